What follows belongs to an exercise in optimizing a design on an open flow for small area, a short achievable clock period and few clock cycles; a production flow would make more cautious choices.
RTL that was checked went through simulation tests only; none was proved equivalent to the original.
Runs are listed by start time; runs that overlapped did not see each other's results, and the first one shown may already differ from the original design.
Not every run is shown, and edits may drop behaviour that the tests do not exercise.
No functional check of the RTL was part of run 3.
No activity file was given, so power comes from the tool's default toggle rates.

$ cat flow/run.sh
#!/bin/bash
# synth_recipe.tcl (not shown) runs the flow's synth.tcl, then flattens the netlist and writes it again
# the make line also repeats each setting of config.mk as NAME=value (left out here)
make -C /OpenROAD-flow-scripts/flow DESIGN_CONFIG=/design/flow/config.mk WORK_HOME=/design/flow/orfs CLKGATE_MAP_FILE= SYNTH_SCRIPT=/design/flow/synth_recipe.tcl finish
$ cat flow/config.mk
export PLATFORM = sky130hd
export DESIGN_NAME = rv_top
export DESIGN_NICKNAME = rv_top
export VERILOG_FILES = /design/flow/design.v
export SDC_FILE = /design/flow/constraint.sdc
export NUM_CORES = 4
export LEC_CHECK = 0
export CAP_MARGIN = 20
export CORE_MARGIN = 2
export CORE_UTILIZATION = 40
export SLEW_MARGIN = 20
$ cat flow/constraint.sdc
create_clock -name core_clock -period 14.0 [get_ports {clk}]
set_input_delay 2.8000 -clock core_clock [delete_from_list [all_inputs] [get_ports {clk}]]
set_output_delay 2.8000 -clock core_clock [all_outputs]
set_load 0.01 [all_outputs]
$ cat flow/design.v
`default_nettype none
package rv_pkg;
    localparam int XLEN = 32;
    typedef logic [XLEN-1:0] word_t;
    typedef logic [4:0]      reg_addr_t;
    localparam word_t RESET_PC = 32'h0000_0000;
    typedef struct packed {
        logic       cyc;
        logic       stb;
        logic       we;
        word_t      adr;
        word_t      dat_w;
        logic [3:0] sel;
    } wb_req_t;
    typedef struct packed {
        word_t dat_r;
        logic  ack;
    } wb_rsp_t;
endpackage
`default_nettype wire
`timescale 1ns/1ps
`default_nettype none
module rv_decoder (
    input  rv_pkg::word_t inst,
    output logic          is_load,
    output logic          is_store,
    output logic          is_branch,
    output logic          is_jal,
    output logic          is_jalr,
    output logic          is_lui,
    output logic          is_auipc,
    output logic          is_op,
    output logic          is_opimm,
    output logic          is_system,
    output logic          use_imm,
    output logic          sub,
    output rv_pkg::word_t imm,       
    output rv_pkg::word_t imm_t      
);
    logic [4:0] opc;
    logic [2:0] f3;
    assign opc = inst[6:2];
    assign f3  = inst[14:12];
    assign is_load   = (opc == 5'b00000);
    assign is_opimm  = (opc == 5'b00100);
    assign is_auipc  = (opc == 5'b00101);
    assign is_store  = (opc == 5'b01000);
    assign is_op     = (opc == 5'b01100);
    assign is_lui    = (opc == 5'b01101);
    assign is_branch = (opc == 5'b11000);
    assign is_jalr   = (opc == 5'b11001);
    assign is_jal    = (opc == 5'b11011);
    assign is_system = (opc == 5'b11100);
    assign use_imm = !(is_op || is_branch);
    assign sub = is_branch ||
                 ((is_op || is_opimm) && f3[2:1] == 2'b01) ||
                 (is_op && f3 == 3'b000 && inst[30]);
    assign imm = is_store ? {{20{inst[31]}}, inst[31:25], inst[11:7]}
                          : {{20{inst[31]}}, inst[31:20]};
    always_comb begin
        if (is_jal)
            imm_t = {{12{inst[31]}}, inst[19:12], inst[20], inst[30:21], 1'b0};
        else if (is_branch)
            imm_t = {{20{inst[31]}}, inst[7], inst[30:25], inst[11:8], 1'b0};
        else
            imm_t = {inst[31:12], 12'b0};
    end
endmodule
`default_nettype wire
`timescale 1ns/1ps
`default_nettype none
module rv_regfile (
    input  logic              clk,
    input  rv_pkg::reg_addr_t raddr1,
    input  rv_pkg::reg_addr_t raddr2,
    output rv_pkg::word_t     rdata1,
    output rv_pkg::word_t     rdata2,
    input  logic              we,
    input  rv_pkg::reg_addr_t waddr,
    input  rv_pkg::word_t     wdata
);
    rv_pkg::word_t regs [1:31];
    always_ff @(posedge clk) begin
        for (int i = 1; i < 32; i++) begin
            if (we && waddr == 5'(i)) begin
                regs[i] <= wdata;
            end
        end
    end
    always_comb begin
        rdata1 = '0;
        rdata2 = '0;
        for (int i = 1; i < 32; i++) begin
            rdata1 = rdata1 | (regs[i] & {32{raddr1 == 5'(i)}});
            rdata2 = rdata2 | (regs[i] & {32{raddr2 == 5'(i)}});
        end
    end
endmodule
`default_nettype wire
`timescale 1ns/1ps
`default_nettype none
module rv_execute (
    input  rv_pkg::word_t op_a,
    input  rv_pkg::word_t op_b,
    input  logic          sub,
    input  logic [2:0]    f3,
    input  logic          arith,      
    output rv_pkg::word_t sum,        
    output rv_pkg::word_t alu_out,    
    output logic          take        
);
    logic [32:0] addr_sum;
    logic        lt;
    logic        ltu;
    logic        eq;
    rv_pkg::word_t x;
    rv_pkg::word_t shin;
    rv_pkg::word_t shr;
    rv_pkg::word_t shl;
    logic [4:0]  shamt;
    assign addr_sum = {1'b0, op_a} + {1'b0, op_b ^ {32{sub}}} + {32'b0, sub};
    assign sum      = addr_sum[31:0];
    assign ltu      = !addr_sum[32];
    assign lt       = (op_a[31] != op_b[31]) ? op_a[31] : addr_sum[31];
    assign x        = op_a ^ op_b;
    assign eq       = (x == '0);
    assign shamt = op_b[4:0];
    always_comb begin
        for (int i = 0; i < 32; i++) shin[i] = f3[2] ? op_a[i] : op_a[31-i];
        shr = rv_pkg::word_t'($signed({arith && f3[2] && op_a[31], shin}) >>> shamt);
        for (int i = 0; i < 32; i++) shl[i] = shr[31-i];
    end
    always_comb begin
        unique case (f3)
            3'b000:  alu_out = sum;
            3'b001:  alu_out = shl;
            3'b010:  alu_out = {31'b0, lt};
            3'b011:  alu_out = {31'b0, ltu};
            3'b100:  alu_out = x;
            3'b101:  alu_out = shr;
            3'b110:  alu_out = op_a | op_b;
            default: alu_out = op_a & op_b;
        endcase
    end
    always_comb begin
        unique case (f3[2:1])
            2'b00:   take = eq;
            2'b10:   take = lt;
            2'b11:   take = ltu;
            default: take = 1'b0;
        endcase
        take = take ^ f3[0];
    end
endmodule
`default_nettype wire
`timescale 1ns/1ps
`default_nettype none
module rv_lsu (
    input  logic [2:0]    st_f3,
    input  logic [1:0]    st_lane,
    input  rv_pkg::word_t store_data,
    output logic [3:0]    sel,
    output rv_pkg::word_t bus_wdata,
    input  logic [2:0]    ld_f3,
    input  logic [1:0]    ld_lane,
    input  rv_pkg::word_t bus_rdata,
    output rv_pkg::word_t load_data
);
    always_comb begin
        unique case (st_f3[1:0])
            2'b00: begin
                sel       = 4'b0001 << st_lane;
                bus_wdata = {4{store_data[7:0]}};
            end
            2'b01: begin
                sel       = st_lane[1] ? 4'b1100 : 4'b0011;
                bus_wdata = {2{store_data[15:0]}};
            end
            default: begin
                sel       = 4'b1111;
                bus_wdata = store_data;
            end
        endcase
    end
    logic [15:0] half;
    logic [7:0]  byte_v;
    assign half   = ld_lane[1] ? bus_rdata[31:16] : bus_rdata[15:0];
    assign byte_v = ld_lane[0] ? half[15:8] : half[7:0];
    always_comb begin
        unique case (ld_f3[1:0])
            2'b00:   load_data = {{24{byte_v[7] && !ld_f3[2]}}, byte_v};
            2'b01:   load_data = {{16{half[15] && !ld_f3[2]}}, half};
            default: load_data = bus_rdata;
        endcase
    end
endmodule
`default_nettype wire
`timescale 1ns/1ps
`default_nettype none
module rv_core (
    input  logic            clk,
    input  logic            reset,
    output rv_pkg::wb_req_t wb_req,
    input  rv_pkg::wb_rsp_t wb_rsp,
    output logic            halted
);
    logic          cyc;
    logic          we;
    logic [31:2]   adr;
    logic [1:0]    lane;
    logic [3:0]    sel;
    rv_pkg::word_t dat_w;
    logic          mem;       
    logic          v;         
    rv_pkg::word_t ir;
    logic [31:2]   xpc;       
    logic [4:0]    ld_rd;
    logic [2:0]    ld_f3;
    logic          bus_ack;
    assign bus_ack = cyc && wb_rsp.ack;
    logic is_load, is_store, is_branch, is_jal, is_jalr, is_lui, is_auipc;
    logic is_op, is_opimm, is_system, use_imm, sub;
    rv_pkg::word_t imm, imm_t;
    logic [2:0] f3;
    logic [4:0] rd;
    assign f3 = ir[14:12];
    assign rd = ir[11:7];
    rv_decoder u_decoder (
        .inst      (ir),
        .is_load   (is_load),
        .is_store  (is_store),
        .is_branch (is_branch),
        .is_jal    (is_jal),
        .is_jalr   (is_jalr),
        .is_lui    (is_lui),
        .is_auipc  (is_auipc),
        .is_op     (is_op),
        .is_opimm  (is_opimm),
        .is_system (is_system),
        .use_imm   (use_imm),
        .sub       (sub),
        .imm       (imm),
        .imm_t     (imm_t)
    );
    rv_pkg::word_t rs1_data, rs2_data;
    logic          rf_we;
    logic [4:0]    rf_waddr;
    rv_pkg::word_t rf_wdata;
    rv_regfile u_regfile (
        .clk    (clk),
        .raddr1 (ir[19:15]),
        .raddr2 (ir[24:20]),
        .rdata1 (rs1_data),
        .rdata2 (rs2_data),
        .we     (rf_we),
        .waddr  (rf_waddr),
        .wdata  (rf_wdata)
    );
    rv_pkg::word_t sum, alu_out;
    logic          take;
    rv_execute u_execute (
        .op_a    (rs1_data),
        .op_b    (use_imm ? imm : rs2_data),
        .sub     (sub),
        .f3      (f3),
        .arith   (ir[30]),
        .sum     (sum),
        .alu_out (alu_out),
        .take    (take)
    );
    rv_pkg::word_t tgt;
    assign tgt = {xpc, 2'b00} + imm_t;
    rv_pkg::word_t result;
    always_comb begin
        if (is_lui)                 result = imm_t;
        else if (is_auipc)          result = tgt;
        else if (is_jal || is_jalr) result = {adr, 2'b00};
        else if (is_op || is_opimm) result = alu_out;
        else                        result = sum;
    end
    logic redir, needs_ack, xfire, writes_rd;
    assign redir     = is_jal || is_jalr || (is_branch && take);
    assign needs_ack = is_load || is_store || redir || is_system;
    assign xfire     = v && !mem && (!needs_ack || bus_ack);
    assign writes_rd = is_op || is_opimm || is_lui || is_auipc || is_jal || is_jalr;
    logic [3:0]    st_sel;
    rv_pkg::word_t st_data, load_data;
    rv_lsu u_lsu (
        .st_f3      (f3),
        .st_lane    (sum[1:0]),
        .store_data (rs2_data),
        .sel        (st_sel),
        .bus_wdata  (st_data),
        .ld_f3      (ld_f3),
        .ld_lane    (lane),
        .bus_rdata  (wb_rsp.dat_r),
        .load_data  (load_data)
    );
    assign rf_we    = mem ? (bus_ack && !we) : (xfire && writes_rd);
    assign rf_waddr = mem ? ld_rd : rd;
    assign rf_wdata = mem ? load_data : result;
    logic [31:2] seq_adr;
    assign seq_adr = (mem ? xpc : adr) + 30'd1;
    always_ff @(posedge clk or posedge reset) begin
        if (reset) begin
            cyc    <= 1'b0;
            we     <= 1'b0;
            mem    <= 1'b0;
            v      <= 1'b0;
            halted <= 1'b0;
            adr    <= rv_pkg::RESET_PC[31:2];
        end else if (!halted) begin
            cyc <= 1'b1;
            if (mem) begin
                if (bus_ack) begin
                    mem <= 1'b0;
                    we  <= 1'b0;
                    adr <= seq_adr;
                end
            end else if (bus_ack) begin
                if (v && redir) begin
                    v   <= 1'b0;
                    adr <= is_jalr ? sum[31:2] : tgt[31:2];
                end else if (v && is_system) begin
                    v      <= 1'b0;
                    cyc    <= 1'b0;
                    halted <= 1'b1;
                end else begin
                    v <= 1'b1;
                    if (v && (is_load || is_store)) begin
                        mem <= 1'b1;
                        we  <= is_store;
                        adr <= sum[31:2];
                    end else begin
                        adr <= seq_adr;
                    end
                end
            end else if (v && !needs_ack) begin
                v <= 1'b0;
            end
        end
    end
    always_ff @(posedge clk) begin
        if (!mem && bus_ack) begin
            ir  <= wb_rsp.dat_r;
            xpc <= adr;
        end
        if (!mem && bus_ack && v) begin
            lane  <= sum[1:0];
            sel   <= st_sel;
            dat_w <= st_data;
            ld_rd <= rd;
            ld_f3 <= f3;
        end
    end
    always_comb begin
        wb_req.cyc   = cyc;
        wb_req.stb   = cyc;
        wb_req.we    = we;
        wb_req.adr   = {adr, lane};
        wb_req.sel   = sel;
        wb_req.dat_w = dat_w;
    end
endmodule
`default_nettype wire
`timescale 1ns/1ps
`default_nettype none
module rv_top (
    input  logic        clk,
    input  logic        reset,
    output logic        wb_cyc,
    output logic        wb_stb,
    output logic        wb_we,
    output logic [31:0] wb_adr,
    output logic [31:0] wb_dat_w,
    output logic [3:0]  wb_sel,
    input  logic [31:0] wb_dat_r,
    input  logic        wb_ack,
    output logic        halted
);
    rv_pkg::wb_req_t wb_req;
    rv_pkg::wb_rsp_t wb_rsp;
    rv_core u_core (
        .clk    (clk),
        .reset  (reset),
        .wb_req (wb_req),
        .wb_rsp (wb_rsp),
        .halted (halted)
    );
    assign wb_cyc       = wb_req.cyc;
    assign wb_stb       = wb_req.stb;
    assign wb_we        = wb_req.we;
    assign wb_adr       = wb_req.adr;
    assign wb_dat_w     = wb_req.dat_w;
    assign wb_sel       = wb_req.sel;
    assign wb_rsp.dat_r = wb_dat_r;
    assign wb_rsp.ack   = wb_ack;
endmodule
`default_nettype wire
==> flow_metrics.py, run 1 <==
metrics = {
    "run_status": {
        "status": "finished clean",
    },
    "floorplanning": {
        "die_height_microns": 397,
        "io_pins": 107,
        "core_area_sq_mm": 0.154,
        "initial_core_util_pct": 40.2,
        "chipWidth_microns": 397,
        "row_count": 144,
        "fp.dieArea_sq_mm": 0.158,
    },
    "yosys": {
        "netlist-cell-type-count": 110,
        "most_used_flip_flop_cell_after_synthesis": "edfxtp_1",
        "sequential_area_share_after_synthesis_pct": 54.7,
        "synthArstFlopShare_pct": 3.09,
        "synthCells": 5539,
        "mapped_avg_cell_area_sq_um": 11.2,
        "synth-edff-count": 1098,
        "synth_area_sq_mm": 0.0619,
        "ys_seq_elements": 1133,
        "warnings_synthesis": 6,
    },
    "hold_path": {
        "hold_class": "flip-flop to flip-flop",
        "hold_path_depth": 0,
    },
    "sta": {
        "tightestPinTransition_ns": 1.28,
        "grt_setup_unrepaired": "no",
        "slew_headroom_pct": 13.8,
        "totalNegativeSetupSlack_ns": 0,
        "max_fclk_mhz": 116,
        "timing_hold_violations_final": 0,
        "final_max_slew_viol_count": 0,
        "post-route-period-util_pct": 61.7,
        "setup_viol": 0,
        "layout_setup_ws_ns": 5.37,
        "final_period_demand_of_the_worst_path_ns": 8.63,
        "clock-skew-final_ns": 0.0730,
    },
    "placed_design": {
        "gp_congestion": 1.10,
        "placement.setup.worst_slack_ns": 5.73,
        "placement.io_buffers": 106,
        "place.detailed.hpwl_microns": 215000,
    },
    "clock_network": {
        "postCtsResizedCells": 0,
        "clock_sink_count": 1133,
        "htreeDepth": 3,
        "cts.repair_timing.setup_buffer_count": 0,
        "tritoncts_clock_tree": "done",
        "cts_root_buf": "clkbuf_16",
        "hold_buffers": 0,
        "clock_insertion_delay_at_the_later_pin_of_the_skew_report_ns": 0.81,
        "path_clk_slew_ns": 0.06,
        "cts-buffers-inserted": 121,
        "cts.path.max_buffers": 3,
    },
    "worst_setup_path": {
        "worstPathArrival_ns": 9.28,
        "crit_family": "simple AND/OR/NAND/NOR gates",
        "timing.critical_path.from_type": "flip-flop",
        "setup.worst_path.end_class": "flip-flop",
        "critPathBufInv": 2,
        "critPathMaxFanout": 50,
        "reg2reg_depth": 22,
        "slowest_stage": "edfxtp_1",
        "levels_on_crit_path": 22,
        "timing_worst_setup_path_type": "flip-flop to flip-flop",
        "worst_path_largest_cell_delay_ns": 0.89,
        "crit_chain": "nand2_1 -> nor2_4 -> buf_4 -> a221o_1 -> nor4_1 -> a31oi_4 -> buf_4 -> mux2i_1 -> fa_1 -> nor2b_1 -> o21ai_0 -> nand4b_1 -> nand3_1 -> a211oi_1 -> o21bai_1 -> and3_1 -> a2111oi_0 -> nand3_1 -> a21o_1 -> nand2_1 -> mux2_2 -> a22o_1",
        "required_ns": 14.65,
    },
    "drt": {
        "drt-total-wl_microns": 343000,
        "route.detailed.vias_per_inst": 7.57,
        "postRouteAntennaNets": 0,
        "dr.pass1.iters": 12,
        "dr_total_vias": 58597,
        "post-route-drc-count": 0,
        "routed_wire_length_per_instance_microns": 44.4,
        "drt_initial_violations": 13657,
    },
    "cells_and_area": {
        "numnets_final": 5747,
        "finalCoreUtilization_pct": 45.8,
        "layout-area-overhead-vs-synth_pct": 13.8,
        "drive_above_1_share_pct": 12.0,
    },
    "power": {
        "leakage_nw": 24.5,
        "irDropWorstVdd_uv": 109,
        "power_per_cell_area_mw_per_mm2": 155,
    },
    "global_routing": {
        "via_count_of_the_first_global_routing_pass": 53431,
        "grt_usage_pct": 41.9,
        "grt_first_pass_wirelength_microns": 455000,
        "grt_start_max_net_pins": 73,
        "antenna_found_initial": 14,
        "overflow_left_after_global_routing": 0,
    },
    "flow_run": {
        "drv.max_cap_violation_count": 0,
    },
}
[stage by stage]
step,instances,hold slack [ns],power [mW],instance area [sq um]
2_1_floorplan,5539,0.424,6.05,61900
3_3_place_gp,7505,0.525,7.52,66300
3_5_place_dp,7505,0.507,7.54,66300
4_1_cts,7730,0.540,10.8,70400
5_1_grt,7732,0.561,11.1,70400
6_report,7741,0.530,10.9,70400
[kinds of logic (layout without fill, tap and decap cells)]
group | after synthesis | in the layout | share of synthesized area, %
mux | 148 | 148 | 3.18
buf+inv | 541 | 689 | 3.62
fa+ha+maj | 127 | 127 | 2.59
simple gates | 1880 | 1880 | 15.7
other cells | 0 | 10 | 0
flops | 1133 | 1133 | 54.7
xor+xnor | 132 | 132 | 1.87
compound gates | 1578 | 1578 | 18.3
[placed cells by master (no fill, tap or decap), drive strengths merged, types with 85 or more instances in the layout]
cell,count
a21oi,227
a22oi,554
and3,230
buf,243
clkbuf,140
clkdlybuf4s50,106
edfxtp,1098
ha,125
inv,117
mux2i,88
nand2,354
nand3,435
nand4,166
nor2,334
o21ai,173
xnor2,85
[layer usage]
layer	global-route usage [%]	wire [microns]	part of all wire, %	vias up
li1	-	-	-	22145
met1	52.5	119000	35	28470
met2	58.1	136000	40	6226
met3	18.4	57300	17	1737
met4	27.8	30500	8.9	19
met5	0.515	250	0.073	-
[synth_stat cells, types with 62 or more instances]
cell	count	share of area, %
a2111oi_0	65	0.92
a21o_1	62	0.75
a21oi_1	226	1.8
a22oi_1	554	6.7
a31oi_1	62	0.63
and3_1	228	2.3
buf_2	62	0.50
clkbuf_1	285	1.7
edfxtp_1	1098	53
ha_1	125	2.5
inv_1	110	0.67
mux2i_1	87	1.4
nand2_1	354	2.1
nand3_1	435	3.5
nand4_1	166	1.7
nor2_1	333	2.0
nor3_1	68	0.55
o21ai_0	166	1.3
xnor2_1	85	1.2
[power breakdown]
| part | leakage (nW) | switching (mW) | internal, mW |
|---|---|---|---|
| combinational | 12.2 | 2.23 | 0.863 |
| clock | 1.90 | 1.47 | 1.83 |
| sequential | 10.4 | 0.214 | 4.33 |
| total | 24.5 | 3.92 | 7.02 |
[path summary, 6_finish.rpt]
check	from	end	slack, ns
worst max-delay path	u_core.ir[20]	u_core.adr[27]	5.37
worst max register to register	u_core.ir[20]	u_core.adr[27]	5.37
max in group asynchronous	reset	u_core.mem	11.04
worst min register to register	u_core.ir[8]	u_core.ld_rd[1]	0.53
min in group asynchronous	reset	u_core.adr[17]	2.50
worst min-delay path	u_core.ir[8]	u_core.ld_rd[1]	0.53
[flip-flops by register name, summed over array words and instances, names as in the netlist, 2 cells and up]
register / count
u_core.adr: 30
u_core.dat_w: 32
u_core.ld_rd: 5
u_core.sel: 4
u_core.u_regfile.regs: 992
u_core.xpc: 30
u_core.ir: 30
u_core.lane: 2
u_core.ld_f3: 3
[final cells by class]
type | instances | area (sq um)
clock buffers | 139 | 3120
well taps | 2044 | 2560
fillers | 14101 | 83400
multi-input cells | 3865 | 26600
diodes | 10 | 25.0
flip-flops and latches | 1133 | 33900
clock inverters | 86 | 918
repair buffers | 350 | 2910
inverters | 114 | 428
Testbench counts, summed over its fixed seeds: cycles 151,834.
==> run 2, diff against run 1 <==
--- a/flow/design.v
+++ b/flow/design.v
@@ -69,6 +69,37 @@
 `default_nettype wire
 `timescale 1ns/1ps
 `default_nettype none
+module rv_rf_sel3 (
+    input  logic [2:0] d,
+    input  logic [2:0] s,
+    output logic       y_n
+);
+    assign y_n = !((d[0] && s[0]) || (d[1] && s[1]) || (d[2] && s[2]));
+endmodule
+module rv_rf_port (
+    input  rv_pkg::reg_addr_t raddr,
+    input  logic [31:0][31:0] q,
+    output rv_pkg::word_t     rdata
+);
+    logic [32:0] s;
+    logic [31:0][10:0] y_n;
+    always_comb begin
+        for (int i = 0; i < 32; i++) s[i] = (raddr == 5'(i)) && (i != 0);
+        s[32] = 1'b0;
+    end
+    for (genvar b = 0; b < 32; b++) begin : g_bit
+        for (genvar k = 0; k < 11; k++) begin : g_grp
+            logic [2:0] d;
+            assign d = {(3*k+2 < 32) ? q[(3*k+2) % 32][b] : 1'b0, q[3*k+1][b], q[3*k][b]};
+            rv_rf_sel3 u_sel (
+                .d   (d),
+                .s   (s[3*k+2:3*k]),
+                .y_n (y_n[b][k])
+            );
+        end
+        assign rdata[b] = !(&y_n[b]);
+    end
+endmodule
 module rv_regfile (
     input  logic              clk,
     input  rv_pkg::reg_addr_t raddr1,
@@ -80,6 +111,7 @@
     input  rv_pkg::word_t     wdata
 );
     rv_pkg::word_t regs [1:31];
+    logic [31:0][31:0] q;
     always_ff @(posedge clk) begin
         for (int i = 1; i < 32; i++) begin
             if (we && waddr == 5'(i)) begin
@@ -88,13 +120,11 @@
         end
     end
     always_comb begin
-        rdata1 = '0;
-        rdata2 = '0;
-        for (int i = 1; i < 32; i++) begin
-            rdata1 = rdata1 | (regs[i] & {32{raddr1 == 5'(i)}});
-            rdata2 = rdata2 | (regs[i] & {32{raddr2 == 5'(i)}});
-        end
+        q[0] = '0;
+        for (int i = 1; i < 32; i++) q[i] = regs[i];
     end
+    rv_rf_port u_rd1 (.raddr (raddr1), .q (q), .rdata (rdata1));
+    rv_rf_port u_rd2 (.raddr (raddr2), .q (q), .rdata (rdata2));
 endmodule
 `default_nettype wire
 `timescale 1ns/1ps
@@ -216,6 +246,8 @@
     logic [31:2]   xpc;       
     logic [4:0]    ld_rd;
     logic [2:0]    ld_f3;
+    rv_pkg::word_t opa;       
+    rv_pkg::word_t opb;       
     logic          bus_ack;
     assign bus_ack = cyc && wb_rsp.ack;
     logic is_load, is_store, is_branch, is_jal, is_jalr, is_lui, is_auipc;
@@ -248,8 +280,8 @@
     rv_pkg::word_t rf_wdata;
     rv_regfile u_regfile (
         .clk    (clk),
-        .raddr1 (ir[19:15]),
-        .raddr2 (ir[24:20]),
+        .raddr1 (wb_rsp.dat_r[19:15]),
+        .raddr2 (wb_rsp.dat_r[24:20]),
         .rdata1 (rs1_data),
         .rdata2 (rs2_data),
         .we     (rf_we),
@@ -259,8 +291,8 @@
     rv_pkg::word_t sum, alu_out;
     logic          take;
     rv_execute u_execute (
-        .op_a    (rs1_data),
-        .op_b    (use_imm ? imm : rs2_data),
+        .op_a    (opa),
+        .op_b    (use_imm ? imm : opb),
         .sub     (sub),
         .f3      (f3),
         .arith   (ir[30]),
@@ -288,7 +320,7 @@
     rv_lsu u_lsu (
         .st_f3      (f3),
         .st_lane    (sum[1:0]),
-        .store_data (rs2_data),
+        .store_data (opb),
         .sel        (st_sel),
         .bus_wdata  (st_data),
         .ld_f3      (ld_f3),
@@ -340,10 +372,21 @@
             end
         end
     end
+    logic fwd1, fwd2, lfwd1, lfwd2;
+    assign fwd1  = xfire && writes_rd && rd != 5'd0 && wb_rsp.dat_r[19:15] == rd;
+    assign fwd2  = xfire && writes_rd && rd != 5'd0 && wb_rsp.dat_r[24:20] == rd;
+    assign lfwd1 = ld_rd != 5'd0 && ir[19:15] == ld_rd;
+    assign lfwd2 = ld_rd != 5'd0 && ir[24:20] == ld_rd;
     always_ff @(posedge clk) begin
         if (!mem && bus_ack) begin
             ir  <= wb_rsp.dat_r;
             xpc <= adr;
+            opa <= fwd1 ? result : rs1_data;
+            opb <= fwd2 ? result : rs2_data;
+        end
+        if (mem && bus_ack && !we) begin
+            if (lfwd1) opa <= load_data;
+            if (lfwd2) opb <= load_data;
         end
         if (!mem && bus_ack && v) begin
             lane  <= sum[1:0];
--- a/flow/config.mk
+++ b/flow/config.mk
@@ -9,3 +9,4 @@
 export CORE_MARGIN = 2
 export CORE_UTILIZATION = 40
 export SLEW_MARGIN = 20
+export SYNTH_HIERARCHICAL = 1
==> run 2 against run 1 <==
  * Still clean on timing, DRC and antenna
  * Synthesized cell count shrank 14%
  * Clock-buffer cell count is 24 higher
  * Cell area is 1.4% higher
  * Critical path depth is 3 lower
  * Core utilization rose by 1.1 points
  * Die area decreased by 0.57%
  * Clock skew fell by 0.0042 ns
  * Clock power grew 3%
  * Wire length is 21% lower
  * Critical path type unchanged
  * Critical endpoint is now u_core.u_regfile.regs[10][19]
==> flow_metrics.py, run 2 <==
metrics = {
    "clock_network": {
        "cts-buffers-inserted": 132,
        "postCtsResizedCells": 0,
        "cts.repair_timing.setup_buffer_count": 0,
        "cts.path.max_buffers": 3,
        "clock_sink_count": 1197,
        "tritoncts_clock_tree": "done",
        "cts_root_buf": "clkbuf_16",
        "path_clk_slew_ns": 0.06,
        "clock_insertion_delay_at_the_later_pin_of_the_skew_report_ns": 0.80,
        "hold_buffers": 0,
        "htreeDepth": 4,
    },
    "worst_setup_path": {
        "setup.worst_path.end_class": "flip-flop",
        "worstPathArrival_ns": 9.45,
        "required_ns": 14.47,
        "timing_worst_setup_path_type": "flip-flop to flip-flop",
        "timing.critical_path.from_type": "flip-flop",
        "critPathMaxFanout": 32,
    },
    "floorplanning": {
        "chipWidth_microns": 396,
        "core_area_sq_mm": 0.152,
        "row_count": 143,
        "die_height_microns": 396,
        "fp.dieArea_sq_mm": 0.157,
        "initial_core_util_pct": 40.4,
        "io_pins": 107,
    },
    "placed_design": {
        "gp_congestion": 1.03,
        "place.detailed.hpwl_microns": 185000,
        "numPlacedInstances": 7105,
        "placement.setup.worst_slack_ns": 5.35,
        "placement.cell_area_sq_mm": 0.0669,
        "placement.io_buffers": 106,
    },
    "sta": {
        "layout_setup_ws_ns": 5.02,
        "grt_setup_unrepaired": "no",
        "totalNegativeSetupSlack_ns": 0,
        "holdWs_ns": 0.558,
        "tightestPinTransition_ns": 1.18,
        "post-route-period-util_pct": 64.1,
        "final_max_slew_viol_count": 0,
        "max_fclk_mhz": 111,
        "slew_headroom_pct": 21.1,
        "setup_viol": 0,
        "final_period_demand_of_the_worst_path_ns": 8.98,
        "clock-skew-final_ns": 0.0688,
        "timing_hold_violations_final": 0,
    },
    "yosys": {
        "synth_area_sq_mm": 0.0615,
        "mapped_avg_cell_area_sq_um": 12.8,
        "warnings_synthesis": 13,
        "synthCells": 4790,
    },
    "power": {
        "irDropWorstVdd_uv": 98.0,
        "leakage_nw": 24.5,
        "power_per_cell_area_mw_per_mm2": 157,
        "report.power.total_mw": 11.2,
    },
    "global_routing": {
        "via_count_of_the_first_global_routing_pass": 47706,
        "grt_usage_pct": 33.6,
        "antenna_found_initial": 25,
        "grtUsageMet2_pct": 50.9,
        "groute.layer.met3.usage_pct": 6.60,
        "grt_first_pass_wirelength_microns": 373000,
        "groute.layer.met1.usage_pct": 43.0,
        "overflow_left_after_global_routing": 0,
        "grt-busiest-layer": "met2",
        "grt_start_max_net_pins": 71,
    },
    "drt": {
        "drt-total-wl_microns": 271000,
        "drt_initial_violations": 10223,
        "postRouteAntennaNets": 0,
        "post-route-drc-count": 0,
        "route.detailed.vias_per_inst": 6.95,
        "dr.pass1.iters": 13,
        "routed_wire_length_per_instance_microns": 36.8,
        "dr_total_vias": 51164,
    },
    "cells_and_area": {
        "mostFrequentLayoutCells": "1098 x edfxtp_1, 707 x a222oi_1, 308 x nand2_1",
        "drive_above_1_share_pct": 13.1,
        "largest_register_ff_count": 992,
        "numnets_final": 5381,
        "registers.top_by_ff_count": "u_core.u_regfile.regs",
        "layout-area-overhead-vs-synth_pct": 16.1,
        "final_area_sq_mm": 0.0714,
        "layout_commonest_cell": "edfxtp_1",
        "fill_cells": 13490,
        "finalCoreUtilization_pct": 46.9,
        "instances_no_fill": 7363,
    },
    "run_status": {
        "status": "finished clean",
    },
    "flow_run": {
        "drv.max_cap_violation_count": 0,
    },
    "hold_path": {
        "hold_class": "flip-flop to flip-flop",
    },
}
==> run 2: critical path, stage by stage (launching register included) <==
cell and delay [ns]:
edfxtp_1 0.55, nor3b_4 0.44, o21ai_2 0.11, buf_4 0.30
mux2_2 0.71, clkinv_1 0.92, ha_1 0.65, nor4_1 0.32
nand4_1 0.14, nor4_1 0.52, mux2i_1 0.15, a41oi_1 0.20
o211ai_1 0.41, a211o_1 0.44, nor4_1 0.36, o21ai_1 0.18
nand2_1 0.39, nand4bb_1 0.78, nor2_4 0.80, buf_16 0.25
==> run 2: worst paths after layout <==
kind,start,endpoint,slack [ns],depth (start not counted)
min in group asynchronous,reset,u_core.adr[17],2.51,3
max,u_core.ir[2],u_core.u_regfile.regs[10][19],5.02,19
max in group asynchronous,reset,u_core.mem,11.01,3
min,u_core.ir[13],u_core.ld_f3[1],0.56,1
max reg2reg,u_core.ir[2],u_core.u_regfile.regs[10][19],5.02,19
min reg2reg,u_core.ir[13],u_core.ld_f3[1],0.56,1
==> run 2: layout make-up <==
type	count	area (sq um)	area share (%)
flip-flops and latches	1197	35100	49.2
multi-input cells	3508	26500	37.1
clock buffers	163	3430	4.80
repair buffers	270	2610	3.65
well taps	2030	2540	3.56
clock inverters	74	777	1.09
inverters	110	415	0.582
diodes	11	27.5	0.0385
==> run 2: report_power, final <==
part | total [mW] | internal (mW) | switching, mW | leakage [nW]
logic | 2.99 | 0.832 | 2.16 | 11.6
registers | 4.80 | 4.51 | 0.281 | 10.9
clock network | 3.41 | 1.88 | 1.52 | 2.02
total | 11.2 | 7.23 | 3.97 | 24.5
==> run 2: metal layers <==
layer | vias up | part of all wire [%]
met5 | - | 0.029
li1 | 21249 | -
met3 | 712 | 11
met1 | 25576 | 37
met4 | 12 | 8.3
met2 | 3615 | 44
Testbench counts for the RTL of run 2, summed over its fixed seeds: cycles 151,834.
==> run 3, diff against run 2 <==
--- a/flow/design.v
+++ b/flow/design.v
@@ -238,14 +238,13 @@
     logic          we;
     logic [31:2]   adr;
     logic [1:0]    lane;
-    logic [3:0]    sel;
-    rv_pkg::word_t dat_w;
     logic          mem;       
     logic          v;         
     rv_pkg::word_t ir;
     logic [31:2]   xpc;       
-    logic [4:0]    ld_rd;
-    logic [2:0]    ld_f3;
+    logic          xpred;     
+    logic [4:0]    ld_rd;     
+    logic [2:0]    ld_f3;     
     rv_pkg::word_t opa;       
     rv_pkg::word_t opb;       
     logic          bus_ack;
@@ -280,8 +279,8 @@
     rv_pkg::word_t rf_wdata;
     rv_regfile u_regfile (
         .clk    (clk),
-        .raddr1 (wb_rsp.dat_r[19:15]),
-        .raddr2 (wb_rsp.dat_r[24:20]),
+        .raddr1 (mem ? ir[19:15] : wb_rsp.dat_r[19:15]),
+        .raddr2 (mem ? ir[24:20] : wb_rsp.dat_r[24:20]),
         .rdata1 (rs1_data),
         .rdata2 (rs2_data),
         .we     (rf_we),
@@ -301,25 +300,27 @@
         .take    (take)
     );
     rv_pkg::word_t tgt;
-    assign tgt = {xpc, 2'b00} + imm_t;
+    logic [31:2]   xpc4;
+    assign tgt  = {xpc, 2'b00} + imm_t;
+    assign xpc4 = xpc + 30'd1;
     rv_pkg::word_t result;
     always_comb begin
         if (is_lui)                 result = imm_t;
         else if (is_auipc)          result = tgt;
-        else if (is_jal || is_jalr) result = {adr, 2'b00};
+        else if (is_jal || is_jalr) result = {xpc4, 2'b00};
         else if (is_op || is_opimm) result = alu_out;
         else                        result = sum;
     end
     logic redir, needs_ack, xfire, writes_rd;
-    assign redir     = is_jal || is_jalr || (is_branch && take);
-    assign needs_ack = is_load || is_store || redir || is_system;
+    assign redir     = is_jalr || (is_branch && (take != xpred));
+    assign needs_ack = is_load || is_store || is_branch || is_jalr || is_system;
     assign xfire     = v && !mem && (!needs_ack || bus_ack);
     assign writes_rd = is_op || is_opimm || is_lui || is_auipc || is_jal || is_jalr;
     logic [3:0]    st_sel;
     rv_pkg::word_t st_data, load_data;
     rv_lsu u_lsu (
-        .st_f3      (f3),
-        .st_lane    (sum[1:0]),
+        .st_f3      (ld_f3),
+        .st_lane    (lane),
         .store_data (opb),
         .sel        (st_sel),
         .bus_wdata  (st_data),
@@ -331,8 +332,15 @@
     assign rf_we    = mem ? (bus_ack && !we) : (xfire && writes_rd);
     assign rf_waddr = mem ? ld_rd : rd;
     assign rf_wdata = mem ? load_data : result;
-    logic [31:2] seq_adr;
-    assign seq_adr = (mem ? xpc : adr) + 30'd1;
+    rv_pkg::word_t fi;
+    logic          fpred;
+    logic [31:2]   fimm;
+    logic [31:2]   next_adr;
+    assign fi    = wb_rsp.dat_r;
+    assign fpred = (fi[6:2] == 5'b11011) || (fi[6:2] == 5'b11000 && fi[31]);
+    assign fimm  = fi[3] ? {{12{fi[31]}}, fi[19:12], fi[20], fi[30:22]}
+                         : {{20{fi[31]}}, fi[7], fi[30:25], fi[11:9]};
+    assign next_adr = adr + (fpred ? fimm : 30'd1);
     always_ff @(posedge clk or posedge reset) begin
         if (reset) begin
             cyc    <= 1'b0;
@@ -347,12 +355,12 @@
                 if (bus_ack) begin
                     mem <= 1'b0;
                     we  <= 1'b0;
-                    adr <= seq_adr;
+                    adr <= xpred ? tgt[31:2] : xpc4;
                 end
             end else if (bus_ack) begin
                 if (v && redir) begin
                     v   <= 1'b0;
-                    adr <= is_jalr ? sum[31:2] : tgt[31:2];
+                    adr <= is_jalr ? sum[31:2] : xpred ? xpc4 : tgt[31:2];
                 end else if (v && is_system) begin
                     v      <= 1'b0;
                     cyc    <= 1'b0;
@@ -364,7 +372,7 @@
                         we  <= is_store;
                         adr <= sum[31:2];
                     end else begin
-                        adr <= seq_adr;
+                        adr <= next_adr;
                     end
                 end
             end else if (v && !needs_ack) begin
@@ -379,19 +387,20 @@
     assign lfwd2 = ld_rd != 5'd0 && ir[24:20] == ld_rd;
     always_ff @(posedge clk) begin
         if (!mem && bus_ack) begin
-            ir  <= wb_rsp.dat_r;
-            xpc <= adr;
+            ir    <= wb_rsp.dat_r;
+            xpc   <= adr;
+            xpred <= fpred;
+        end
+        if (!mem && bus_ack && !(v && (is_load || is_store))) begin
             opa <= fwd1 ? result : rs1_data;
             opb <= fwd2 ? result : rs2_data;
         end
-        if (mem && bus_ack && !we) begin
-            if (lfwd1) opa <= load_data;
-            if (lfwd2) opb <= load_data;
+        if (mem && bus_ack) begin
+            opa <= (lfwd1 && !we) ? load_data : rs1_data;
+            opb <= (lfwd2 && !we) ? load_data : rs2_data;
         end
         if (!mem && bus_ack && v) begin
             lane  <= sum[1:0];
-            sel   <= st_sel;
-            dat_w <= st_data;
             ld_rd <= rd;
             ld_f3 <= f3;
         end
@@ -401,8 +410,8 @@
         wb_req.stb   = cyc;
         wb_req.we    = we;
         wb_req.adr   = {adr, lane};
-        wb_req.sel   = sel;
-        wb_req.dat_w = dat_w;
+        wb_req.sel   = st_sel;
+        wb_req.dat_w = st_data;
     end
 endmodule
 `default_nettype wire
==> flow/flow/run.sh (new file) <==
#!/bin/bash
# Standard layout, with timing repair aimed below the clock period: the
# repair steps work towards the setup margin set here, so that the achieved
# period (period less setup slack) shrinks. Constraints are unchanged.
set -o pipefail
cp standard.sh standard_sh.txt
cat >> config.mk <<'CFG'
export SETUP_SLACK_MARGIN = 8.5
CFG
bash standard.sh > standard.log 2>&1
==> flow/standard.sh (new file) <==
#!/bin/bash
# synth_recipe.tcl (not shown) runs the flow's synth.tcl, then flattens the netlist and writes it again
# the make line also repeats each setting of config.mk as NAME=value (left out here)
make -C /OpenROAD-flow-scripts/flow DESIGN_CONFIG=/design/flow/config.mk WORK_HOME=/design/flow/orfs CLKGATE_MAP_FILE= SYNTH_SCRIPT=/design/flow/synth_recipe.tcl "${@:-finish}"
--- a/flow/config.mk
+++ b/flow/config.mk
@@ -10,3 +10,4 @@
 export CORE_UTILIZATION = 40
 export SLEW_MARGIN = 20
 export SYNTH_HIERARCHICAL = 1
+export SETUP_SLACK_MARGIN = 8.5
removed: flow/run.sh
==> run 3 against run 2 <==
  * Register-to-register slack gained 2.9 ns
  * Highest routed layer unchanged
  * Via count rose by 9.3%
  * Clock skew up 0.020 ns
  * Largest power group unchanged
==> flow_metrics.py, run 3 <==
metrics = {
    "run_status": {
        "status": "finished clean",
    },
    "sta": {
        "post-route-period-util_pct": 43.4,
        "clock-skew-final_ns": 0.0889,
        "final_period_demand_of_the_worst_path_ns": 6.07,
        "slew_headroom_pct": 25.4,
        "timing_hold_violations_final": 0,
        "max_fclk_mhz": 165,
        "final_max_slew_viol_count": 0,
        "tightestPinTransition_ns": 1.12,
        "setup_viol": 0,
        "totalNegativeSetupSlack_ns": 0,
        "grt_setup_unrepaired": "yes",
    },
    "power": {
        "report.power.total_mw": 11.7,
        "irDropWorstVdd_uv": 127,
        "power_per_cell_area_mw_per_mm2": 150,
        "leakage_nw": 27.4,
    },
    "drt": {
        "post-route-drc-count": 0,
        "drt_initial_violations": 12034,
        "dr.pass1.iters": 15,
        "drt-total-wl_microns": 299000,
        "route.detailed.vias_per_inst": 7.10,
        "routed_wire_length_per_instance_microns": 37.9,
        "dr_total_vias": 55940,
        "postRouteAntennaNets": 0,
    },
    "cells_and_area": {
        "mostFrequentLayoutCells": "1127 x edfxtp_1, 705 x a222oi_1, 351 x nand2_1",
        "layout-area-overhead-vs-synth_pct": 25.4,
        "largest_register_ff_count": 992,
        "registers.top_by_ff_count": "u_core.u_regfile.regs",
        "layout_top_registers": "u_core.u_regfile.regs x992, u_core.opa x32, u_core.opb x32",
        "layout_commonest_cell": "edfxtp_1",
        "drive_above_1_share_pct": 22.8,
        "numnets_final": 5901,
    },
    "floorplanning": {
        "row_count": 144,
        "core_area_sq_mm": 0.154,
        "chipWidth_microns": 399,
        "io_pins": 107,
        "initial_core_util_pct": 40.4,
        "fp.dieArea_sq_mm": 0.159,
        "die_height_microns": 399,
    },
    "clock_network": {
        "clock_insertion_delay_at_the_later_pin_of_the_skew_report_ns": 0.82,
        "cts.path.max_buffers": 3,
        "cts-buffers-inserted": 121,
        "path_clk_slew_ns": 0.07,
        "htreeDepth": 3,
        "tritoncts_clock_tree": "done",
        "cts_root_buf": "clkbuf_16",
        "clock_sink_count": 1162,
    },
    "worst_setup_path": {
        "slowest_stage": "edfxtp_1",
        "worstPathArrival_ns": 6.74,
        "required_ns": 14.66,
        "worst_path_largest_cell_delay_ns": 0.44,
        "timing.critical_path.from_type": "flip-flop",
        "critPathMaxFanout": 8,
        "setup.worst_path.end_class": "flip-flop",
        "timing_worst_setup_path_type": "flip-flop to flip-flop",
        "critical-path-top-cell-by-count": "buf_4",
    },
    "global_routing": {
        "grt_usage_pct": 36.0,
        "via_count_of_the_first_global_routing_pass": 52036,
        "antenna_found_initial": 10,
        "grt_first_pass_wirelength_microns": 403000,
        "overflow_left_after_global_routing": 0,
        "grt_start_max_net_pins": 65,
    },
    "flow_run": {
        "drv.max_cap_violation_count": 0,
    },
    "yosys": {
        "mapped_avg_cell_area_sq_um": 12.4,
        "warnings_synthesis": 13,
        "synthCells": 5010,
        "synth_area_sq_mm": 0.0624,
    },
    "placed_design": {
        "gp_congestion": 1.01,
        "placement.io_buffers": 106,
        "place.detailed.hpwl_microns": 186000,
    },
    "hold_path": {
        "hold_class": "flip-flop to flip-flop",
    },
}
run 3: what timing repair did:
item	4_1_cts	5_1_grt
resized for setup	507	194
pin swaps	144	91
endpoints found under the setup margin	2096	1473
hold buffers	0	0
cloned	37	10
setup buffers	206	70
run 3: layer usage:
| layer | track usage (%) | vias up | wire, microns |
|---|---|---|---|
| li1 | - | 22708 | - |
| met1 | 42.8 | 27669 | 101000 |
| met2 | 55.0 | 4451 | 131000 |
| met3 | 9.97 | 1106 | 37000 |
| met4 | 28.1 | 6 | 30000 |
| met5 | 0 | - | 47 |
run 3: final timing paths:
| check | from | endpoint | slack, ns | depth (start not counted) |
|---|---|---|---|---|
| min in group asynchronous | reset | u_core.adr[22] | 2.45 | 3 |
| worst min-delay path | u_core.adr[6] | u_core.xpc[6] | 0.56 | 0 |
| worst max-delay path | u_core.ir[3] | u_core.adr[21] | 7.93 | 33 |
| worst min register to register | u_core.adr[6] | u_core.xpc[6] | 0.56 | 0 |
| worst max register to register | u_core.ir[3] | u_core.adr[21] | 7.93 | 33 |
| max in group asynchronous | reset | u_core.mem | 11.14 | 3 |
run 3: power by group:
part,total (mW),switching [mW],internal [mW]
Clock,3.23,1.43,1.79
Sequential,4.59,0.265,4.32
Combinational,3.89,2.51,1.38
run 3: metrics by stage:
| step | setup slack (ns) | instance area, sq um | hold slack, ns | instances | utilization, % |
|---|---|---|---|---|---|
| finish | 7.93 | 78200 | 0.565 | 7878 | 50.6 |
| floorplan | 8.32 | 63900 | 0.473 | 5263 | - |
| global placement | 6.58 | 67900 | 0.569 | 7315 | 44.0 |
| global route | 7.86 | 78200 | 0.583 | 7868 | 50.6 |
| CTS | 8.14 | 76500 | 0.587 | 7785 | 49.5 |
| detailed placement | 6.45 | 68000 | 0.573 | 7316 | 44.0 |
run 3: layout make-up:
type                       instances  area (sq um)
clock inverter                    73           766
fill                           13291         76200
sequential                      1162         34700
antenna                           11          27.5
multi-input combinational       3764         30900
tap                             2044          2560
timing repair inverter             1          5.00
clock buffer                     153          3170
timing repair buffer             548          5580
inverter                         122           464
run 3: critical path: cells and delay by family, from the launching register on:
family          cells  cell delay [ns]
simple gates        3             0.56
mux                 2             0.53
fa+ha+maj           1             0.27
flops               1             0.44
buf+inv            14             2.01
xor+xnor            2             0.48
compound gates     11             1.62
==> run 4, diff against run 3 <==
--- a/flow/design.v
+++ b/flow/design.v
@@ -243,6 +243,8 @@
     rv_pkg::word_t ir;
     logic [31:2]   xpc;       
     logic          xpred;     
+    logic          x_use_imm;  
+    logic          x_sub;
     logic [4:0]    ld_rd;     
     logic [2:0]    ld_f3;     
     rv_pkg::word_t opa;       
@@ -273,6 +275,24 @@
         .imm       (imm),
         .imm_t     (imm_t)
     );
+    logic f_use_imm, f_sub;
+    rv_decoder u_fdecoder (
+        .inst      (wb_rsp.dat_r),
+        .is_load   (),
+        .is_store  (),
+        .is_branch (),
+        .is_jal    (),
+        .is_jalr   (),
+        .is_lui    (),
+        .is_auipc  (),
+        .is_op     (),
+        .is_opimm  (),
+        .is_system (),
+        .use_imm   (f_use_imm),
+        .sub       (f_sub),
+        .imm       (),
+        .imm_t     ()
+    );
     rv_pkg::word_t rs1_data, rs2_data;
     logic          rf_we;
     logic [4:0]    rf_waddr;
@@ -291,8 +311,8 @@
     logic          take;
     rv_execute u_execute (
         .op_a    (opa),
-        .op_b    (use_imm ? imm : opb),
-        .sub     (sub),
+        .op_b    (x_use_imm ? imm : opb),
+        .sub     (x_sub),
         .f3      (f3),
         .arith   (ir[30]),
         .sum     (sum),
@@ -341,6 +361,17 @@
     assign fimm  = fi[3] ? {{12{fi[31]}}, fi[19:12], fi[20], fi[30:22]}
                          : {{20{fi[31]}}, fi[7], fi[30:25], fi[11:9]};
     assign next_adr = adr + (fpred ? fimm : 30'd1);
+    logic        sel_sum, sel_br;
+    logic [31:2] br_adr, base_adr, adr_d;
+    assign sel_sum = !mem && bus_ack && v && (is_jalr || is_load || is_store);
+    assign sel_br  = !mem && bus_ack && v && is_branch && (take != xpred);
+    assign br_adr  = xpred ? xpc4 : tgt[31:2];
+    always_comb begin
+        if (!bus_ack)  base_adr = adr;
+        else if (mem)  base_adr = xpred ? tgt[31:2] : xpc4;
+        else           base_adr = next_adr;
+    end
+    assign adr_d = sel_sum ? sum[31:2] : sel_br ? br_adr : base_adr;
     always_ff @(posedge clk or posedge reset) begin
         if (reset) begin
             cyc    <= 1'b0;
@@ -351,16 +382,15 @@
             adr    <= rv_pkg::RESET_PC[31:2];
         end else if (!halted) begin
             cyc <= 1'b1;
+            adr <= adr_d;
             if (mem) begin
                 if (bus_ack) begin
                     mem <= 1'b0;
                     we  <= 1'b0;
-                    adr <= xpred ? tgt[31:2] : xpc4;
                 end
             end else if (bus_ack) begin
                 if (v && redir) begin
                     v   <= 1'b0;
-                    adr <= is_jalr ? sum[31:2] : xpred ? xpc4 : tgt[31:2];
                 end else if (v && is_system) begin
                     v      <= 1'b0;
                     cyc    <= 1'b0;
@@ -370,9 +400,6 @@
                     if (v && (is_load || is_store)) begin
                         mem <= 1'b1;
                         we  <= is_store;
-                        adr <= sum[31:2];
-                    end else begin
-                        adr <= next_adr;
                     end
                 end
             end else if (v && !needs_ack) begin
@@ -389,7 +416,9 @@
         if (!mem && bus_ack) begin
             ir    <= wb_rsp.dat_r;
             xpc   <= adr;
-            xpred <= fpred;
+            xpred     <= fpred;
+            x_use_imm <= f_use_imm;
+            x_sub     <= f_sub;
         end
         if (!mem && bus_ack && !(v && (is_load || is_store))) begin
             opa <= fwd1 ? result : rs1_data;
==> flow/run.sh (new file) <==
#!/bin/bash
# synth_recipe.tcl (not shown) runs the flow's synth.tcl, then flattens the netlist and writes it again
# the make line also repeats each setting of config.mk as NAME=value (left out here)
make -C /OpenROAD-flow-scripts/flow DESIGN_CONFIG=/design/flow/config.mk WORK_HOME=/design/flow/orfs CLKGATE_MAP_FILE= SYNTH_SCRIPT=/design/flow/synth_recipe.tcl finish
--- a/flow/config.mk
+++ b/flow/config.mk
@@ -10,4 +10,3 @@
 export CORE_UTILIZATION = 40
 export SLEW_MARGIN = 20
 export SYNTH_HIERARCHICAL = 1
-export SETUP_SLACK_MARGIN = 8.5
removed: flow/flow/run.sh
removed: flow/standard.sh
==> run 4 against run 3 <==
  * Still clean
  * Setup slack got worse by 1.6 ns
  * Critical path depth is 12 lower
  * Clock skew fell by 0.019 ns
  * Total power is 3.2% lower
  * Core utilization down 4.3 points
  * Flip-flop and latch count is 2 higher
  * Critical path type unchanged
  * Largest cell class unchanged
==> flow_metrics.py, run 4 <==
metrics = {
    "floorplanning": {
        "initial_core_util_pct": 40.2,
        "io_pins": 107,
        "core_area_sq_mm": 0.156,
        "row_count": 145,
        "fp.dieArea_sq_mm": 0.159,
        "die_height_microns": 399,
        "chipWidth_microns": 399,
    },
    "yosys": {
        "warnings_synthesis": 13,
        "mapped_avg_cell_area_sq_um": 12.4,
        "synth_area_sq_mm": 0.0625,
        "synthCells": 5022,
    },
    "clock_network": {
        "cts.path.max_buffers": 3,
        "cts.repair_timing.setup_buffer_count": 0,
        "cts-buffers-inserted": 130,
        "clock_insertion_delay_at_the_later_pin_of_the_skew_report_ns": 0.80,
        "htreeDepth": 4,
        "path_clk_slew_ns": 0.07,
        "cts_root_buf": "clkbuf_16",
        "clock_sink_count": 1164,
        "hold_buffers": 0,
        "postCtsResizedCells": 0,
        "tritoncts_clock_tree": "done",
    },
    "cells_and_area": {
        "registers.top_by_ff_count": "u_core.u_regfile.regs",
        "layout_commonest_cell": "edfxtp_1",
        "mostFrequentLayoutCells": "1129 x edfxtp_1, 704 x a222oi_1, 342 x nand2_1",
        "drive_above_1_share_pct": 12.4,
        "instances_no_fill": 7588,
        "layout_top_registers": "u_core.u_regfile.regs x992, u_core.opa x32, u_core.opb x32",
        "largest_register_ff_count": 992,
        "layout-area-overhead-vs-synth_pct": 15.3,
        "fill_cells": 14055,
        "numnets_final": 5608,
    },
    "worst_setup_path": {
        "critPathMaxFanout": 29,
        "worstPathArrival_ns": 8.34,
        "setup.worst_path.end_class": "flip-flop",
        "worst_setup_path_endpoint": "u_core.adr[19]",
        "reg2reg_depth": 21,
        "worstReg2RegStart": "u_core.ir[5]",
        "timing.critical_path.from_type": "flip-flop",
        "timing_worst_setup_path_type": "flip-flop to flip-flop",
        "regToRegEndpoint": "u_core.adr[19]",
        "worst_path_largest_cell_delay_ns": 0.75,
        "crit_chain": "nor3b_4 -> nand2_4 -> mux2_2 -> mux2_2 -> xor2_1 -> ha_1 -> nand4_1 -> o221ai_1 -> a21boi_0 -> o211ai_1 -> nand2_1 -> o311a_1 -> mux2i_1 -> o211ai_1 -> xor2_1 -> and3_1 -> nand2_1 -> and2_1 -> o221ai_1 -> a221oi_1 -> nor3_1",
        "reg2reg_setup_slack_ns": 6.30,
        "worst_setup_path_startpoint": "u_core.ir[5]",
        "required_ns": 14.65,
        "slowest_stage": "o221ai_1",
    },
    "drt": {
        "dr_total_vias": 52756,
        "drt-total-wl_microns": 282000,
        "dr.pass1.iters": 15,
        "routed_wire_length_per_instance_microns": 37.1,
        "drt_initial_violations": 11665,
        "post-route-drc-count": 0,
        "postRouteAntennaNets": 0,
        "route.detailed.vias_per_inst": 6.95,
    },
    "sta": {
        "grt_setup_unrepaired": "no",
        "final_period_demand_of_the_worst_path_ns": 7.70,
        "post-route-period-util_pct": 55.0,
        "setup_viol": 0,
        "timing_hold_violations_final": 0,
        "slew_headroom_pct": 15.8,
        "totalNegativeSetupSlack_ns": 0,
        "tightestPinTransition_ns": 1.25,
        "final_max_slew_viol_count": 0,
        "clock-skew-final_ns": 0.0699,
        "max_fclk_mhz": 130,
        "holdWs_ns": 0.560,
    },
    "power": {
        "share_seq_of_total_power_pct": 41.2,
        "power_switching_share_pct": 36.5,
        "power.switching_mw": 4.14,
        "power_per_cell_area_mw_per_mm2": 157,
        "leakage_nw": 24.5,
        "clkPwrFrac_pct": 29.9,
        "report.power.total_mw": 11.3,
        "irDropWorstVdd_uv": 127,
        "p_int_mw": 7.19,
        "comb_power_share_pct": 29.0,
    },
    "hold_path": {
        "hold_class": "flip-flop to flip-flop",
    },
    "global_routing": {
        "grt_first_pass_wirelength_microns": 386000,
        "grt_start_max_net_pins": 66,
        "antenna_found_initial": 10,
        "overflow_left_after_global_routing": 0,
        "grt_usage_pct": 34.4,
        "via_count_of_the_first_global_routing_pass": 49318,
    },
    "flow_run": {
        "drv.max_cap_violation_count": 0,
    },
    "placed_design": {
        "gp_congestion": 1.02,
        "numPlacedInstances": 7353,
        "placement.io_buffers": 106,
        "place.detailed.hpwl_microns": 189000,
    },
    "run_status": {
        "status": "finished clean",
    },
}
[run 4: worst max-delay path, delay by kind of cell, from the launching register on]
kind / cells / cell delay (ns)
flip-flops: 1 / 0.50
AND/OR/NAND/NOR: 8 / 2.23
AO/OA/AOI/OAI: 7 / 2.89
XOR/XNOR: 2 / 0.45
multiplexers: 3 / 1.06
adder cells (fa/ha/maj): 1 / 0.42
[run 4: power groups by stage]
stage	logic, mW	registers [mW]	clock network, mW
floorplan	1.67	4.61	0
global placement	3.14	4.73	0
detailed placement	3.15	4.72	0
CTS	3.16	4.65	3.41
global route	3.39	4.67	3.56
finish	3.28	4.66	3.38
[run 4: layer usage]
metal  GRT usage [%]  share of wire [%]
met1            42.5                 35
met2            53.8                 45
met3            7.69                 11
met4            23.5                8.2
met5               0              0.015
[run 4: worst min-delay path by stage]
stage	to	startpoint	slack [ns]	cells after the start
finish	u_core.xpc[8]	u_core.adr[8]	0.56	0
global route	u_core.xpc[8]	u_core.adr[8]	0.58	0
CTS	u_core.xpc[8]	u_core.adr[8]	0.56	0
detailed placement	u_core.xpc[8]	u_core.adr[8]	0.56	0
global placement	u_core.xpc[8]	u_core.adr[8]	0.57	0
floorplan	u_core.ld_f3[1]	u_core.ir[13]	0.45	0
[run 4: per-stage QoR]
stage / cell area [sq um] / worst slack, ns / util [%]
after floorplan: 63500 / 7.44 / -
after global placement: 67800 / 5.83 / 43.6
after detailed placement: 67900 / 5.83 / 43.6
after CTS: 72100 / 6.56 / 46.3
after global routing: 72100 / 6.09 / 46.3
final: 72100 / 6.30 / 46.3
[run 4: final cells by class]
class | count | area, sq um | area share [%]
antenna | 6 | 15.0 | 0.0208
sequential | 1164 | 34800 | 48.2
timing repair buffer | 263 | 2240 | 3.11
clock inverter | 69 | 851 | 1.18
clock buffer | 160 | 3380 | 4.68
multi-input combinational | 3752 | 27800 | 38.6
inverter | 116 | 435 | 0.604
tap | 2058 | 2570 | 3.57
Testbench counts for the RTL of run 4, summed over its fixed seeds: cycles 143,241.
==> run 5, diff against run 4 <==
--- a/flow/design.v
+++ b/flow/design.v
@@ -133,27 +133,41 @@
     input  rv_pkg::word_t op_a,
     input  rv_pkg::word_t op_b,
     input  logic          sub,
+    input  rv_pkg::word_t rs1,        
+    input  rv_pkg::word_t rs2,        
     input  logic [2:0]    f3,
     input  logic          arith,      
+    input  logic          alu_en,     
+    input  logic          sel_lui,
+    input  logic          sel_auipc,
+    input  logic          sel_link,
+    input  rv_pkg::word_t imm_u,
+    input  rv_pkg::word_t tgt,
+    input  rv_pkg::word_t link,
     output rv_pkg::word_t sum,        
-    output rv_pkg::word_t alu_out,    
+    output rv_pkg::word_t result,     
     output logic          take        
 );
     logic [32:0] addr_sum;
     logic        lt;
     logic        ltu;
-    logic        eq;
+    logic        beq;
+    logic        blt;
+    logic        bltu;
     rv_pkg::word_t x;
     rv_pkg::word_t shin;
     rv_pkg::word_t shr;
     rv_pkg::word_t shl;
     logic [4:0]  shamt;
+    logic [7:0]  sel;
     assign addr_sum = {1'b0, op_a} + {1'b0, op_b ^ {32{sub}}} + {32'b0, sub};
     assign sum      = addr_sum[31:0];
     assign ltu      = !addr_sum[32];
     assign lt       = (op_a[31] != op_b[31]) ? op_a[31] : addr_sum[31];
     assign x        = op_a ^ op_b;
-    assign eq       = (x == '0);
+    assign beq      = (rs1 == rs2);
+    assign bltu     = (rs1 < rs2);
+    assign blt      = (rs1[31] != rs2[31]) ? rs1[31] : bltu;
     assign shamt = op_b[4:0];
     always_comb begin
         for (int i = 0; i < 32; i++) shin[i] = f3[2] ? op_a[i] : op_a[31-i];
@@ -161,22 +175,24 @@
         for (int i = 0; i < 32; i++) shl[i] = shr[31-i];
     end
     always_comb begin
-        unique case (f3)
-            3'b000:  alu_out = sum;
-            3'b001:  alu_out = shl;
-            3'b010:  alu_out = {31'b0, lt};
-            3'b011:  alu_out = {31'b0, ltu};
-            3'b100:  alu_out = x;
-            3'b101:  alu_out = shr;
-            3'b110:  alu_out = op_a | op_b;
-            default: alu_out = op_a & op_b;
-        endcase
+        for (int i = 0; i < 8; i++) sel[i] = alu_en && f3 == 3'(i);
     end
+    assign result = (sum          & {32{sel[0]}})
+                  | (shl          & {32{sel[1]}})
+                  | ({31'b0, lt}  & {32{sel[2]}})
+                  | ({31'b0, ltu} & {32{sel[3]}})
+                  | (x            & {32{sel[4]}})
+                  | (shr          & {32{sel[5]}})
+                  | ((op_a | op_b) & {32{sel[6]}})
+                  | ((op_a & op_b) & {32{sel[7]}})
+                  | (imm_u        & {32{sel_lui}})
+                  | (tgt          & {32{sel_auipc}})
+                  | (link         & {32{sel_link}});
     always_comb begin
         unique case (f3[2:1])
-            2'b00:   take = eq;
-            2'b10:   take = lt;
-            2'b11:   take = ltu;
+            2'b00:   take = beq;
+            2'b10:   take = blt;
+            2'b11:   take = bltu;
             default: take = 1'b0;
         endcase
         take = take ^ f3[0];
@@ -245,6 +261,7 @@
     logic          xpred;     
     logic          x_use_imm;  
     logic          x_sub;
+    logic [4:0]    x_imm_lo;   
     logic [4:0]    ld_rd;     
     logic [2:0]    ld_f3;     
     rv_pkg::word_t opa;       
@@ -307,30 +324,31 @@
         .waddr  (rf_waddr),
         .wdata  (rf_wdata)
     );
-    rv_pkg::word_t sum, alu_out;
+    rv_pkg::word_t sum, result;
     logic          take;
-    rv_execute u_execute (
-        .op_a    (opa),
-        .op_b    (x_use_imm ? imm : opb),
-        .sub     (x_sub),
-        .f3      (f3),
-        .arith   (ir[30]),
-        .sum     (sum),
-        .alu_out (alu_out),
-        .take    (take)
-    );
     rv_pkg::word_t tgt;
     logic [31:2]   xpc4;
     assign tgt  = {xpc, 2'b00} + imm_t;
     assign xpc4 = xpc + 30'd1;
-    rv_pkg::word_t result;
-    always_comb begin
-        if (is_lui)                 result = imm_t;
-        else if (is_auipc)          result = tgt;
-        else if (is_jal || is_jalr) result = {xpc4, 2'b00};
-        else if (is_op || is_opimm) result = alu_out;
-        else                        result = sum;
-    end
+    rv_execute u_execute (
+        .op_a    (opa),
+        .op_b      (x_use_imm ? {{20{ir[31]}}, ir[31:25], x_imm_lo} : opb),
+        .sub       (x_sub),
+        .rs1       (opa),
+        .rs2       (opb),
+        .f3        (f3),
+        .arith     (ir[30]),
+        .alu_en    (is_op || is_opimm),
+        .sel_lui   (is_lui),
+        .sel_auipc (is_auipc),
+        .sel_link  (is_jal || is_jalr),
+        .imm_u     (imm_t),
+        .tgt       (tgt),
+        .link      ({xpc4, 2'b00}),
+        .sum       (sum),
+        .result    (result),
+        .take      (take)
+    );
     logic redir, needs_ack, xfire, writes_rd;
     assign redir     = is_jalr || (is_branch && (take != xpred));
     assign needs_ack = is_load || is_store || is_branch || is_jalr || is_system;
@@ -419,6 +437,7 @@
             xpred     <= fpred;
             x_use_imm <= f_use_imm;
             x_sub     <= f_sub;
+            x_imm_lo  <= (wb_rsp.dat_r[6:2] == 5'b01000) ? wb_rsp.dat_r[11:7] : wb_rsp.dat_r[24:20];
         end
         if (!mem && bus_ack && !(v && (is_load || is_store))) begin
             opa <= fwd1 ? result : rs1_data;
==> flow/flow/run.sh (new file) <==
#!/bin/bash
# Standard layout (standard.sh, unchanged synthesis), with the
# timing repair steps aimed below the clock period: repair_timing works on
# the worst path towards the setup margin set here, so that the achieved
# period (period less setup slack) shrinks. Clock period, I/O delays and
# loads are the design's, unchanged.
set -o pipefail
cat >> config.mk <<'CFG'
export SETUP_SLACK_MARGIN = 9
export TNS_END_PERCENT = 0
CFG
bash standard.sh > standard.log 2>&1
==> flow/standard.sh (new file) <==
#!/bin/bash
# synth_recipe.tcl (not shown) runs the flow's synth.tcl, then flattens the netlist and writes it again
# the make line also repeats each setting of config.mk as NAME=value (left out here)
make -C /OpenROAD-flow-scripts/flow DESIGN_CONFIG=/design/flow/config.mk WORK_HOME=/design/flow/orfs CLKGATE_MAP_FILE= SYNTH_SCRIPT=/design/flow/synth_recipe.tcl "${@:-finish}"
--- a/flow/config.mk
+++ b/flow/config.mk
@@ -10,3 +10,5 @@
 export CORE_UTILIZATION = 40
 export SLEW_MARGIN = 20
 export SYNTH_HIERARCHICAL = 1
+export SETUP_SLACK_MARGIN = 9
+export TNS_END_PERCENT = 0
removed: flow/run.sh
==> run 5 against run 4 <==
  * Now fails the layout checks on max-capacitance violations, max-slew violations
  * Maximum frequency up 35%
  * Wire length about the same
  * Flip-flop and latch count is 5 higher
  * Clock power fell by 6.5%
  * Critical endpoint is now u_core.opa[21]
==> flow_metrics.py, run 5 <==
metrics = {
    "placed_design": {
        "place.detailed.hpwl_microns": 175000,
        "gp_congestion": 0.985,
        "placement.io_buffers": 106,
    },
    "worst_setup_path": {
        "timing.critical_path.from_type": "primary input",
        "critPathBufInv": 4,
        "slowest_stage": "or3_1",
        "crit_chain": "clkdlybuf4s50_1 -> buf_4 -> mux2_4 -> buf_4 -> nand2b_4 -> buf_4 -> nor2_4 -> a222oi_1 -> nand4_1 -> or3_1 -> nand2_1 -> nand2_1",
        "critPathMaxFanout": 16,
        "worstReg2RegStart": "u_core.x_use_imm",
        "timing_worst_setup_path_type": "primary input to flip-flop",
        "setup.worst_path.end_class": "flip-flop",
        "critical-path-top-cell-by-count": "buf_4",
        "worst_path_largest_cell_delay_ns": 0.61,
        "required_ns": 14.44,
        "worst_setup_path_startpoint": "wb_dat_r[15]",
        "worstPathArrival_ns": 6.16,
        "crit_family": "simple AND/OR/NAND/NOR gates",
    },
    "clock_network": {
        "cts_root_buf": "clkbuf_16",
        "clock_insertion_delay_at_the_later_pin_of_the_skew_report_ns": 0.82,
        "clock_sink_count": 1169,
        "cts.path.max_buffers": 3,
        "path_clk_slew_ns": 0.06,
        "hold_buffers": 0,
        "cts-buffers-inserted": 120,
        "htreeDepth": 3,
        "tritoncts_clock_tree": "done",
    },
    "power": {
        "report.power.total_mw": 9.81,
        "irDropWorstVdd_uv": 109,
        "power_per_cell_area_mw_per_mm2": 134,
        "leakage_nw": 25.8,
    },
    "global_routing": {
        "via_count_of_the_first_global_routing_pass": 49571,
        "grt_first_pass_wirelength_microns": 383000,
        "overflow_left_after_global_routing": 0,
        "grt_start_max_net_pins": 65,
        "antenna_found_initial": 18,
        "grt_usage_pct": 34.3,
    },
    "yosys": {
        "synthCells": 4844,
        "synth_area_sq_mm": 0.0617,
        "warnings_synthesis": 13,
        "mapped_avg_cell_area_sq_um": 12.7,
    },
    "floorplanning": {
        "core_area_sq_mm": 0.154,
        "initial_core_util_pct": 40.2,
        "row_count": 144,
        "io_pins": 107,
        "die_height_microns": 397,
        "fp.dieArea_sq_mm": 0.157,
        "chipWidth_microns": 397,
    },
    "sta": {
        "max_fclk_mhz": 175,
        "tightestPinTransition_ns": 1.59,
        "final_max_slew_viol_count": 6,
        "post-route-period-util_pct": 40.8,
        "grt_setup_unrepaired": "yes",
        "final_period_demand_of_the_worst_path_ns": 5.72,
        "timing_hold_violations_final": 0,
        "totalNegativeSetupSlack_ns": 0,
        "clock-skew-final_ns": 0.132,
        "slew_headroom_pct": -5.82,
        "setup_viol": 0,
    },
    "cells_and_area": {
        "fill_cells": 13730,
        "numnets_final": 5588,
        "layout_commonest_cell": "edfxtp_1",
        "layout_top_registers": "u_core.u_regfile.regs x992, u_core.opa x32, u_core.opb x32",
        "mostFrequentLayoutCells": "1134 x edfxtp_1, 737 x a222oi_1, 335 x nand2_1",
        "drive_above_1_share_pct": 15.3,
        "registers.top_by_ff_count": "u_core.u_regfile.regs",
        "largest_register_ff_count": 992,
        "layout-area-overhead-vs-synth_pct": 18.6,
    },
    "drt": {
        "drt_initial_violations": 11156,
        "drt-total-wl_microns": 282000,
        "postRouteAntennaNets": 0,
        "dr.pass1.iters": 17,
        "post-route-drc-count": 0,
        "route.detailed.vias_per_inst": 7.09,
        "routed_wire_length_per_instance_microns": 37.5,
        "dr_total_vias": 53231,
    },
    "hold_path": {
        "hold_class": "flip-flop to flip-flop",
        "holdCritStartpoint": "u_core.adr[31]",
    },
    "flow_run": {
        "drv.max_cap_violation_count": 1,
    },
    "run_status": {
        "checkFailReasons": "max-capacitance violations, max-slew violations",
        "status": "complete, but fails checks",
    },
}
run 5: per-layer routing:
metal	vias to the layer above	global-route usage (%)	part of all wire (%)
met5	-	0	0.037
met4	14	23.8	8.4
met3	757	7.98	12
met2	4099	52.7	44
met1	26589	42.7	35
li1	21772	-	-
run 5: per-stage QoR:
step                cell area (sq um)  std cells  util (%)  setup slack, ns  hold slack [ns]
floorplan                       62800       5098         -             8.37            0.483
global placement                67100       7189      43.7             6.46            0.530
detailed placement              67200       7191      43.8             6.45            0.528
CTS                             72300       7471      47.1             8.48            0.537
global route                    73100       7512      47.6             8.33            0.553
finish                          73100       7513      47.6             8.28            0.554
run 5: path summary, 6_finish.rpt:
check / to / slack [ns] / cells past startpoint
max: u_core.opa[21] / 8.28 / 12
min: u_core.xpc[31] / 0.55 / 0
max reg2reg: u_core.u_regfile.regs[5][15] / 8.30 / 13
min reg2reg: u_core.xpc[31] / 0.55 / 0
max in group asynchronous: u_core.mem / 11.06 / 3
min in group asynchronous: u_core.adr[25] / 2.51 / 3
run 5: final cells by class:
cell class / instances / area, sq um / area share [%]
Sequential cell: 1169 / 34900 / 47.8
Antenna cell: 1 / 2.50 / 0.00342
Tap cell: 2044 / 2560 / 3.50
Clock inverter: 69 / 692 / 0.946
Inverter: 163 / 618 / 0.845
Multi-Input combinational cell: 3611 / 28400 / 38.9
Clock buffer: 146 / 3100 / 4.24
Timing Repair Buffer: 310 / 2790 / 3.82
run 5: report_power, final:
group	internal, mW	switching (mW)
registers	4.03	0.234
clock network	1.74	1.42
logic	0.792	1.59
total	6.56	3.25
run 5: repair_timing:
| item | in CTS | in global routing |
|---|---|---|
| resized for setup | 201 | 94 |
| setup endpoints to repair | 1122 | 1521 |
| gates cloned | 24 | 6 |
| setup buffers | 41 | 33 |
| pin swaps | 54 | 52 |
Testbench counts for the RTL of run 5, summed over its fixed seeds: cycles 143,241.
==> run 6, diff against run 5 <==
--- a/flow/design.v
+++ b/flow/design.v
@@ -257,11 +257,12 @@
     logic          mem;       
     logic          v;         
     rv_pkg::word_t ir;
-    logic [31:2]   xpc;       
+    logic [31:2]   xpc4;      
     logic          xpred;     
     logic          x_use_imm;  
     logic          x_sub;
     logic [4:0]    x_imm_lo;   
+    logic [31:2]   ftgt;       
     logic [4:0]    ld_rd;     
     logic [2:0]    ld_f3;     
     rv_pkg::word_t opa;       
@@ -327,9 +328,7 @@
     rv_pkg::word_t sum, result;
     logic          take;
     rv_pkg::word_t tgt;
-    logic [31:2]   xpc4;
-    assign tgt  = {xpc, 2'b00} + imm_t;
-    assign xpc4 = xpc + 30'd1;
+    assign tgt  = {ftgt, 2'b00};
     rv_execute u_execute (
         .op_a    (opa),
         .op_b      (x_use_imm ? {{20{ir[31]}}, ir[31:25], x_imm_lo} : opb),
@@ -373,12 +372,17 @@
     rv_pkg::word_t fi;
     logic          fpred;
     logic [31:2]   fimm;
+    logic [31:2]   fsum;
+    logic [31:2]   fpc4;
     logic [31:2]   next_adr;
     assign fi    = wb_rsp.dat_r;
     assign fpred = (fi[6:2] == 5'b11011) || (fi[6:2] == 5'b11000 && fi[31]);
-    assign fimm  = fi[3] ? {{12{fi[31]}}, fi[19:12], fi[20], fi[30:22]}
-                         : {{20{fi[31]}}, fi[7], fi[30:25], fi[11:9]};
-    assign next_adr = adr + (fpred ? fimm : 30'd1);
+    assign fimm  = !fi[6] ? {fi[31:12], 10'b0}
+                 : fi[3]  ? {{12{fi[31]}}, fi[19:12], fi[20], fi[30:22]}
+                          : {{20{fi[31]}}, fi[7], fi[30:25], fi[11:9]};
+    assign fsum     = adr + fimm;
+    assign fpc4     = adr + 30'd1;
+    assign next_adr = fpred ? fsum : fpc4;
     logic        sel_sum, sel_br;
     logic [31:2] br_adr, base_adr, adr_d;
     assign sel_sum = !mem && bus_ack && v && (is_jalr || is_load || is_store);
@@ -433,8 +437,9 @@
     always_ff @(posedge clk) begin
         if (!mem && bus_ack) begin
             ir    <= wb_rsp.dat_r;
-            xpc   <= adr;
+            xpc4  <= fpc4;
             xpred     <= fpred;
+            ftgt      <= fsum;
             x_use_imm <= f_use_imm;
             x_sub     <= f_sub;
             x_imm_lo  <= (wb_rsp.dat_r[6:2] == 5'b01000) ? wb_rsp.dat_r[11:7] : wb_rsp.dat_r[24:20];
==> flow/flow/run.sh (replaced) <==
#!/bin/bash
# Standard layout (standard.sh, unchanged synthesis), with the
# timing repair steps aimed below the clock period: repair_timing works on
# the worst path towards the setup margin set here, so that the achieved
# period (period less setup slack) shrinks. Clock period, I/O delays and
# loads are the design's, unchanged. Clock tree sinks are clustered a
# little more than by default, for fewer clock buffers.
set -o pipefail
cat >> config.mk <<'CFG'
export SETUP_SLACK_MARGIN = 9
export TNS_END_PERCENT = 0
export CTS_CLUSTER_SIZE = 20
export CTS_CLUSTER_DIAMETER = 70
CFG
bash standard.sh > standard.log 2>&1
--- a/flow/config.mk
+++ b/flow/config.mk
@@ -12,3 +12,5 @@
 export SYNTH_HIERARCHICAL = 1
 export SETUP_SLACK_MARGIN = 9
 export TNS_END_PERCENT = 0
+export CTS_CLUSTER_SIZE = 20
+export CTS_CLUSTER_DIAMETER = 70
==> run 6 against run 5 <==
  * The run now finishes clean
  * Via count rose by 0.27%
  * Synthesized cell count fell by 1.5%
  * Critical path depth rose by 1
  * Clock power fell by 17%
  * Clock skew fell by 0.036 ns
  * Die area rose by 0.34%
  * Global-route usage fell by 0.19 points
  * Highest routed layer unchanged
==> flow_metrics.py, run 6 <==
metrics = {
    "worst_setup_path": {
        "worstPathArrival_ns": 6.08,
        "timing.critical_path.from_type": "primary input",
        "worstReg2RegStart": "u_core.x_use_imm",
        "setup.worst_path.end_class": "flip-flop",
        "worst_path_largest_cell_delay_ns": 0.59,
        "required_ns": 14.54,
        "critPathBufInv": 5,
        "reg2reg_depth": 14,
        "crit_family": "simple AND/OR/NAND/NOR gates",
        "slowest_stage": "nor2_4",
        "critPathMaxFanout": 16,
        "crit_chain": "dlygate4sd2_1 -> buf_6 -> mux2_4 -> buf_4 -> or3_4 -> buf_4 -> buf_6 -> nor2_4 -> a222oi_1 -> nand4_1 -> or3_1 -> nand2_1 -> nand2_1",
        "reg2reg_setup_slack_ns": 8.56,
        "worst_setup_path_startpoint": "wb_dat_r[19]",
        "timing_worst_setup_path_type": "primary input to flip-flop",
        "regToRegEndpoint": "u_core.u_regfile.regs[30][31]",
    },
    "floorplanning": {
        "row_count": 144,
        "io_pins": 107,
        "initial_core_util_pct": 40.2,
        "core_area_sq_mm": 0.154,
        "fp.dieArea_sq_mm": 0.158,
        "die_height_microns": 397,
        "chipWidth_microns": 397,
    },
    "sta": {
        "setup_viol": 0,
        "post-route-period-util_pct": 39.5,
        "max_fclk_mhz": 181,
        "timing_hold_violations_final": 0,
        "final_period_demand_of_the_worst_path_ns": 5.53,
        "totalNegativeSetupSlack_ns": 0,
        "grt_setup_unrepaired": "yes",
        "clock-skew-final_ns": 0.0956,
        "slew_headroom_pct": 10.9,
        "final_max_slew_viol_count": 0,
        "layout_setup_ws_ns": 8.47,
        "tightestPinTransition_ns": 1.34,
    },
    "clock_network": {
        "path_clk_slew_ns": 0.08,
        "htreeDepth": 3,
        "cts-buffers-inserted": 85,
        "tritoncts_clock_tree": "done",
        "clock_insertion_delay_at_the_later_pin_of_the_skew_report_ns": 0.77,
        "hold_buffers": 0,
        "cts_root_buf": "clkbuf_16",
        "clock_sink_count": 1199,
        "cts.path.max_buffers": 3,
    },
    "global_routing": {
        "grt_first_pass_wirelength_microns": 380000,
        "grt_usage_pct": 34.1,
        "antenna_found_initial": 19,
        "overflow_left_after_global_routing": 0,
        "grt_start_max_net_pins": 72,
        "via_count_of_the_first_global_routing_pass": 48244,
    },
    "power": {
        "clkPwrFrac_pct": 27.4,
        "irDropWorstVdd_uv": 105,
        "power.switching_mw": 3.25,
        "p_int_mw": 6.32,
        "comb_power_share_pct": 25.7,
        "power_switching_share_pct": 33.9,
        "leakage_nw": 25.9,
        "share_seq_of_total_power_pct": 46.8,
        "power_per_cell_area_mw_per_mm2": 131,
    },
    "cells_and_area": {
        "layout_top_registers": "u_core.u_regfile.regs x992, u_core.opa x32, u_core.opb x32",
        "numnets_final": 5528,
        "fill_cells": 13612,
        "drive_above_1_share_pct": 15.5,
        "largest_register_ff_count": 992,
        "layout-area-overhead-vs-synth_pct": 17.7,
        "registers.top_by_ff_count": "u_core.u_regfile.regs",
        "mostFrequentLayoutCells": "1164 x edfxtp_1, 737 x a222oi_1, 327 x nand2_1",
        "final_area_sq_mm": 0.0728,
        "layout_commonest_cell": "edfxtp_1",
    },
    "drt": {
        "routed_wire_length_per_instance_microns": 38.0,
        "drt_initial_violations": 12802,
        "postRouteAntennaNets": 0,
        "post-route-drc-count": 0,
        "dr_total_vias": 53376,
        "dr.pass1.iters": 17,
        "route.detailed.vias_per_inst": 7.17,
        "drt-total-wl_microns": 283000,
    },
    "run_status": {
        "status": "finished clean",
    },
    "placed_design": {
        "gp_congestion": 1.01,
        "placement.setup.worst_slack_ns": 6.79,
        "placement.io_buffers": 106,
        "place.detailed.hpwl_microns": 176000,
        "placement.cell_area_sq_mm": 0.0674,
    },
    "hold_path": {
        "worst_hold_path_ep": "u_core.v",
        "hold_path_depth": 2,
        "hold_class": "flip-flop to flip-flop",
        "holdCritStartpoint": "u_core.v",
    },
    "yosys": {
        "synth_area_sq_mm": 0.0619,
        "mapped_avg_cell_area_sq_um": 13.0,
        "warnings_synthesis": 13,
        "synthCells": 4769,
    },
    "flow_run": {
        "drv.max_cap_violation_count": 0,
    },
}
==> run 6: layer usage <==
metal | part of all wire [%] | vias to the layer above | global-route usage [%]
met5 | 0.030 | - | 0
met4 | 8.7 | 14 | 23.2
met3 | 13 | 953 | 9.16
met2 | 43 | 4471 | 51.5
met1 | 35 | 26474 | 42.7
li1 | - | 21464 | -
==> run 6: stage by stage <==
step | power [mW] | util (%) | cells | hold slack [ns]
2_1_floorplan | 5.72 | - | 5025 | 0.483
6_report | 9.57 | 47.3 | 7448 | 0.586
5_1_grt | 9.81 | 47.3 | 7438 | 0.606
4_1_cts | 9.42 | 46.7 | 7361 | 0.571
3_5_place_dp | 6.75 | 43.8 | 7141 | 0.549
3_3_place_gp | 6.72 | 43.8 | 7137 | 0.534
==> run 6: worst register-to-register path, stage by stage (launching register included) <==
cell and delay [ns]:
edfxtp_1 0.32, buf_4 0.33, mux2_2 0.40, buf_4 0.28
xor2_1 0.21, ha_1 0.34, a21oi_1 0.39, o21ai_0 0.33
o41a_1 0.49, a41o_1 0.31, a21oi_2 0.32, o21ai_0 0.21
xnor2_2 0.43, a21o_2 0.41, mux2_4 0.41
==> run 6: power by group through the flow <==
stage               clock network (mW)  registers [mW]  logic (mW)
global placement                     0            4.55        2.17
global route                      2.76            4.49        2.56
detailed placement                   0            4.55        2.19
floorplan                            0            4.41        1.31
finish                            2.62            4.48        2.46
CTS                               2.64            4.47        2.31
==> run 6: repair_timing <==
item                                    in CTS  in global routing
resized for setup                          254                106
gates cloned                                 9                  9
endpoints found under the setup margin    2163               2079
pin swaps                                   59                 56
setup buffers                               65                 65
==> run 6: worst max-delay path by stage <==
stage	endpoint	slack, ns	cells after the start
6_report	u_core.opa[18]	8.47	13
3_3_place_gp	u_core.opb[3]	6.78	10
4_1_cts	u_core.adr[26]	8.69	13
2_1_floorplan	u_core.adr[26]	8.15	16
3_5_place_dp	u_core.opb[3]	6.79	10
5_1_grt	u_core.adr[26]	8.56	17
==> run 6: layout make-up <==
type	instances	area, sq um	area share, %
antenna	11	27.5	0.0378
sequential	1199	35800	49.2
tap	2044	2560	3.51
timing repair buffer	401	4060	5.58
clock buffer	95	2210	3.03
multi-input combinational	3481	26900	36.9
clock inverter	51	628	0.862
inverter	166	632	0.868
Testbench counts for the RTL of run 6, summed over its fixed seeds: cycles 143,241.
==> run 7, diff against run 6 <==
--- a/flow/design.v
+++ b/flow/design.v
@@ -106,7 +106,9 @@
     input  rv_pkg::reg_addr_t raddr2,
     output rv_pkg::word_t     rdata1,
     output rv_pkg::word_t     rdata2,
-    input  logic              we,
+    input  logic              we,       
+    input  logic              we_ack,   
+    input  logic              ack,
     input  rv_pkg::reg_addr_t waddr,
     input  rv_pkg::word_t     wdata
 );
@@ -114,7 +116,7 @@
     logic [31:0][31:0] q;
     always_ff @(posedge clk) begin
         for (int i = 1; i < 32; i++) begin
-            if (we && waddr == 5'(i)) begin
+            if ((we || (we_ack && ack)) && waddr == 5'(i)) begin
                 regs[i] <= wdata;
             end
         end
@@ -141,6 +143,8 @@
     input  logic          sel_lui,
     input  logic          sel_auipc,
     input  logic          sel_link,
+    input  logic          sel_load,   
+    input  rv_pkg::word_t load_data,
     input  rv_pkg::word_t imm_u,
     input  rv_pkg::word_t tgt,
     input  rv_pkg::word_t link,
@@ -187,7 +191,8 @@
                   | ((op_a & op_b) & {32{sel[7]}})
                   | (imm_u        & {32{sel_lui}})
                   | (tgt          & {32{sel_auipc}})
-                  | (link         & {32{sel_link}});
+                  | (link         & {32{sel_link}})
+                  | (load_data    & {32{sel_load}});
     always_comb begin
         unique case (f3[2:1])
             2'b00:   take = beq;
@@ -312,7 +317,7 @@
         .imm_t     ()
     );
     rv_pkg::word_t rs1_data, rs2_data;
-    logic          rf_we;
+    logic          rf_we, rf_we_ack;
     logic [4:0]    rf_waddr;
     rv_pkg::word_t rf_wdata;
     rv_regfile u_regfile (
@@ -322,9 +327,12 @@
         .rdata1 (rs1_data),
         .rdata2 (rs2_data),
         .we     (rf_we),
+        .we_ack (rf_we_ack),
+        .ack    (bus_ack),
         .waddr  (rf_waddr),
         .wdata  (rf_wdata)
     );
+    rv_pkg::word_t load_data;
     rv_pkg::word_t sum, result;
     logic          take;
     rv_pkg::word_t tgt;
@@ -337,10 +345,12 @@
         .rs2       (opb),
         .f3        (f3),
         .arith     (ir[30]),
-        .alu_en    (is_op || is_opimm),
-        .sel_lui   (is_lui),
-        .sel_auipc (is_auipc),
-        .sel_link  (is_jal || is_jalr),
+        .alu_en    (!mem && (is_op || is_opimm)),
+        .sel_lui   (!mem && is_lui),
+        .sel_auipc (!mem && is_auipc),
+        .sel_link  (!mem && (is_jal || is_jalr)),
+        .sel_load  (mem),
+        .load_data (load_data),
         .imm_u     (imm_t),
         .tgt       (tgt),
         .link      ({xpc4, 2'b00}),
@@ -354,7 +364,7 @@
     assign xfire     = v && !mem && (!needs_ack || bus_ack);
     assign writes_rd = is_op || is_opimm || is_lui || is_auipc || is_jal || is_jalr;
     logic [3:0]    st_sel;
-    rv_pkg::word_t st_data, load_data;
+    rv_pkg::word_t st_data;
     rv_lsu u_lsu (
         .st_f3      (ld_f3),
         .st_lane    (lane),
@@ -366,9 +376,10 @@
         .bus_rdata  (wb_rsp.dat_r),
         .load_data  (load_data)
     );
-    assign rf_we    = mem ? (bus_ack && !we) : (xfire && writes_rd);
+    assign rf_we     = !mem && v && writes_rd && !needs_ack;
+    assign rf_we_ack = mem ? !we : (v && writes_rd && needs_ack);
     assign rf_waddr = mem ? ld_rd : rd;
-    assign rf_wdata = mem ? load_data : result;
+    assign rf_wdata = result;
     rv_pkg::word_t fi;
     logic          fpred;
     logic [31:2]   fimm;
==> flow/flow/run.sh (replaced) <==
#!/bin/bash
# Standard layout (standard.sh, unchanged synthesis), with:
# - timing repair aimed below the clock period: repair_timing works on the
#   worst path towards the setup margin set here (no gate cloning), so the
#   achieved period (period less setup slack) shrinks;
# - clock tree sinks clustered a little more than by default;
# - ports buffered with buf_2 instead of the default port buffer.
# Clock period, I/O delays and loads are the design's, unchanged.
set -o pipefail
cat >> config.mk <<'CFG'
export SETUP_SLACK_MARGIN = 9
export TNS_END_PERCENT = 0
export SKIP_GATE_CLONING = 1
export CTS_CLUSTER_SIZE = 20
export CTS_CLUSTER_DIAMETER = 70
export BUFFER_PORTS_ARGS = -buffer_cell sky130_fd_sc_hd__buf_2
CFG
bash standard.sh > standard.log 2>&1
--- a/flow/config.mk
+++ b/flow/config.mk
@@ -12,5 +12,7 @@
 export SYNTH_HIERARCHICAL = 1
 export SETUP_SLACK_MARGIN = 9
 export TNS_END_PERCENT = 0
+export SKIP_GATE_CLONING = 1
 export CTS_CLUSTER_SIZE = 20
 export CTS_CLUSTER_DIAMETER = 70
+export BUFFER_PORTS_ARGS = -buffer_cell sky130_fd_sc_hd__buf_2
==> run 7 against run 6 <==
  * Clock-buffer cell count is 2 lower
  * Global-route usage increased by 1.3 points
  * Clock power is essentially flat
  * Critical endpoint is now u_core.opa[4]
  * Largest power group unchanged
==> flow_metrics.py, run 7 <==
metrics = {
    "clock_network": {
        "clock_sink_count": 1199,
        "clock_insertion_delay_at_the_later_pin_of_the_skew_report_ns": 0.78,
        "htreeDepth": 3,
        "cts.path.max_buffers": 3,
        "tritoncts_clock_tree": "done",
        "cts_root_buf": "clkbuf_16",
        "hold_buffers": 0,
        "cts-buffers-inserted": 87,
        "path_clk_slew_ns": 0.08,
    },
    "cells_and_area": {
        "layout_commonest_cell": "edfxtp_1",
        "largest_register_ff_count": 992,
        "registers.top_by_ff_count": "u_core.u_regfile.regs",
        "fill_cells": 13486,
        "reg_area_sq_mm": 0.0358,
        "layout_top_registers": "u_core.u_regfile.regs x992, u_core.opa x32, u_core.opb x32",
        "layout-area-overhead-vs-synth_pct": 18.2,
        "numnets_final": 5468,
        "multi_input_area_sq_mm": 0.0268,
        "drive_above_1_share_pct": 17.8,
        "mostFrequentLayoutCells": "1164 x edfxtp_1, 704 x a222oi_1, 386 x nand2_1",
    },
    "global_routing": {
        "grt_start_max_net_pins": 70,
        "overflow_left_after_global_routing": 0,
        "antenna_found_initial": 35,
        "via_count_of_the_first_global_routing_pass": 48537,
        "grt_usage_pct": 35.4,
        "grt_first_pass_wirelength_microns": 391000,
    },
    "placed_design": {
        "placement.io_buffers": 106,
        "place.detailed.hpwl_microns": 188000,
        "gp_congestion": 1.02,
    },
    "sta": {
        "max_fclk_mhz": 184,
        "tightestPinTransition_ns": 1.35,
        "final_max_slew_viol_count": 0,
        "post-route-period-util_pct": 38.8,
        "totalNegativeSetupSlack_ns": 0,
        "grt_setup_unrepaired": "yes",
        "clock-skew-final_ns": 0.0940,
        "timing_hold_violations_final": 0,
        "setup_viol": 0,
        "final_period_demand_of_the_worst_path_ns": 5.43,
        "slew_headroom_pct": 9.11,
    },
    "flow_run": {
        "drv.max_cap_violation_count": 0,
    },
    "power": {
        "power_per_cell_area_mw_per_mm2": 132,
        "report.power.total_mw": 9.52,
        "leakage_nw": 25.9,
        "irDropWorstVdd_uv": 99.0,
    },
    "drt": {
        "drt_initial_violations": 13012,
        "dr.pass1.iters": 14,
        "postRouteAntennaNets": 0,
        "dr_total_vias": 53453,
        "post-route-drc-count": 0,
        "drt-total-wl_microns": 291000,
        "routed_wire_length_per_instance_microns": 39.5,
        "route.detailed.vias_per_inst": 7.25,
    },
    "floorplanning": {
        "core_area_sq_mm": 0.152,
        "die_height_microns": 395,
        "row_count": 143,
        "chipWidth_microns": 395,
        "fp.dieArea_sq_mm": 0.156,
        "io_pins": 107,
        "initial_core_util_pct": 40.3,
    },
    "yosys": {
        "synth_area_sq_mm": 0.0613,
        "synthCells": 4707,
        "warnings_synthesis": 13,
        "mapped_avg_cell_area_sq_um": 13.0,
    },
    "worst_setup_path": {
        "timing_worst_setup_path_type": "primary input to flip-flop",
        "required_ns": 14.55,
        "timing.critical_path.from_type": "primary input",
        "setup.worst_path.end_class": "flip-flop",
        "worstPathArrival_ns": 5.99,
        "critPathMaxFanout": 33,
    },
    "run_status": {
        "status": "finished clean",
    },
    "hold_path": {
        "hold_class": "flip-flop to flip-flop",
    },
}
## run 7: report_power, final
group / switching, mW / leakage [nW] / internal (mW)
clock: 1.41 / 1.37 / 1.25
sequential: 0.308 / 11.2 / 4.18
combinational: 1.60 / 13.3 / 0.780
## run 7: metrics by stage
| stage | utilization [%] | std cells | setup WS, ns | hold WS [ns] | cell area (sq um) |
|---|---|---|---|---|---|
| after floorplan | - | 4963 | 8.25 | 0.445 | 62500 |
| after global placement | 43.9 | 7092 | 6.18 | 0.584 | 66800 |
| after detailed placement | 43.9 | 7092 | 6.16 | 0.583 | 66800 |
| after CTS | 47.1 | 7319 | 8.76 | 0.606 | 71600 |
| after global routing | 47.6 | 7362 | 8.59 | 0.621 | 72400 |
| final | 47.6 | 7374 | 8.57 | 0.585 | 72400 |
## run 7: routing by layer
layer | GRT usage [%] | wire, microns | share of wire (%) | vias up
met5 | 0 | 363 | 0.12 | -
met1 | 45.0 | 99400 | 34 | 26473
met4 | 21.3 | 23000 | 7.9 | 24
met3 | 11.1 | 44700 | 15 | 945
met2 | 52.8 | 124000 | 42 | 4821
li1 | - | - | - | 21190
## run 7: worst max-delay path, cell delays in order
cell      delay [ns]
buf_2           0.25
nand2b_1        0.14
nand2_1         0.10
a22oi_1         0.06
o21ai_1         0.97
a22oi_1         0.14
nand2_1         0.22
a221oi_1        0.06
o21ai_0         0.15
a221oi_1        0.10
o21ai_2         0.11
buf_4           0.43
a22oi_1         0.17
nand2_1         0.23
## run 7: layout make-up
cell class	instances	share of cell area, %
multi-input combinational	3409	37.0
clock buffer	93	3.04
tap	2030	3.51
timing repair buffer	410	5.16
antenna	16	0.0553
inverter	167	0.890
clock inverter	50	0.911
sequential	1199	49.5
## run 7: worst paths after layout
kind / start / end / slack (ns) / depth (start not counted)
max in group asynchronous: reset / u_core.mem / 11.35 / 3
setup reg to reg: u_core.opb[1] / u_core.adr[29] / 8.73 / 20
hold reg to reg: u_core.adr[31] / u_core.adr[31] / 0.58 / 2
min in group asynchronous: reset / u_core.adr[12] / 2.19 / 3
hold / removal: u_core.adr[31] / u_core.adr[31] / 0.58 / 2
setup / recovery: wb_dat_r[12] / u_core.opa[4] / 8.57 / 14
## run 7: timing repair
item                                   in CTS  in global routing
setup buffers                              84                 39
setup endpoints to repair                 963                849
gates resized for setup                   239                105
endpoints found under the hold margin       0                  0
pin swaps                                  51                 36
Testbench counts for the RTL of run 7, summed over its fixed seeds: cycles 143,241.
==> run 8, diff against run 7 <==
--- a/flow/design.v
+++ b/flow/design.v
@@ -259,6 +259,7 @@
     logic          we;
     logic [31:2]   adr;
     logic [1:0]    lane;
+    rv_pkg::word_t dat_w;
     logic          mem;       
     logic          v;         
     rv_pkg::word_t ir;
@@ -322,8 +323,8 @@
     rv_pkg::word_t rf_wdata;
     rv_regfile u_regfile (
         .clk    (clk),
-        .raddr1 (mem ? ir[19:15] : wb_rsp.dat_r[19:15]),
-        .raddr2 (mem ? ir[24:20] : wb_rsp.dat_r[24:20]),
+        .raddr1 (wb_rsp.dat_r[19:15]),
+        .raddr2 (wb_rsp.dat_r[24:20]),
         .rdata1 (rs1_data),
         .rdata2 (rs2_data),
         .we     (rf_we),
@@ -366,10 +367,10 @@
     logic [3:0]    st_sel;
     rv_pkg::word_t st_data;
     rv_lsu u_lsu (
-        .st_f3      (ld_f3),
-        .st_lane    (lane),
+        .st_f3      (f3),
+        .st_lane    (sum[1:0]),
         .store_data (opb),
-        .sel        (st_sel),
+        .sel        (),
         .bus_wdata  (st_data),
         .ld_f3      (ld_f3),
         .ld_lane    (lane),
@@ -394,17 +395,29 @@
     assign fsum     = adr + fimm;
     assign fpc4     = adr + 30'd1;
     assign next_adr = fpred ? fsum : fpc4;
+    always_comb begin
+        unique case (ld_f3[1:0])
+            2'b00:   st_sel = 4'b0001 << lane;
+            2'b01:   st_sel = lane[1] ? 4'b1100 : 4'b0011;
+            default: st_sel = 4'b1111;
+        endcase
+    end
     logic        sel_sum, sel_br;
     logic [31:2] br_adr, base_adr, adr_d;
-    assign sel_sum = !mem && bus_ack && v && (is_jalr || is_load || is_store);
-    assign sel_br  = !mem && bus_ack && v && is_branch && (take != xpred);
-    assign br_adr  = xpred ? xpc4 : tgt[31:2];
+    logic        fetch_go, sel_fsum;
+    logic [31:2] other_adr;
+    assign sel_sum  = !mem && bus_ack && v && (is_jalr || is_load || is_store);
+    assign sel_br   = !mem && bus_ack && v && is_branch && (take != xpred);
+    assign br_adr   = xpred ? xpc4 : tgt[31:2];
+    assign fetch_go = !mem && bus_ack && !sel_sum && !sel_br;
+    assign sel_fsum = fetch_go && fpred;
     always_comb begin
         if (!bus_ack)  base_adr = adr;
         else if (mem)  base_adr = xpred ? tgt[31:2] : xpc4;
-        else           base_adr = next_adr;
+        else           base_adr = fpc4;
     end
-    assign adr_d = sel_sum ? sum[31:2] : sel_br ? br_adr : base_adr;
+    assign other_adr = sel_sum ? sum[31:2] : sel_br ? br_adr : base_adr;
+    assign adr_d     = sel_fsum ? fsum : other_adr;
     always_ff @(posedge clk or posedge reset) begin
         if (reset) begin
             cyc    <= 1'b0;
@@ -455,15 +468,16 @@
             x_sub     <= f_sub;
             x_imm_lo  <= (wb_rsp.dat_r[6:2] == 5'b01000) ? wb_rsp.dat_r[11:7] : wb_rsp.dat_r[24:20];
         end
-        if (!mem && bus_ack && !(v && (is_load || is_store))) begin
+        if (!mem && bus_ack) begin
             opa <= fwd1 ? result : rs1_data;
             opb <= fwd2 ? result : rs2_data;
         end
-        if (mem && bus_ack) begin
-            opa <= (lfwd1 && !we) ? load_data : rs1_data;
-            opb <= (lfwd2 && !we) ? load_data : rs2_data;
+        if (mem && bus_ack && !we) begin
+            if (lfwd1) opa <= result;
+            if (lfwd2) opb <= result;
         end
         if (!mem && bus_ack && v) begin
+            dat_w <= st_data;
             lane  <= sum[1:0];
             ld_rd <= rd;
             ld_f3 <= f3;
@@ -475,7 +489,7 @@
         wb_req.we    = we;
         wb_req.adr   = {adr, lane};
         wb_req.sel   = st_sel;
-        wb_req.dat_w = st_data;
+        wb_req.dat_w = dat_w;
     end
 endmodule
 `default_nettype wire
==> run 8 against run 7 <==
  * Highest routed layer unchanged
  * Sequential power rose by 2%
  * Hold slack worse by 0.030 ns
  * Critical path type unchanged
  * Combinational power grew 3%
  * Largest cell class unchanged
==> flow_metrics.py, run 8 <==
metrics = {
    "power": {
        "p_int_mw": 6.32,
        "power.switching_mw": 3.39,
        "comb_power_share_pct": 25.2,
        "irDropWorstVdd_uv": 113,
        "share_seq_of_total_power_pct": 47.3,
        "power_per_cell_area_mw_per_mm2": 137,
        "clkPwrFrac_pct": 27.6,
        "power_switching_share_pct": 34.9,
        "leakage_nw": 25.1,
    },
    "sta": {
        "tightestPinTransition_ns": 1.24,
        "totalNegativeSetupSlack_ns": 0,
        "grt_setup_unrepaired": "yes",
        "max_fclk_mhz": 185,
        "final_max_slew_viol_count": 0,
        "setup_viol": 0,
        "timing_hold_violations_final": 0,
        "layout_setup_ws_ns": 8.60,
        "slew_headroom_pct": 16.7,
        "final_period_demand_of_the_worst_path_ns": 5.40,
        "post-route-period-util_pct": 38.6,
        "clock-skew-final_ns": 0.0683,
    },
    "yosys": {
        "synthCells": 4776,
        "mapped_avg_cell_area_sq_um": 12.9,
        "synth_area_sq_mm": 0.0618,
        "warnings_synthesis": 13,
    },
    "worst_setup_path": {
        "worst_path_largest_cell_delay_ns": 0.67,
        "timing_worst_setup_path_type": "primary input to flip-flop",
        "slowest_stage": "or3_1",
        "worstReg2RegStart": "u_core.ir[31]",
        "critPathMaxFanout": 32,
        "timing.critical_path.from_type": "primary input",
        "regToRegEndpoint": "u_core.opa[0]",
        "worstPathArrival_ns": 5.99,
        "crit_chain": "buf_2 -> buf_4 -> or3_1 -> nor2_4 -> buf_4 -> a222oi_1 -> nand4_1 -> or3_1 -> o22ai_1 -> a21oi_1",
        "reg2reg_setup_slack_ns": 8.82,
        "required_ns": 14.60,
        "reg2reg_depth": 16,
        "setup.worst_path.end_class": "flip-flop",
    },
    "cells_and_area": {
        "layout-area-overhead-vs-synth_pct": 14.6,
        "multi_input_area_sq_mm": 0.0261,
        "registers.top_by_ff_count": "u_core.u_regfile.regs",
        "mostFrequentLayoutCells": "1132 x edfxtp_1, 704 x a222oi_1, 277 x nand2_1",
        "layout_commonest_cell": "edfxtp_1",
        "reg_area_sq_mm": 0.0362,
        "numnets_final": 5429,
        "largest_register_ff_count": 992,
        "fill_cells": 13852,
        "drive_above_1_share_pct": 14.5,
        "final_area_sq_mm": 0.0708,
    },
    "flow_run": {
        "drv.max_cap_violation_count": 0,
    },
    "floorplanning": {
        "core_area_sq_mm": 0.154,
        "initial_core_util_pct": 40.2,
        "io_pins": 107,
        "chipWidth_microns": 397,
        "die_height_microns": 397,
        "fp.dieArea_sq_mm": 0.158,
        "row_count": 144,
    },
    "drt": {
        "dr_total_vias": 52194,
        "dr.pass1.iters": 15,
        "route.detailed.vias_per_inst": 7.10,
        "drt_initial_violations": 11205,
        "drt-total-wl_microns": 272000,
        "postRouteAntennaNets": 0,
        "post-route-drc-count": 0,
        "routed_wire_length_per_instance_microns": 37.0,
    },
    "clock_network": {
        "cts.path.max_buffers": 3,
        "cts_root_buf": "clkbuf_16",
        "path_clk_slew_ns": 0.08,
        "clock_sink_count": 1231,
        "cts-buffers-inserted": 89,
        "hold_buffers": 0,
        "tritoncts_clock_tree": "done",
        "clock_insertion_delay_at_the_later_pin_of_the_skew_report_ns": 0.76,
        "htreeDepth": 3,
    },
    "placed_design": {
        "gp_congestion": 1.05,
        "placement.setup.worst_slack_ns": 7.37,
        "place.detailed.hpwl_microns": 173000,
        "placement.cell_area_sq_mm": 0.0672,
        "placement.io_buffers": 106,
    },
    "global_routing": {
        "via_count_of_the_first_global_routing_pass": 47711,
        "overflow_left_after_global_routing": 0,
        "grt_usage_pct": 33.1,
        "grt_start_max_net_pins": 80,
        "groute.layer.met1.usage_pct": 40.9,
        "antenna_found_initial": 26,
        "grt_first_pass_wirelength_microns": 370000,
        "grtUsageMet2_pct": 50.9,
        "grt-busiest-layer": "met2",
        "groute.layer.met3.usage_pct": 8.11,
    },
    "hold_path": {
        "hold_class": "flip-flop to flip-flop",
        "holdCritStartpoint": "u_core.we",
        "worst_hold_path_ep": "u_core.we",
        "hold_path_depth": 1,
    },
    "run_status": {
        "status": "finished clean",
    },
}
[run 8: power by group through the flow]
stage | Clock (mW) | Combinational (mW) | Sequential, mW
after CTS | 2.69 | 2.32 | 4.57
after global placement | 0 | 2.26 | 4.65
final | 2.68 | 2.45 | 4.59
after global routing | 2.82 | 2.55 | 4.59
after floorplan | 0 | 1.34 | 4.53
after detailed placement | 0 | 2.27 | 4.65
[run 8: critical path: cells and delay by family]
family,cells,cell delay (ns)
AO/OA/AOI/OAI,3,0.78
buffers and inverters,3,0.77
AND/OR/NAND/NOR,4,1.55
[run 8: metrics by stage]
step | instances | hold slack (ns) | util, % | power (mW)
2_1_floorplan | 5032 | 0.445 | - | 5.87
4_1_cts | 7330 | 0.565 | 45.8 | 9.57
6_report | 7355 | 0.555 | 46.1 | 9.71
5_1_grt | 7339 | 0.588 | 46.1 | 9.97
3_5_place_dp | 7165 | 0.542 | 43.7 | 6.92
3_3_place_gp | 7165 | 0.519 | 43.7 | 6.91
[run 8: timing repair]
action / in CTS / in global routing
gates resized for setup: 28 / 77
pin swaps: 4 / 4
setup endpoints to repair: 912 / 914
setup buffers: 16 / 7
[run 8: layout make-up]
class                      instances  share of cell area (%)
clock inverter                    50                   0.809
timing repair buffer             331                    3.45
multi-input combinational       3420                    36.9
tap                             2044                    3.61
inverter                         162                   0.874
clock buffer                      99                    3.24
antenna                           18                  0.0636
sequential                      1231                    51.0
[run 8: how the worst max path moves through the flow]
stage                  from                             to  cells past startpoint
2_1_floorplan        wb_ack   u_core.u_regfile.regs[20][0]                      5
4_1_cts        wb_dat_r[23]                 u_core.opb[18]                     15
3_5_place_dp   wb_dat_r[15]  u_core.u_regfile.regs[23][28]                     10
3_3_place_gp   wb_dat_r[15]                 u_core.opb[28]                     12
6_report       wb_dat_r[19]                  u_core.opa[2]                     10
5_1_grt         wb_dat_r[6]                 u_core.adr[30]                     13
[run 8: per-layer routing]
metal | vias to the layer above | share of wire, %
met4 | 10 | 8.8
met1 | 25874 | 34
met3 | 867 | 13
li1 | 21248 | -
met2 | 4195 | 44
met5 | - | 0.024
Testbench counts for the RTL of run 8, summed over its fixed seeds: cycles 143,241.
==> run 9, diff against run 8 <==
--- a/flow/design.v
+++ b/flow/design.v
@@ -79,7 +79,7 @@
 module rv_rf_port (
     input  rv_pkg::reg_addr_t raddr,
     input  logic [31:0][31:0] q,
-    output rv_pkg::word_t     rdata
+    output logic [2:0][31:0]  rpart      
 );
     logic [32:0] s;
     logic [31:0][10:0] y_n;
@@ -97,15 +97,17 @@
                 .y_n (y_n[b][k])
             );
         end
-        assign rdata[b] = !(&y_n[b]);
+        assign rpart[0][b] = !(&y_n[b][3:0]);
+        assign rpart[1][b] = !(&y_n[b][7:4]);
+        assign rpart[2][b] = !(&y_n[b][10:8]);
     end
 endmodule
 module rv_regfile (
     input  logic              clk,
     input  rv_pkg::reg_addr_t raddr1,
     input  rv_pkg::reg_addr_t raddr2,
-    output rv_pkg::word_t     rdata1,
-    output rv_pkg::word_t     rdata2,
+    output logic [2:0][31:0]  rpart1,    
+    output logic [2:0][31:0]  rpart2,    
     input  logic              we,       
     input  logic              we_ack,   
     input  logic              ack,
@@ -125,8 +127,8 @@
         q[0] = '0;
         for (int i = 1; i < 32; i++) q[i] = regs[i];
     end
-    rv_rf_port u_rd1 (.raddr (raddr1), .q (q), .rdata (rdata1));
-    rv_rf_port u_rd2 (.raddr (raddr2), .q (q), .rdata (rdata2));
+    rv_rf_port u_rd1 (.raddr (raddr1), .q (q), .rpart (rpart1));
+    rv_rf_port u_rd2 (.raddr (raddr2), .q (q), .rpart (rpart2));
 endmodule
 `default_nettype wire
 `timescale 1ns/1ps
@@ -318,6 +320,9 @@
         .imm_t     ()
     );
     rv_pkg::word_t rs1_data, rs2_data;
+    logic [2:0][31:0] rpart1, rpart2;
+    assign rs1_data = rpart1[0] | rpart1[1] | rpart1[2];
+    assign rs2_data = rpart2[0] | rpart2[1] | rpart2[2];
     logic          rf_we, rf_we_ack;
     logic [4:0]    rf_waddr;
     rv_pkg::word_t rf_wdata;
@@ -325,8 +330,8 @@
         .clk    (clk),
         .raddr1 (wb_rsp.dat_r[19:15]),
         .raddr2 (wb_rsp.dat_r[24:20]),
-        .rdata1 (rs1_data),
-        .rdata2 (rs2_data),
+        .rpart1 (rpart1),
+        .rpart2 (rpart2),
         .we     (rf_we),
         .we_ack (rf_we_ack),
         .ack    (bus_ack),
==> run 9 against run 8 <==
  * Still clean
  * Final cell count up 0.52%
  * Setup slack gained 0.16 ns
  * Hold slack worse by 0.073 ns
  * Global-route usage grew 0.24 points
  * Maximum frequency increased by 3.1%
  * Sequential power is 0.9% lower
  * Register-to-register slack better by 0.10 ns
  * Via count grew 1.7%
  * Area after synthesis is 0.27% higher
  * Synthesized cell count rose by 0.31%
  * Die area up 0.26%
  * Largest power group unchanged
  * Highest routed layer unchanged
==> flow_metrics.py, run 9 <==
metrics = {
    "floorplanning": {
        "chipWidth_microns": 398,
        "initial_core_util_pct": 40.3,
        "core_area_sq_mm": 0.154,
        "row_count": 144,
        "io_pins": 107,
        "die_height_microns": 398,
        "fp.dieArea_sq_mm": 0.158,
    },
    "power": {
        "power_per_cell_area_mw_per_mm2": 133,
        "leakage_nw": 25.3,
        "irDropWorstVdd_uv": 113,
        "report.power.total_mw": 9.54,
    },
    "sta": {
        "tightestPinTransition_ns": 1.22,
        "grt_setup_unrepaired": "yes",
        "holdWs_ns": 0.482,
        "timing_hold_violations_final": 0,
        "slew_headroom_pct": 17.5,
        "post-route-period-util_pct": 37.4,
        "clock-skew-final_ns": 0.0386,
        "final_period_demand_of_the_worst_path_ns": 5.24,
        "max_fclk_mhz": 191,
        "final_max_slew_viol_count": 0,
        "totalNegativeSetupSlack_ns": 0,
        "setup_viol": 0,
        "layout_setup_ws_ns": 8.76,
    },
    "global_routing": {
        "overflow_left_after_global_routing": 0,
        "grtUsageMet2_pct": 48.9,
        "grt_usage_pct": 33.4,
        "antenna_found_initial": 18,
        "grt_first_pass_wirelength_microns": 375000,
        "grt-busiest-layer": "met2",
        "via_count_of_the_first_global_routing_pass": 49250,
        "groute.layer.met1.usage_pct": 43.5,
        "grt_start_max_net_pins": 73,
        "groute.layer.met3.usage_pct": 10.7,
    },
    "clock_network": {
        "clock_sink_count": 1231,
        "cts_root_buf": "clkbuf_16",
        "path_clk_slew_ns": 0.09,
        "cts.path.max_buffers": 3,
        "clock_insertion_delay_at_the_later_pin_of_the_skew_report_ns": 0.76,
        "tritoncts_clock_tree": "done",
        "hold_buffers": 0,
        "htreeDepth": 3,
        "cts-buffers-inserted": 86,
    },
    "drt": {
        "dr_total_vias": 53077,
        "drt_initial_violations": 12043,
        "route.detailed.vias_per_inst": 7.18,
        "drt-total-wl_microns": 276000,
        "post-route-drc-count": 0,
        "dr.pass1.iters": 14,
        "routed_wire_length_per_instance_microns": 37.3,
        "postRouteAntennaNets": 0,
    },
    "cells_and_area": {
        "layout_commonest_cell": "edfxtp_1",
        "multi_input_area_sq_mm": 0.0266,
        "numnets_final": 5471,
        "instances_no_fill": 7393,
        "drive_above_1_share_pct": 15.8,
        "fill_cells": 13813,
        "largest_register_ff_count": 992,
        "reg_area_sq_mm": 0.0362,
        "registers.top_by_ff_count": "u_core.u_regfile.regs",
        "layout-area-overhead-vs-synth_pct": 15.9,
        "mostFrequentLayoutCells": "1132 x edfxtp_1, 704 x a222oi_1, 289 x nand2_1",
    },
    "worst_setup_path": {
        "timing.critical_path.from_type": "primary input",
        "critPathMaxFanout": 32,
        "timing_worst_setup_path_type": "primary input to flip-flop",
        "setup.worst_path.end_class": "flip-flop",
        "required_ns": 14.61,
        "worstPathArrival_ns": 5.85,
    },
    "placed_design": {
        "gp_congestion": 1.07,
        "place.detailed.hpwl_microns": 174000,
        "placement.io_buffers": 106,
        "placement.setup.worst_slack_ns": 7.49,
        "numPlacedInstances": 7174,
    },
    "yosys": {
        "synth_area_sq_mm": 0.0619,
        "synthCells": 4791,
        "warnings_synthesis": 13,
        "mapped_avg_cell_area_sq_um": 12.9,
    },
    "hold_path": {
        "hold_class": "flip-flop to flip-flop",
    },
    "flow_run": {
        "drv.max_cap_violation_count": 0,
    },
    "run_status": {
        "status": "finished clean",
    },
}
[run 9: area by class of cell]
type / instances / area share [%]
Inverter: 168 / 0.894
Clock buffer: 100 / 3.16
Timing Repair Buffer: 350 / 3.94
Multi-Input combinational cell: 3440 / 37.1
Tap cell: 2044 / 3.56
Clock inverter: 51 / 1.02
Antenna cell: 9 / 0.0314
Sequential cell: 1231 / 50.3
[run 9: per-stage QoR]
stage / area, sq um / util [%]
3_5_place_dp: 67300 / 43.7
3_3_place_gp: 67300 / 43.7
6_report: 71800 / 46.7
5_1_grt: 71800 / 46.7
2_1_floorplan: 63000 / -
4_1_cts: 70600 / 45.9
[run 9: worst paths after layout]
kind                       depth (start not counted)     startpoint             end  slack (ns)
max                                                8   wb_dat_r[24]  u_core.opb[29]        8.76
min                                                2  u_core.opb[0]   u_core.opb[0]        0.48
max reg2reg                                       15  u_core.opb[2]  u_core.adr[29]        8.92
min reg2reg                                        2  u_core.opb[0]   u_core.opb[0]        0.48
max in group asynchronous                          3          reset      u_core.mem       11.36
min in group asynchronous                          3          reset  u_core.adr[25]        2.20
[run 9: worst max-delay path: stages]
cell	delay, ns
clkbuf_4	0.30
or2_2	0.45
nor2_4	0.06
buf_4	0.35
a222oi_1	0.58
nand4_1	0.41
o41ai_2	0.68
a31oi_1	0.15
[run 9: layer usage]
metal | share of wire [%] | up-vias
met2 | 42 | 4474
met3 | 15 | 831
li1 | - | 21347
met1 | 36 | 26419
met5 | 0.016 | -
met4 | 6.6 | 6
[run 9: what timing repair did]
item / in CTS / in global routing
setup endpoints to repair: 900 / 919
pin swaps: 4 / 43
gates resized for setup: 50 / 177
setup buffers: 15 / 41
gates cloned: 0 / 0
[run 9: where the power goes]
| group | switching (mW) | internal [mW] | total (mW) | leakage, nW |
|---|---|---|---|---|
| Sequential | 0.321 | 4.22 | 4.55 | 11.5 |
| Clock | 1.39 | 1.39 | 2.78 | 1.45 |
| Combinational | 1.44 | 0.773 | 2.22 | 12.4 |
Testbench counts for the RTL of run 9, summed over its fixed seeds: cycles 143,241.
==> run 10, diff against run 9 <==
--- a/flow/design.v
+++ b/flow/design.v
@@ -145,8 +145,6 @@
     input  logic          sel_lui,
     input  logic          sel_auipc,
     input  logic          sel_link,
-    input  logic          sel_load,   
-    input  rv_pkg::word_t load_data,
     input  rv_pkg::word_t imm_u,
     input  rv_pkg::word_t tgt,
     input  rv_pkg::word_t link,
@@ -193,8 +191,7 @@
                   | ((op_a & op_b) & {32{sel[7]}})
                   | (imm_u        & {32{sel_lui}})
                   | (tgt          & {32{sel_auipc}})
-                  | (link         & {32{sel_link}})
-                  | (load_data    & {32{sel_load}});
+                  | (link         & {32{sel_link}});
     always_comb begin
         unique case (f3[2:1])
             2'b00:   take = beq;
@@ -355,8 +352,6 @@
         .sel_lui   (!mem && is_lui),
         .sel_auipc (!mem && is_auipc),
         .sel_link  (!mem && (is_jal || is_jalr)),
-        .sel_load  (mem),
-        .load_data (load_data),
         .imm_u     (imm_t),
         .tgt       (tgt),
         .link      ({xpc4, 2'b00}),
@@ -385,7 +380,9 @@
     assign rf_we     = !mem && v && writes_rd && !needs_ack;
     assign rf_we_ack = mem ? !we : (v && writes_rd && needs_ack);
     assign rf_waddr = mem ? ld_rd : rd;
-    assign rf_wdata = result;
+    rv_pkg::word_t wval;
+    assign wval     = result | (load_data & {32{mem}});
+    assign rf_wdata = wval;
     rv_pkg::word_t fi;
     logic          fpred;
     logic [31:2]   fimm;
@@ -474,12 +471,12 @@
             x_imm_lo  <= (wb_rsp.dat_r[6:2] == 5'b01000) ? wb_rsp.dat_r[11:7] : wb_rsp.dat_r[24:20];
         end
         if (!mem && bus_ack) begin
-            opa <= fwd1 ? result : rs1_data;
-            opb <= fwd2 ? result : rs2_data;
+            opa <= fwd1 ? wval : rs1_data;
+            opb <= fwd2 ? wval : rs2_data;
         end
         if (mem && bus_ack && !we) begin
-            if (lfwd1) opa <= result;
-            if (lfwd2) opb <= result;
+            if (lfwd1) opa <= wval;
+            if (lfwd2) opb <= wval;
         end
         if (!mem && bus_ack && v) begin
             dat_w <= st_data;
==> run 10 against run 9 <==
  * Largest cell class unchanged
  * Final cell count is 0.22% lower
  * Global-route usage is 0.094 points lower
  * Still clean on timing, DRC and antenna
  * Wire length is 0.40% lower
  * Clock skew is 0.051 ns higher
  * Highest routed layer unchanged
  * Non-clock buffer count is 55 lower
  * Hold slack better by 0.10 ns
  * Critical path type unchanged
==> flow_metrics.py, run 10 <==
metrics = {
    "placed_design": {
        "placement.io_buffers": 106,
        "place.detailed.hpwl_microns": 174000,
        "gp_congestion": 1.04,
    },
    "clock_network": {
        "tritoncts_clock_tree": "done",
        "clock_insertion_delay_at_the_later_pin_of_the_skew_report_ns": 0.79,
        "cts_root_buf": "clkbuf_16",
        "cts.path.max_buffers": 3,
        "htreeDepth": 3,
        "clock_sink_count": 1231,
        "cts-buffers-inserted": 89,
        "hold_buffers": 0,
        "path_clk_slew_ns": 0.08,
    },
    "worst_setup_path": {
        "worstReg2RegStart": "u_core.opb[31]",
        "timing_worst_setup_path_type": "primary input to flip-flop",
        "reg2reg_depth": 18,
        "worst_setup_path_endpoint": "u_core.opb[25]",
        "crit_family": "simple AND/OR/NAND/NOR gates",
        "slowest_stage": "nor2_4",
        "crit_chain": "clkbuf_4 -> or3b_4 -> nor2_4 -> a222oi_1 -> nand3_1 -> or3_1 -> o22ai_2 -> a21oi_2",
        "levels_on_crit_path": 8,
        "timing.critical_path.from_type": "primary input",
        "worstPathArrival_ns": 5.91,
        "setup.worst_path.end_class": "flip-flop",
        "required_ns": 14.66,
        "critPathMaxFanout": 32,
        "reg2reg_setup_slack_ns": 8.98,
        "regToRegEndpoint": "u_core.adr[30]",
        "worst_path_largest_cell_delay_ns": 0.98,
        "critPathBufInv": 1,
        "worst_setup_path_startpoint": "wb_dat_r[20]",
    },
    "cells_and_area": {
        "largest_register_ff_count": 992,
        "fill_cells": 13676,
        "registers.top_by_ff_count": "u_core.u_regfile.regs",
        "numnets_final": 5449,
        "drive_above_1_share_pct": 15.3,
        "layout-area-overhead-vs-synth_pct": 14.6,
        "multi_input_area_sq_mm": 0.0266,
        "reg_area_sq_mm": 0.0362,
        "layout_commonest_cell": "edfxtp_1",
        "mostFrequentLayoutCells": "1132 x edfxtp_1, 736 x a222oi_1, 319 x nand2_1",
    },
    "drt": {
        "dr_total_vias": 52999,
        "post-route-drc-count": 0,
        "drt-total-wl_microns": 274000,
        "route.detailed.vias_per_inst": 7.18,
        "dr.pass1.iters": 13,
        "routed_wire_length_per_instance_microns": 37.2,
        "postRouteAntennaNets": 0,
        "drt_initial_violations": 12451,
    },
    "floorplanning": {
        "core_area_sq_mm": 0.154,
        "initial_core_util_pct": 40.4,
        "chipWidth_microns": 399,
        "die_height_microns": 399,
        "io_pins": 107,
        "fp.dieArea_sq_mm": 0.159,
        "row_count": 144,
    },
    "global_routing": {
        "grt_start_max_net_pins": 68,
        "grt_usage_pct": 33.3,
        "antenna_found_initial": 32,
        "overflow_left_after_global_routing": 0,
        "via_count_of_the_first_global_routing_pass": 48538,
        "grt_first_pass_wirelength_microns": 375000,
        "grt-busiest-layer": "met2",
        "groute.layer.met1.usage_pct": 42.3,
        "groute.layer.met3.usage_pct": 9.97,
        "grtUsageMet2_pct": 48.7,
    },
    "power": {
        "p_int_mw": 6.47,
        "leakage_nw": 25.3,
        "share_seq_of_total_power_pct": 47.3,
        "report.power.total_mw": 9.79,
        "power.switching_mw": 3.31,
        "clkPwrFrac_pct": 29.0,
        "power_per_cell_area_mw_per_mm2": 137,
        "power_switching_share_pct": 33.9,
        "irDropWorstVdd_uv": 116,
        "comb_power_share_pct": 23.7,
    },
    "run_status": {
        "status": "finished clean",
    },
    "sta": {
        "grt_setup_unrepaired": "yes",
        "slew_headroom_pct": 15.2,
        "final_period_demand_of_the_worst_path_ns": 5.25,
        "tightestPinTransition_ns": 1.27,
        "max_fclk_mhz": 191,
        "setup_viol": 0,
        "timing_hold_violations_final": 0,
        "final_max_slew_viol_count": 0,
        "post-route-period-util_pct": 37.5,
        "totalNegativeSetupSlack_ns": 0,
        "clock-skew-final_ns": 0.0895,
    },
    "flow_run": {
        "drv.max_cap_violation_count": 0,
    },
    "yosys": {
        "mapped_avg_cell_area_sq_um": 12.9,
        "synthCells": 4831,
        "synth_area_sq_mm": 0.0624,
        "warnings_synthesis": 13,
    },
    "hold_path": {
        "hold_class": "flip-flop to flip-flop",
    },
}
==> run 10: cell type report <==
class	instances	area share, %
Inverter	168	0.907
Sequential cell	1231	50.6
Multi-Input combinational cell	3470	37.2
Tap cell	2044	3.58
Clock buffer	100	3.19
Antenna cell	12	0.0420
Timing Repair Buffer	295	3.33
Clock inverter	57	1.17
==> run 10: power groups by stage <==
stage,logic (mW),clock network (mW),registers (mW)
after global routing,2.43,2.98,4.63
after floorplan,1.35,0,4.53
after global placement,2.15,0,4.69
after detailed placement,2.17,0,4.69
after CTS,2.20,2.85,4.61
final,2.32,2.84,4.63
==> run 10: routing by layer <==
metal,wire (microns),up-vias
li1,-,21397
met1,95800,26337
met2,116000,4341
met3,39900,904
met4,22500,20
met5,143,-
==> run 10: what timing repair did <==
| action | 4_1_cts | 5_1_grt |
|---|---|---|
| gates resized for setup | 60 | 68 |
| pin swaps | 10 | 20 |
| endpoints found under the setup margin | 439 | 451 |
| setup buffers | 20 | 12 |
==> run 10: how the worst min path moves through the flow <==
stage	start	end	slack, ns	depth (start not counted)
6_report	u_core.cyc	u_core.cyc	0.58	1
5_1_grt	u_core.opb[1]	u_core.dat_w[1]	0.61	0
4_1_cts	u_core.cyc	u_core.cyc	0.60	1
3_5_place_dp	u_core.cyc	u_core.cyc	0.58	1
3_3_place_gp	u_core.cyc	u_core.cyc	0.56	1
2_1_floorplan	u_core.ir[14]	u_core.ld_f3[2]	0.44	0
==> run 10: metrics by stage <==
stage,util (%),instances,hold WS (ns),area [sq um],setup slack [ns]
global route,46.3,7368,0.612,71500,8.90
detailed placement,43.7,7176,0.582,67500,7.71
floorplan,-,5087,0.445,63500,8.04
finish,46.3,7377,0.582,71500,8.75
CTS,46.0,7353,0.599,71100,8.95
global placement,43.6,7166,0.558,67300,7.39
Testbench counts for the RTL of run 10, summed over its fixed seeds: cycles 143,241.

==> port drivers added, routing unchanged <==
The flow's constraints put no driver on any port. The routed layouts listed below were extracted and timed again, unchanged, in two steps. Step 1 assumes that a clkbuf_16 drives the clock port and a buf_2 every other input. Step 2 moves the port delays by t, midway between the first and last clock arrival at a register: inputs arrive t later, outputs are due t later. That takes back most of the time a late clock gives input paths. Slacks: ideal / step 1 / step 2; pairs: ideal / step 1.
| run | t (ns) | setup slack, ns | hold slack, ns | worst data-port slew with drivers (ns) | cell pins on the clock port's net |
|---|---|---|---|---|---|
| run 1 | 0.851 | 5.368 / 5.368 / 5.368 | 0.530 / 0.530 / 0.530 | 0.05 | 1 |
| run 2 | 0.840 | 5.020 / 5.020 / 5.020 | 0.558 / 0.558 / 0.558 | 0.10 | 1 |
| run 3 | 0.859 | 7.927 / 7.927 / 7.539 | 0.565 / 0.565 / 0.565 | 0.05 | 1 |
| run 4 | 0.861 | 6.302 / 6.302 / 5.713 | 0.560 / 0.560 / 0.560 | 0.11 | 1 |
| run 5 | 0.838 | 8.284 / 8.297 / 7.499 | 0.554 / 0.554 / 0.554 | 0.13 | 1 |
| run 6 | 0.793 | 8.466 / 8.508 / 7.729 | 0.586 / 0.586 / 0.586 | 0.06 | 1 |
| run 7 | 0.807 | 8.566 / 8.619 / 7.812 | 0.585 / 0.585 / 0.585 | 0.07 | 1 |
| run 8 | 0.805 | 8.602 / 8.662 / 7.857 | 0.555 / 0.555 / 0.555 | 0.05 | 1 |
| run 9 | 0.818 | 8.762 / 8.818 / 8.000 | 0.482 / 0.482 / 0.482 | 0.09 | 1 |
| run 10 | 0.827 | 8.752 / 8.796 / 7.969 | 0.582 / 0.582 / 0.582 | 0.21 | 1 |
The setup slack of run 5, which loses most, moves by +0.013 ns with the drivers and by -0.785 ns with both steps.
